This is an optimization exercise on Yosys and OpenROAD, whose aim is a short achievable clock period and few clock cycles, not a production implementation.
Function was checked by simulation only, so behaviour that the tests miss may differ from the original.
Runs are listed by start time; runs that overlapped did not see each other's results, and the first one shown may already differ from the original design.
Not every run is shown, and edits may drop behaviour that the tests do not exercise.
Power is estimated from default activity; no workload was simulated.

$ cat flow/run.sh
#!/bin/bash
# synth_recipe.tcl (not shown) runs the flow's synth.tcl, then flattens the netlist and writes it again
# the make line also repeats each setting of config.mk as NAME=value (left out here)
make -C /OpenROAD-flow-scripts/flow DESIGN_CONFIG=/design/flow/config.mk WORK_HOME=/design/flow/orfs CLKGATE_MAP_FILE= SYNTH_SCRIPT=/design/flow/synth_recipe.tcl finish
$ cat flow/constraint.sdc
create_clock -name core_clock -period 10.0 [get_ports {clk}]
set_input_delay 2.0000 -clock core_clock [delete_from_list [all_inputs] [get_ports {clk}]]
set_output_delay 2.0000 -clock core_clock [all_outputs]
set_load 0.01 [all_outputs]
$ cat flow/config.mk
export PLATFORM = sky130hd
export DESIGN_NAME = cpu18_top
export DESIGN_NICKNAME = cpu18_top
export VERILOG_FILES = /design/flow/design.v
export SDC_FILE = /design/flow/constraint.sdc
export NUM_CORES = 4
export LEC_CHECK = 0
export CAP_MARGIN = 40
export CORE_MARGIN = 2
export CORE_UTILIZATION = 35
export SLEW_MARGIN = 30
$ cat flow/design.v
package cpu18_pkg;
	localparam int ADDR_W = 16;
	localparam int DATA_W = 8;
	localparam int NUM_REGS = 16;
	localparam int RAM_SIZE = 256;
	localparam logic [ADDR_W-1:0] RAM_BASE = 16'h8000;
	localparam logic [ADDR_W-1:0] OUT_PORT_ADDR = 16'hFFF0;
	typedef enum logic [3:0] {
		IDL_LDN = 4'h0,  
		INC = 4'h1,
		DEC = 4'h2,
		BRANCH = 4'h3,   
		LDA = 4'h4,
		STR = 4'h5,
		GROUP7 = 4'h7,   
		GLO = 4'h8,
		GHI = 4'h9,
		PLO = 4'hA,
		PHI = 4'hB,
		SEP = 4'hD,
		SEX = 4'hE,
		GROUP_F = 4'hF
	} opcode_t;
	typedef enum logic [2:0] {
		LDX = 3'd0,      
		OR = 3'd1,
		AND = 3'd2,
		XOR = 3'd3,
		ADD = 3'd4,
		SD = 3'd5,
		SHIFT = 3'd6,    
		SM = 3'd7
	} alu_op_t;
	typedef enum logic [2:0] {
		FETCH,
		DECODE,
		MEM_WAIT,
		FINISH,
		IDLE
	} seq_state_t;
	typedef struct packed {
		logic [ADDR_W-1:0] addr;
		logic [DATA_W-1:0] wdata;
		logic write;
	} bus_req_t;
	typedef struct packed {
		logic [ADDR_W-2:0] addr;
	} rom_req_t;
endpackage
`timescale 1ns/1ps
module cpu18_top (
	input logic clk,
	input logic rst_n,
	output cpu18_pkg::rom_req_t rom_req,
	output logic rom_req_valid,
	input logic rom_req_ready,
	input logic [cpu18_pkg::DATA_W-1:0] rom_data,
	input logic rom_data_valid,
	output logic rom_data_ready,
	output logic [cpu18_pkg::DATA_W-1:0] out_data,
	output logic out_valid,
	input logic out_ready,
	output logic q,
	output logic idle
);
	localparam int QN = 8;    
	logic [15:0] regs [16];
	logic [15:0] pc;          
	logic [3:0] p;
	logic [3:0] x;
	logic [7:0] d;
	logic df;
	logic qf;
	logic [7:0] ram [256];
	logic [7:0] qb [QN];
	logic [2:0] qhead;
	logic [2:0] qtail;
	logic [3:0] qcnt;
	logic [15:0] fpc;         
	logic [2:0] ocnt;         
	logic [2:0] skip;         
	logic halted;
	logic dreq_v;             
	logic [14:0] dreq_a;
	logic dwait;              
	logic [2:0] dcnt;         
	typedef enum logic [1:0] {PH_EXEC, PH_MEM, PH_ROMWAIT, PH_ROMDONE} ph_t;
	ph_t ph;
	logic [15:0] maddr;       
	logic [7:0] mrd;          
	logic ov0, ov1;
	logic [8:0] od0, od1;
	logic [7:0] h0, h1;
	logic [3:0] hi, n;
	logic is2;
	logic have;
	logic [15:0] pc1, pc2;
	assign h0 = qb[qhead];
	assign h1 = qb[qhead + 3'd1];
	assign hi = h0[7:4];
	assign n = h0[3:0];
	assign is2 = (hi == 4'h3) || (hi == 4'hF && h0[3] && h0[2:0] != 3'd6);
	assign have = (qcnt != 4'd0) && (!is2 || qcnt >= 4'd2);
	assign pc1 = pc + 16'd1;
	assign pc2 = pc + 16'd2;
	logic is_memrd, is_str, is_fmem;
	assign is_fmem = (hi == 4'hF) && !h0[3] && (h0[2:0] != 3'd6);
	assign is_memrd = (hi == 4'h0 && n != 4'h0) || (hi == 4'h4) || is_fmem;
	assign is_str = (hi == 4'h5);
	logic [3:0] msel;
	logic [15:0] rn_val, rm_val;
	assign msel = (hi == 4'hF) ? x : n;
	assign rn_val = (n == p) ? pc1 : regs[n];
	assign rm_val = (msel == p) ? pc1 : regs[msel];
	logic m_rom, m_ram, m_out;
	assign m_rom = !maddr[15];
	assign m_ram = (maddr[15:8] == 8'h80);
	assign m_out = (maddr == 16'hFFF0);
	logic [7:0] opnd;
	logic [7:0] alu_d;
	logic alu_df;
	logic [8:0] sum, dbd, ddb;
	always_comb begin
		if (ph == PH_ROMDONE) opnd = mrd;
		else if (ph == PH_MEM) opnd = m_ram ? ram[maddr[7:0]] : 8'h00;
		else opnd = h1;
	end
	assign sum = {1'b0, d} + {1'b0, opnd};
	assign dbd = {1'b0, opnd} - {1'b0, d};
	assign ddb = {1'b0, d} - {1'b0, opnd};
	always_comb begin
		alu_d = d;
		alu_df = df;
		case (h0[2:0])
			3'd0: alu_d = opnd;
			3'd1: alu_d = d | opnd;
			3'd2: alu_d = d & opnd;
			3'd3: alu_d = d ^ opnd;
			3'd4: begin alu_d = sum[7:0]; alu_df = sum[8]; end
			3'd5: begin alu_d = dbd[7:0]; alu_df = ~dbd[8]; end
			3'd6: begin
				if (h0[3]) begin alu_d = {d[6:0], 1'b0}; alu_df = d[7]; end
				else begin alu_d = {1'b0, d[7:1]}; alu_df = d[0]; end
			end
			default: begin alu_d = ddb[7:0]; alu_df = ~ddb[8]; end
		endcase
	end
	logic cond_raw, taken;
	always_comb begin
		case (n[2:0])
			3'd0: cond_raw = 1'b1;
			3'd1: cond_raw = qf;
			3'd2: cond_raw = (d == 8'h00);
			3'd3: cond_raw = df;
			default: cond_raw = 1'b0;
		endcase
	end
	assign taken = cond_raw ^ n[3];
	logic consume;            
	logic [1:0] clen;         
	logic redirect;           
	logic [15:0] npc;         
	logic wen;
	logic [3:0] wsel;
	logic [15:0] wdata;
	logic d_we;
	logic [7:0] d_nx;
	logic df_we;
	logic df_nx;
	logic ram_we;
	logic push;
	logic exec_idl;
	logic go_mem;
	logic go_romwait;
	logic p_we;
	logic x_we;
	logic q_we;
	logic ld_done;
	logic [7:0] ld_val;
	always_comb begin
		consume = 1'b0;
		clen = 2'd1;
		redirect = 1'b0;
		npc = pc1;
		wen = 1'b0;
		wsel = n;
		wdata = rn_val + 16'd1;
		d_we = 1'b0;
		d_nx = alu_d;
		df_we = 1'b0;
		df_nx = alu_df;
		ram_we = 1'b0;
		push = 1'b0;
		exec_idl = 1'b0;
		go_mem = 1'b0;
		go_romwait = 1'b0;
		p_we = 1'b0;
		x_we = 1'b0;
		q_we = 1'b0;
		ld_done = 1'b0;
		ld_val = opnd;
		case (ph)
			PH_EXEC: if (have && !halted) begin
				if (is_memrd || is_str) begin
					go_mem = 1'b1;
				end else begin
					consume = 1'b1;
					case (hi)
						4'h0: begin    
							consume = 1'b0;
							exec_idl = 1'b1;
						end
						4'h1: begin
							wen = 1'b1;
							wdata = rn_val + 16'd1;
						end
						4'h2: begin
							wen = 1'b1;
							wdata = rn_val - 16'd1;
						end
						4'h3: begin
							clen = 2'd2;
							npc = pc2;
							if (taken && h1 != pc2[7:0]) begin
								redirect = 1'b1;
								npc = {pc2[15:8], h1};
							end
						end
						4'h7: q_we = (n == 4'hA) || (n == 4'hB);
						4'h8: begin d_we = 1'b1; d_nx = rn_val[7:0]; end
						4'h9: begin d_we = 1'b1; d_nx = rn_val[15:8]; end
						4'hA: begin
							wen = 1'b1;
							wdata = {rn_val[15:8], d};
						end
						4'hB: begin
							wen = 1'b1;
							wdata = {d, rn_val[7:0]};
						end
						4'hD: if (n != p) begin
							wen = 1'b1;
							wsel = p;
							wdata = pc1;
							p_we = 1'b1;
							redirect = 1'b1;
							npc = regs[n];
						end
						4'hE: x_we = 1'b1;
						4'hF: begin    
							d_we = 1'b1;
							df_we = 1'b1;
							if (h0[2:0] != 3'd6) begin
								clen = 2'd2;
								npc = pc2;
							end
						end
						default: ;
					endcase
					if (wen && hi != 4'hD && n == p) begin
						wen = 1'b0;
						redirect = 1'b1;
						npc = wdata;
					end
				end
			end
			PH_MEM: begin
				if (is_str) begin
					if (m_out) begin
						if (!ov1) begin
							push = 1'b1;
							consume = 1'b1;
						end
					end else begin
						consume = 1'b1;
						if (m_ram) begin
							ram_we = 1'b1;
							if (pc[15] || fpc[15]) redirect = 1'b1;
						end
					end
				end else if (m_rom) begin
					go_romwait = 1'b1;
				end else begin
					ld_done = 1'b1;
				end
			end
			PH_ROMDONE: ld_done = 1'b1;
			default: ;
		endcase
		if (ld_done) begin
			consume = 1'b1;
			d_we = 1'b1;
			d_nx = is_fmem ? alu_d : ld_val;
			df_we = is_fmem;
			if (hi == 4'h4) begin    
				wen = 1'b1;
				wdata = maddr + 16'd1;
				if (n == p) begin
					wen = 1'b0;
					redirect = 1'b1;
					npc = wdata;
				end
			end
		end
	end
	logic ans;
	logic ans_data;           
	logic ans_drop;
	logic ans_enq;
	logic f_rom;              
	logic accept;
	logic int_fetch;          
	logic [7:0] int_byte;
	logic enq;
	logic [7:0] enq_byte;
	logic [2:0] ocnt_nx;
	assign rom_data_ready = 1'b1;
	assign ans = rom_data_valid;
	assign ans_data = ans && dwait && (dcnt == 3'd0);
	assign ans_drop = ans && !ans_data && (skip != 3'd0);
	assign ans_enq = ans && !ans_data && (skip == 3'd0);
	assign f_rom = !halted && !fpc[15] && ({1'b0, qcnt} + {2'b00, ocnt} < 5'(QN)) && (ocnt < 3'd4);
	assign rom_req_valid = dreq_v || f_rom;
	assign rom_req.addr = dreq_v ? dreq_a : fpc[14:0];
	assign accept = rom_req_valid && rom_req_ready;
	assign int_fetch = !halted && fpc[15] && (ocnt == 3'd0) && (qcnt < 4'(QN));
	assign int_byte = (fpc[15:8] == 8'h80) ? ram[fpc[7:0]] : 8'h00;
	assign enq = int_fetch || ans_enq;
	assign enq_byte = int_fetch ? int_byte : rom_data;
	assign ocnt_nx = ocnt + {2'b00, accept} - {2'b00, ans};
	logic pop;
	assign pop = ov0 && out_ready;
	assign out_valid = ov0;
	assign out_data = od0[7:0];
	assign q = ov0 ? od0[8] : qf;
	always_ff @(posedge clk) begin
		if (!rst_n) begin
			ov0 <= 1'b0;
			ov1 <= 1'b0;
		end else begin
			if (pop) begin
				ov0 <= ov1 || push;
				ov1 <= ov1 && push;
				if (ov1) od0 <= od1;
				else if (push) od0 <= {qf, d};
				if (ov1 && push) od1 <= {qf, d};
			end else if (push) begin
				if (!ov0) begin
					ov0 <= 1'b1;
					od0 <= {qf, d};
				end else begin
					ov1 <= 1'b1;
					od1 <= {qf, d};
				end
			end
		end
	end
	always_ff @(posedge clk) begin
		if (!rst_n) begin
			pc <= '0;
			p <= '0;
			x <= '0;
			d <= '0;
			df <= 1'b0;
			qf <= 1'b0;
			ph <= PH_EXEC;
			halted <= 1'b0;
			idle <= 1'b0;
			fpc <= '0;
			qhead <= '0;
			qtail <= '0;
			qcnt <= '0;
			ocnt <= '0;
			skip <= '0;
			dreq_v <= 1'b0;
			dwait <= 1'b0;
			dcnt <= '0;
		end else begin
			if (d_we) d <= d_nx;
			if (df_we) df <= df_nx;
			if (q_we) qf <= n[0];
			if (p_we) p <= n;
			if (x_we) x <= n;
			if (exec_idl) halted <= 1'b1;
			if ((halted || exec_idl) && !ov1 && (!ov0 || out_ready)) idle <= 1'b1;
			case (ph)
				PH_EXEC: if (go_mem) ph <= PH_MEM;
				PH_MEM: if (go_romwait) ph <= PH_ROMWAIT; else if (consume) ph <= PH_EXEC;
				PH_ROMWAIT: if (ans_data) ph <= PH_ROMDONE;
				default: ph <= PH_EXEC;
			endcase
			if (consume) pc <= npc;
			if (go_romwait) begin
				dreq_v <= 1'b1;
				dreq_a <= maddr[14:0];
			end
			if (dreq_v && rom_req_ready) begin
				dreq_v <= 1'b0;
				dwait <= 1'b1;
				dcnt <= ocnt - {2'b00, ans};
			end else if (ans_data) begin
				dwait <= 1'b0;
			end else if (dwait && ans) begin
				dcnt <= dcnt - 3'd1;
			end
			ocnt <= ocnt_nx;
			if (redirect) begin
				fpc <= npc;
				qhead <= '0;
				qtail <= '0;
				qcnt <= '0;
				skip <= ocnt_nx;
			end else begin
				if (accept && !dreq_v) fpc <= fpc + 16'd1;
				if (int_fetch) fpc <= fpc + 16'd1;
				if (enq) begin
					qb[qtail] <= enq_byte;
					qtail <= qtail + 3'd1;
				end
				if (consume) qhead <= qhead + {1'b0, clen};
				qcnt <= qcnt + {3'b000, enq} - (consume ? {2'b00, clen} : 4'd0);
				if (ans_drop) skip <= skip - 3'd1;
			end
		end
	end
	always_ff @(posedge clk) begin
		if (go_mem) maddr <= rm_val;
		if (ans_data) mrd <= rom_data;
		if (ram_we) ram[maddr[7:0]] <= d;
		if (wen) regs[wsel] <= wdata;
	end
endmodule
==> impl_metrics.csv, run 1 <==
group,metric,value,unit
detailed_routing,via_per_inst,6.12,
placed_design,place_ws,2940,ps
placed_design,port_buffers,39,
critical_path,path_cells,"buf_16 -> buf_4 -> buf_4 -> mux4_2 -> mux4_2 -> mux4_2 -> mux4_2 -> a21oi_1 -> inv_1 -> ha_1 -> a21oi_1 -> nor2_1 -> nor2_1 -> o21ai_0 -> a21oi_1 -> xor2_1 -> o21ai_0 -> a21oi_1 -> o221a_2 -> a221oi_1 -> o21ai_0 -> nand2_1 -> o31ai_1",
synthesis,synth_nets,7092,
critical_path,crit_family,"multiplexers",
placed_design,dp_hpwl,252000,um
pwr,leakagePower,0.0435,uW
critical_path,critPathLaunchType,"flip-flop",
timing,relSlewSlack,0.315,
synthesis,synth-main-ff-cell,"edfxtp_1",
synthesis,synthArstFlopShare,0,
cts,cts.clk_slew.worst_paths,70,ps
timing,setup_violations,0,
detailed_routing,routedWlPerCell,32.4,um
synthesis,syn_inst,7012,
synthesis,synth_enable_flop_cells,2425,
pwr,total_power,47100,uW
synthesis,synth_top_cells_by_area,"edfxtp_1, mux4_2, nand2_1, dfxtp_1, nor2_1",
critical_path,r2r_slack,2950,ps
synthesis,ys_seq_area_frac,0.605,
detailed_routing,drc,0,
global_routing,antenna_found_initial,35,
cts,clk_latency,930,ps
global_routing,grt_pass1_vias,73900,
detailed_routing,antenna_left,0,
critical_path,arrival,7820,ps
synthesis,synth_seq_cells,2521,
detailed_routing,route.vias.total,74100,
critical_path,r2r_cells,23,
synthesis,yosys_warnings,1,
detailed_routing,first_pass_iters,8,
global_routing,grt_pass1_wl,557000,um
timing,fin_crit_sh,0.705,
critical_path,path_class,"flip-flop to flip-flop",
critical_path,path_max_fanout,24,
min_path,hold_start,"idle$_SDFFE_PN0P_",
min_path,min_path_cells,2,
synthesis,syn-cell-area,0.124,mm^2
run_status,status,"timing/DRC/antenna clean",
timing,final-hold-violation-count,0,
floorplanning,die_w,598,um
synthesis,syn_avg_cell_area,17.6,um^2
global_routing,grt_start_max_net_pins,215,
floorplanning,dieArea,0.358,mm^2
timing,timing.fmax,142,MHz
synthesis,yosysTopAreaCell,"edfxtp_1",
timing,maxSlewViolCount,0,
cts,cts_num_sinks,2521,
cells_and_area,fillers,31200,
critical_path,crit_buf_inv,4,
timing,setup_ws,2950,ps
critical_path,slowest_delay,660,ps
cts,ctsResizeCount,0,
detailed_routing,wl,392000,um
synthesis,yosysUniqueCellTypes,111,
floorplanning,fp.dieH,598,um
cts,ctsHoldBuffers,0,
min_path,hp-class,"flip-flop to flip-flop",
synthesis,yosys.area.top_type_share,0.589,
global_routing,grt_overflow_total,0,
cts,cts_buffers,285,
floorplanning,core-area,0.352,mm^2
timing,skew,89.2,ps
critical_path,end_kind,"flip-flop",
min_path,hold-path-endpoint,"idle$_SDFFE_PN0P_",
floorplanning,num_rows,218,
pwr,peakVddDrop,299,uV
flow_run,maxCapViolCount,0,
timing,fin_crit,7050,ps
cts,htreeDepth,5,
detailed_routing,drtIter0Drc,10700,
timing,fin_hold_ws,470,ps
critical_path,required,10770,ps
global_routing,grt_usage,0.216,
placed_design,gp_congestion,0.950,
cts,root_buffer,"clkbuf_16",
cells_and_area,syn_to_final_growth,14.0,%
cells_and_area,fin_nets,7222,
critical_path,worstReg2RegEnd,"d[7]$_SDFFE_PN0P_",
pwr,powerDensity,334,mW/mm^2
timing,worst_pin_slew,1030,ps
floorplanning,ios,41,
cells_and_area,drive_above_1_share,0.339,
timing,setup_tns,0,ps
cts,cts_setup_buffers,0,
critical_path,cpMaxStageDelayCell,"mux4_2",
floorplanning,start_util,0.351,
timing,rsz0062_at_grt,"no",
cts,cts_max_path_buffers,4,
cts,cts_tree,"done",
-- layer usage --
layer | track usage | up-vias | part of all wire | routed length [um]
li1 | - | 29600 | - | -
met1 | 0.291 | 39500 | 0.39 | 152000
met2 | 0.342 | 4223 | 0.47 | 185000
met3 | 0.0422 | 780 | 0.091 | 35800
met4 | 0.0909 | 14 | 0.048 | 19000
met5 | 0 | - | 0.00025 | 98
-- registers in the layout (all words and copies together) (netlist names), 4 cells and up, named ones only --
signal and count:
pc 16, fpc 16, regs 256, qcnt 4, p 4, qb 64
ram 2048, maddr 16, d 8, od0 9, od1 9, x 4
mrd 8, dreq_a 15
-- synth_stat cells (all sizes together) (77+ instances only) --
library cell  number
edfxtp          2425
nand2            526
o21ai            117
mux4            1381
mux2i            111
xnor2             77
clkbuf           328
nor2             473
buf              226
a21oi            150
nand3            146
dfxtp             96
-- how the worst max path moves through the flow --
stage,to,from,cells after the start,slack [ps]
finish,d[7]$_SDFFE_PN0P_,flip-flop,23,2950
global placement,d[7]$_SDFFE_PN0P_,flip-flop,22,2620
CTS,d[7]$_SDFFE_PN0P_,flip-flop,23,2970
global route,d[6]$_SDFFE_PN0P_,flip-flop,22,2470
detailed placement,d[7]$_SDFFE_PN0P_,flip-flop,23,2940
floorplan,qb[0][0]$_DFFE_PP_,d[1]$_SDFFE_PN0P_,12,3270
-- power breakdown --
group / total [uW] / internal, uW / switching, uW
Combinational: 22100 / 8600 / 13500
Clock: 10400 / 5920 / 4430
Sequential: 14600 / 13800 / 785
-- kinds of logic after synthesis --
group / Yosys count / synth area share
adders and majority gates: 67 / 0.00714
and+or+nand+nor: 1416 / 0.0517
xor gates and xnor gates: 121 / 0.00857
AOI/OAI and AO/OA: 714 / 0.0403
other: 1 / 0.0000303
muxes: 1557 / 0.267
DFF: 2521 / 0.605
buffers and inverters: 615 / 0.0210
-- per-stage QoR --
step,utilization,instance area [um^2],std cells
2_1_floorplan,-,124000,7012
3_3_place_gp,0.369,130000,11500
3_5_place_dp,0.373,131000,11600
4_1_cts,0.399,140000,12100
5_1_grt,0.400,141000,12100
6_report,0.400,141000,12100
-- layout by cell type, fill, tap and decap left out, drive strengths merged, types with 15 or more instances in the layout --
cell type	netlist	routed
a21o	29	29
nor3	43	43
a21boi	23	23
a21oi	150	150
a31oi	40	40
inv	60	76
a211oi	51	51
nand4	22	22
bufinv	0	20
nor2b	18	18
o31ai	18	18
edfxtp	2425	2425
mux2	65	65
xor2	44	44
a22oi	16	16
mux2i	111	111
ha	61	61
clkbuf	328	355
o211ai	17	17
nor4	17	17
nand2b	15	15
a311oi	68	68
nand2	526	526
o22ai	67	67
nor2	473	473
or3	24	24
and3	63	63
clkinv	1	113
clkdlybuf4s50	0	38
xnor2	77	77
mux4	1381	1381
dfxtp	96	96
o21ai	117	117
a221oi	21	21
nand3	146	146
buf	226	358
-- worst register-to-register path: stages, from the launching register on --
cell and delay (ps):
dfxtp_4 550, buf_16 270, buf_4 490, buf_4 460
mux4_2 570, mux4_2 520, mux4_2 660, mux4_2 600
a21oi_1 350, inv_1 110, ha_1 460, a21oi_1 220
nor2_1 50, nor2_1 90, o21ai_0 100, a21oi_1 200
xor2_1 90, o21ai_0 160, a21oi_1 70, o221a_2 310
a221oi_1 370, o21ai_0 160, nand2_1 80, o31ai_1 60
-- final cells by class --
type / instances / area [um^2] / area share
Inverter: 61 / 229 / 0.00162
Multi-Input combinational cell: 3876 / 46900 / 0.333
Clock inverter: 157 / 1570 / 0.0111
Sequential cell: 2521 / 74800 / 0.531
Clock buffer: 354 / 7550 / 0.0535
Timing Repair Buffer: 397 / 3980 / 0.0282
Antenna cell: 9 / 22.5 / 0.000160
Tap cell: 4730 / 5920 / 0.0420
Testbench counts, summed over its fixed seeds: cycles 91,765.
==> run 2, diff against run 1 <==
--- a/flow/design.v
+++ b/flow/design.v
@@ -73,8 +73,6 @@
 	logic qf;
 	logic [7:0] ram [256];
 	logic [7:0] qb [QN];
-	logic [2:0] qhead;
-	logic [2:0] qtail;
 	logic [3:0] qcnt;
 	logic [15:0] fpc;         
 	logic [2:0] ocnt;         
@@ -84,10 +82,23 @@
 	logic [14:0] dreq_a;
 	logic dwait;              
 	logic [2:0] dcnt;         
-	typedef enum logic [1:0] {PH_EXEC, PH_MEM, PH_ROMWAIT, PH_ROMDONE} ph_t;
+	logic ibv;                
+	logic [7:0] ib;
+	typedef enum logic [2:0] {PH_EXEC, PH_MEM, PH_ROMWAIT, PH_DONE, PH_PFIX} ph_t;
 	ph_t ph;
 	logic [15:0] maddr;       
 	logic [7:0] mrd;          
+	logic [7:0] sdata;        
+	logic ans;
+	logic ans_data;           
+	logic ans_drop;
+	logic ans_enq;
+	logic f_rom;              
+	logic accept;
+	logic int_fetch;          
+	logic enq;
+	logic [7:0] enq_byte;
+	logic [2:0] ocnt_nx;
 	logic ov0, ov1;
 	logic [8:0] od0, od1;
 	logic [7:0] h0, h1;
@@ -95,8 +106,8 @@
 	logic is2;
 	logic have;
 	logic [15:0] pc1, pc2;
-	assign h0 = qb[qhead];
-	assign h1 = qb[qhead + 3'd1];
+	assign h0 = qb[0];
+	assign h1 = qb[1];
 	assign hi = h0[7:4];
 	assign n = h0[3:0];
 	assign is2 = (hi == 4'h3) || (hi == 4'hF && h0[3] && h0[2:0] != 3'd6);
@@ -107,11 +118,20 @@
 	assign is_fmem = (hi == 4'hF) && !h0[3] && (h0[2:0] != 3'd6);
 	assign is_memrd = (hi == 4'h0 && n != 4'h0) || (hi == 4'h4) || is_fmem;
 	assign is_str = (hi == 4'h5);
+	logic uses_rp;
+	always_comb begin
+		case (hi)
+			4'h0: uses_rp = (n != 4'h0) && (n == p);
+			4'h1, 4'h2, 4'h4, 4'h5, 4'h8, 4'h9, 4'hA, 4'hB: uses_rp = (n == p);
+			4'hF: uses_rp = is_fmem && (x == p);
+			default: uses_rp = 1'b0;
+		endcase
+	end
 	logic [3:0] msel;
 	logic [15:0] rn_val, rm_val;
 	assign msel = (hi == 4'hF) ? x : n;
-	assign rn_val = (n == p) ? pc1 : regs[n];
-	assign rm_val = (msel == p) ? pc1 : regs[msel];
+	assign rm_val = regs[msel];
+	assign rn_val = rm_val;
 	logic m_rom, m_ram, m_out;
 	assign m_rom = !maddr[15];
 	assign m_ram = (maddr[15:8] == 8'h80);
@@ -120,11 +140,7 @@
 	logic [7:0] alu_d;
 	logic alu_df;
 	logic [8:0] sum, dbd, ddb;
-	always_comb begin
-		if (ph == PH_ROMDONE) opnd = mrd;
-		else if (ph == PH_MEM) opnd = m_ram ? ram[maddr[7:0]] : 8'h00;
-		else opnd = h1;
-	end
+	assign opnd = (ph == PH_DONE) ? mrd : h1;
 	assign sum = {1'b0, d} + {1'b0, opnd};
 	assign dbd = {1'b0, opnd} - {1'b0, d};
 	assign ddb = {1'b0, d} - {1'b0, opnd};
@@ -159,6 +175,7 @@
 	logic consume;            
 	logic [1:0] clen;         
 	logic redirect;           
+	logic fast;               
 	logic [15:0] npc;         
 	logic wen;
 	logic [3:0] wsel;
@@ -166,21 +183,20 @@
 	logic d_we;
 	logic [7:0] d_nx;
 	logic df_we;
-	logic df_nx;
 	logic ram_we;
 	logic push;
 	logic exec_idl;
 	logic go_mem;
-	logic go_romwait;
 	logic p_we;
 	logic x_we;
 	logic q_we;
 	logic ld_done;
-	logic [7:0] ld_val;
+	logic [2:0] ph_nx;
 	always_comb begin
 		consume = 1'b0;
 		clen = 2'd1;
 		redirect = 1'b0;
+		fast = 1'b0;
 		npc = pc1;
 		wen = 1'b0;
 		wsel = n;
@@ -188,23 +204,28 @@
 		d_we = 1'b0;
 		d_nx = alu_d;
 		df_we = 1'b0;
-		df_nx = alu_df;
 		ram_we = 1'b0;
 		push = 1'b0;
 		exec_idl = 1'b0;
 		go_mem = 1'b0;
-		go_romwait = 1'b0;
 		p_we = 1'b0;
 		x_we = 1'b0;
 		q_we = 1'b0;
 		ld_done = 1'b0;
-		ld_val = opnd;
+		ph_nx = ph;
 		case (ph)
-			PH_EXEC: if (have && !halted) begin
-				if (is_memrd || is_str) begin
+			PH_EXEC, PH_PFIX: if (have && !halted) begin
+				if (uses_rp && ph == PH_EXEC) begin
+					wen = 1'b1;
+					wsel = p;
+					wdata = pc1;
+					ph_nx = PH_PFIX;
+				end else if (is_memrd || is_str) begin
 					go_mem = 1'b1;
+					ph_nx = PH_MEM;
 				end else begin
 					consume = 1'b1;
+					ph_nx = PH_EXEC;
 					case (hi)
 						4'h0: begin    
 							consume = 1'b0;
@@ -223,6 +244,7 @@
 							npc = pc2;
 							if (taken && h1 != pc2[7:0]) begin
 								redirect = 1'b1;
+								fast = 1'b1;
 								npc = {pc2[15:8], h1};
 							end
 						end
@@ -243,7 +265,7 @@
 							wdata = pc1;
 							p_we = 1'b1;
 							redirect = 1'b1;
-							npc = regs[n];
+							npc = rn_val;
 						end
 						4'hE: x_we = 1'b1;
 						4'hF: begin    
@@ -256,19 +278,22 @@
 						end
 						default: ;
 					endcase
-					if (wen && hi != 4'hD && n == p) begin
-						wen = 1'b0;
+					if (ph == PH_PFIX && hi != 4'hD && hi != 4'h3 && hi != 4'hF && wen) begin
 						redirect = 1'b1;
 						npc = wdata;
 					end
 				end
 			end
 			PH_MEM: begin
+				ph_nx = PH_DONE;
 				if (is_str) begin
+					ph_nx = PH_EXEC;
 					if (m_out) begin
 						if (!ov1) begin
 							push = 1'b1;
 							consume = 1'b1;
+						end else begin
+							ph_nx = PH_MEM;
 						end
 					end else begin
 						consume = 1'b1;
@@ -278,54 +303,45 @@
 						end
 					end
 				end else if (m_rom) begin
-					go_romwait = 1'b1;
-				end else begin
-					ld_done = 1'b1;
+					ph_nx = PH_ROMWAIT;
 				end
 			end
-			PH_ROMDONE: ld_done = 1'b1;
-			default: ;
+			PH_ROMWAIT: if (ans_data) ph_nx = PH_DONE;
+			PH_DONE: begin
+				ph_nx = PH_EXEC;
+				ld_done = 1'b1;
+			end
+			default: ph_nx = PH_EXEC;
 		endcase
 		if (ld_done) begin
 			consume = 1'b1;
 			d_we = 1'b1;
-			d_nx = is_fmem ? alu_d : ld_val;
+			d_nx = is_fmem ? alu_d : mrd;
 			df_we = is_fmem;
 			if (hi == 4'h4) begin    
 				wen = 1'b1;
 				wdata = maddr + 16'd1;
 				if (n == p) begin
-					wen = 1'b0;
 					redirect = 1'b1;
 					npc = wdata;
 				end
 			end
 		end
 	end
-	logic ans;
-	logic ans_data;           
-	logic ans_drop;
-	logic ans_enq;
-	logic f_rom;              
-	logic accept;
-	logic int_fetch;          
-	logic [7:0] int_byte;
-	logic enq;
-	logic [7:0] enq_byte;
-	logic [2:0] ocnt_nx;
 	assign rom_data_ready = 1'b1;
 	assign ans = rom_data_valid;
 	assign ans_data = ans && dwait && (dcnt == 3'd0);
 	assign ans_drop = ans && !ans_data && (skip != 3'd0);
 	assign ans_enq = ans && !ans_data && (skip == 3'd0);
 	assign f_rom = !halted && !fpc[15] && ({1'b0, qcnt} + {2'b00, ocnt} < 5'(QN)) && (ocnt < 3'd4);
-	assign rom_req_valid = dreq_v || f_rom;
-	assign rom_req.addr = dreq_v ? dreq_a : fpc[14:0];
+	assign rom_req_valid = fast ? !pc2[15] : (dreq_v || f_rom);
+	assign rom_req.addr = fast ? {pc2[14:8], h1} : dreq_v ? dreq_a : fpc[14:0];
 	assign accept = rom_req_valid && rom_req_ready;
-	assign int_fetch = !halted && fpc[15] && (ocnt == 3'd0) && (qcnt < 4'(QN));
-	assign int_byte = (fpc[15:8] == 8'h80) ? ram[fpc[7:0]] : 8'h00;
-	assign enq = int_fetch || ans_enq;
-	assign enq_byte = int_fetch ? int_byte : rom_data;
+	assign int_fetch = !halted && fpc[15] && (ocnt == 3'd0) && (qcnt + {3'b000, ibv} < 4'(QN)) && (ph != PH_MEM);
+	logic [7:0] ram_rd;
+	assign ram_rd = ram[(ph == PH_MEM) ? maddr[7:0] : fpc[7:0]];
+	assign enq = ibv || ans_enq;
+	assign enq_byte = ibv ? ib : rom_data;
 	assign ocnt_nx = ocnt + {2'b00, accept} - {2'b00, ans};
 	logic pop;
 	assign pop = ov0 && out_ready;
@@ -354,6 +370,17 @@
 			end
 		end
 	end
+	logic [3:0] qcnt_sh;      
+	logic [7:0] qb_nx [QN];
+	assign qcnt_sh = qcnt - (consume ? {2'b00, clen} : 4'd0);
+	always_comb begin
+		for (int i = 0; i < QN; i++) begin
+			if (!consume) qb_nx[i] = qb[i];
+			else if (clen == 2'd1) qb_nx[i] = (i + 1 < QN) ? qb[(i + 1) % QN] : 8'h00;
+			else qb_nx[i] = (i + 2 < QN) ? qb[(i + 2) % QN] : 8'h00;
+			if (enq && qcnt_sh == 4'(i)) qb_nx[i] = enq_byte;
+		end
+	end
 	always_ff @(posedge clk) begin
 		if (!rst_n) begin
 			pc <= '0;
@@ -366,30 +393,24 @@
 			halted <= 1'b0;
 			idle <= 1'b0;
 			fpc <= '0;
-			qhead <= '0;
-			qtail <= '0;
 			qcnt <= '0;
 			ocnt <= '0;
 			skip <= '0;
 			dreq_v <= 1'b0;
 			dwait <= 1'b0;
 			dcnt <= '0;
+			ibv <= 1'b0;
 		end else begin
 			if (d_we) d <= d_nx;
-			if (df_we) df <= df_nx;
+			if (df_we) df <= alu_df;
 			if (q_we) qf <= n[0];
 			if (p_we) p <= n;
 			if (x_we) x <= n;
 			if (exec_idl) halted <= 1'b1;
 			if ((halted || exec_idl) && !ov1 && (!ov0 || out_ready)) idle <= 1'b1;
-			case (ph)
-				PH_EXEC: if (go_mem) ph <= PH_MEM;
-				PH_MEM: if (go_romwait) ph <= PH_ROMWAIT; else if (consume) ph <= PH_EXEC;
-				PH_ROMWAIT: if (ans_data) ph <= PH_ROMDONE;
-				default: ph <= PH_EXEC;
-			endcase
+			ph <= ph_t'(ph_nx);
 			if (consume) pc <= npc;
-			if (go_romwait) begin
+			if (ph == PH_MEM && ph_nx == PH_ROMWAIT) begin
 				dreq_v <= 1'b1;
 				dreq_a <= maddr[14:0];
 			end
@@ -404,28 +425,29 @@
 			end
 			ocnt <= ocnt_nx;
 			if (redirect) begin
-				fpc <= npc;
-				qhead <= '0;
-				qtail <= '0;
+				fpc <= npc + {15'd0, fast && accept};
 				qcnt <= '0;
-				skip <= ocnt_nx;
+				skip <= ocnt_nx - {2'b00, fast && accept};
+				ibv <= 1'b0;
 			end else begin
 				if (accept && !dreq_v) fpc <= fpc + 16'd1;
 				if (int_fetch) fpc <= fpc + 16'd1;
-				if (enq) begin
-					qb[qtail] <= enq_byte;
-					qtail <= qtail + 3'd1;
-				end
-				if (consume) qhead <= qhead + {1'b0, clen};
-				qcnt <= qcnt + {3'b000, enq} - (consume ? {2'b00, clen} : 4'd0);
+				ibv <= int_fetch;
+				qcnt <= qcnt_sh + {3'b000, enq};
 				if (ans_drop) skip <= skip - 3'd1;
 			end
 		end
 	end
 	always_ff @(posedge clk) begin
-		if (go_mem) maddr <= rm_val;
+		for (int i = 0; i < QN; i++) qb[i] <= qb_nx[i];
+		if (go_mem) begin
+			maddr <= rm_val;
+			sdata <= d;
+		end
 		if (ans_data) mrd <= rom_data;
-		if (ram_we) ram[maddr[7:0]] <= d;
+		else if (ph == PH_MEM) mrd <= m_ram ? ram_rd : 8'h00;
+		if (int_fetch) ib <= (fpc[15:8] == 8'h80) ? ram_rd : 8'h00;
+		if (ram_we) ram[maddr[7:0]] <= sdata;
 		if (wen) regs[wsel] <= wdata;
 	end
 endmodule
--- a/flow/config.mk
+++ b/flow/config.mk
@@ -5,7 +5,9 @@
 export SDC_FILE = /design/flow/constraint.sdc
 export NUM_CORES = 4
 export LEC_CHECK = 0
+export ABC_CLOCK_PERIOD_IN_PS = 4000
 export CAP_MARGIN = 40
 export CORE_MARGIN = 2
-export CORE_UTILIZATION = 35
+export CORE_UTILIZATION = 30
+export SETUP_SLACK_MARGIN = 5
 export SLEW_MARGIN = 30
==> impl_metrics.csv, run 2 <==
group,metric,value,unit
run_status,status,"timing/DRC/antenna clean",
cells_and_area,final_common_cell,"edfxtp_1",
synthesis,syn_inst,6576,
synthesis,synth_enable_flop_cells,2441,
synthesis,yosys.area.top_type_share,0.683,
cts,cts_max_path_buffers,4,
cts,cts_buffers,247,
cts,clk_latency,960,ps
flow_run,maxCapViolCount,0,
placed_design,dp.cells,11100,
cts,root_buffer,"clkbuf_16",
placed_design,port_buffers,39,
synthesis,synth-main-ff-cell,"edfxtp_1",
cts,cts_tree,"done",
timing,setup_tns,0,ps
floorplanning,dieArea,0.362,mm^2
cells_and_area,multiInputGateArea,0.0317,mm^2
timing,skew,123,ps
pwr,peakVddDrop,214,uV
detailed_routing,first_pass_iters,6,
timing,relSlewSlack,0.340,
critical_path,worstReg2RegEnd,"fpc[12]$_SDFFE_PN0P_",
global_routing,grt_pass1_vias,62000,
pwr,leakagePower,0.0403,uW
critical_path,end_kind,"output port",
timing,setup_violations,0,
min_path,hold-path-endpoint,"df$_SDFFE_PN0P_",
critical_path,path_cells,"nor4bb_4 -> buf_6 -> a311oi_4 -> o211ai_1 -> buf_6 -> or4_4 -> nor4_4 -> buf_4 -> buf_12 -> a211oi_2 -> a21oi_2 -> buf_2",
cells_and_area,drive_above_1_share,0.241,
pwr,powerDensity,327,mW/mm^2
timing,timing.fmax,175,MHz
detailed_routing,wl,305000,um
critical_path,arrival,3710,ps
global_routing,grt_overflow_total,0,
detailed_routing,antenna_left,0,
detailed_routing,routedWlPerCell,25.8,um
global_routing,grt_pass1_wl,438000,um
cells_and_area,fin_cells,11800,
timing,maxSlewViolCount,0,
detailed_routing,drtIter0Drc,7653,
floorplanning,start_util,0.301,
timing,final-hold-violation-count,0,
timing,fin_crit_sh,0.571,
timing,fin_crit,5710,ps
synthesis,post-synth-top-count-cell,"edfxtp_1",
placed_design,gp_congestion,0.938,
detailed_routing,via_per_inst,5.35,
cts,htreeDepth,4,
critical_path,critPathLaunchType,"flip-flop",
critical_path,r2r_slack,4980,ps
synthesis,synth_seq_cells,2514,
cells_and_area,fillers,33100,
synthesis,yosys_warnings,3,
critical_path,r2r_cells,23,
cells_and_area,mostFrequentLayoutCells,"edfxtp_1, nand2_1, mux4_2, nor2_1, buf_4",
synthesis,syn_avg_cell_area,16.3,um^2
global_routing,grt_start_max_net_pins,219,
cells_and_area,syn_to_final_growth,17.4,%
floorplanning,die_w,602,um
cells_and_area,largest_reg_flops,2048,
min_path,hp-class,"flip-flop to flip-flop",
detailed_routing,drc,0,
global_routing,grt_usage,0.161,
min_path,min_path_cells,2,
synthesis,synthArstFlopShare,0,
synthesis,yosysTopAreaCell,"edfxtp_1",
cells_and_area,fin_nets,6938,
critical_path,cpMaxStageDelayCell,"edfxtp_1",
detailed_routing,route.vias.total,63200,
cts,cts_num_sinks,2514,
timing,rsz0062_at_grt,"yes",
floorplanning,fp.dieH,602,um
placed_design,dp_hpwl,181000,um
critical_path,path_class,"flip-flop to output port",
min_path,hold_start,"df$_SDFFE_PN0P_",
timing,worst_pin_slew,991,ps
floorplanning,num_rows,219,
floorplanning,ios,41,
critical_path,reg2reg_from,"qb[0][4]$_DFFE_PP_",
synthesis,syn-cell-area,0.107,mm^2
synthesis,synth_top_cells_by_area,"edfxtp_1, mux4_2, nand2_1, nor2_1, a211oi_1",
synthesis,ys_seq_area_frac,0.697,
cts,cts.clk_slew.worst_paths,60,ps
critical_path,critPathMostFrequentCell,"buf_6",
critical_path,required,8000,ps
cells_and_area,seqCellArea,0.0748,mm^2
floorplanning,core-area,0.356,mm^2
synthesis,synth_nets,6653,
critical_path,path_max_fanout,7,
global_routing,antenna_found_initial,9,
critical_path,slowest_delay,470,ps
synthesis,yosysUniqueCellTypes,119,
synthesis,synthTopCellsByCount,"edfxtp_1, nand2_1, mux4_2, nor2_1, clkbuf_1",
## run 2: layout make-up
cell class              count  area share
clock buffers             296      0.0512
diodes                      2   0.0000397
multi-input cells        3534       0.252
inverters                  82     0.00255
well taps                4751      0.0472
clock inverters           151      0.0110
repair buffers            482      0.0423
flip-flops and latches   2514       0.594
## run 2: worst max-delay path, delay by kind of cell (launching register included)
kind	cells	cell delay, ps
AOI/OAI and AO/OA	4	710
buffers and inverters	5	780
DFF	1	470
and+or+nand+nor	3	890
## run 2: where the power goes
part           switching [uW]  internal (uW)
Sequential                404          13700
Combinational           11500           6490
Clock                    4020           5140
## run 2: what timing repair did
item / CTS / global route
setup endpoints to repair: 717 / 316
hold buffers: 0 / 0
gates resized for setup: 329 / 115
pin swaps: 27 / 41
cloned: 24 / 7
setup buffers: 72 / 44
## run 2: how the worst max path moves through the flow
| stage | start | depth (start not counted) | slack, ps | endpoint |
|---|---|---|---|---|
| detailed placement | qb[0][6]$_DFFE_PP_ | 21 | 3050 | fpc[14]$_SDFFE_PN0P_ |
| CTS | qb[0][0]$_DFFE_PP_ | 11 | 4180 | rom_req[14] |
| floorplan | qb[0][4]$_DFFE_PP_ | 22 | 4990 | qb[4][0]$_DFFE_PP_ |
| global placement | qb[0][6]$_DFFE_PP_ | 17 | 2940 | regs[5][12]$_DFFE_PP_ |
| global route | qb[0][4]$_DFFE_PP_ | 12 | 4220 | rom_req[11] |
| finish | qb[0][4]$_DFFE_PP_ | 12 | 4290 | rom_req[14] |
## run 2: metrics by stage
stage	util	power [uW]	worst slack, ps	cell area (um^2)	hold slack [ps]
5_1_grt	0.354	42600	4220	126000	500
3_5_place_dp	0.320	29900	3050	114000	451
2_1_floorplan	-	24200	4990	107000	424
3_3_place_gp	0.318	29500	2940	113000	446
4_1_cts	0.348	40500	4180	124000	460
6_report	0.354	41200	4290	126000	462
## run 2: kinds of logic (layout without fill, tap and decap cells)
kind of cell | Yosys count | after routing | synth area share
flip-flops | 2514 | 2514 | 0.697
AND/OR/NAND/NOR | 1572 | 1573 | 0.0667
AO/OA/AOI/OAI | 1034 | 1034 | 0.0665
multiplexers | 744 | 745 | 0.131
buffers and inverters | 530 | 1011 | 0.0209
XOR/XNOR | 117 | 117 | 0.0101
adder cells (fa/ha/maj) | 64 | 64 | 0.00782
other | 1 | 3 | 0.0000350
## run 2: routing by layer
layer	wire (um)	global-route usage	share of wire
met1	124000	0.220	0.41
met3	24700	0.0265	0.081
met5	23	0	0.000075
met2	143000	0.257	0.47
met4	13100	0.0653	0.043
Testbench counts for the RTL of run 2, summed over its fixed seeds: cycles 93,585.
==> run 3, diff against run 2 <==
--- a/flow/design.v
+++ b/flow/design.v
@@ -88,12 +88,21 @@
 	ph_t ph;
 	logic [15:0] maddr;       
 	logic [7:0] mrd;          
-	logic [7:0] sdata;        
+	logic sb_v;
+	logic [15:0] sb_a;
+	logic [7:0] sb_d;
+	logic sb_q;
+	logic sb_ram, sb_out, sb_hold;
 	logic ans;
 	logic ans_data;           
 	logic ans_drop;
 	logic ans_enq;
-	logic f_rom;              
+	logic rq_v;               
+	logic [14:0] rq_a;
+	logic rq_dat;             
+	logic slot_free;          
+	logic ld_data;
+	logic ld_inst;
 	logic accept;
 	logic int_fetch;          
 	logic enq;
@@ -175,7 +184,6 @@
 	logic consume;            
 	logic [1:0] clen;         
 	logic redirect;           
-	logic fast;               
 	logic [15:0] npc;         
 	logic wen;
 	logic [3:0] wsel;
@@ -183,8 +191,7 @@
 	logic d_we;
 	logic [7:0] d_nx;
 	logic df_we;
-	logic ram_we;
-	logic push;
+	logic st_go;
 	logic exec_idl;
 	logic go_mem;
 	logic p_we;
@@ -196,7 +203,6 @@
 		consume = 1'b0;
 		clen = 2'd1;
 		redirect = 1'b0;
-		fast = 1'b0;
 		npc = pc1;
 		wen = 1'b0;
 		wsel = n;
@@ -204,8 +210,7 @@
 		d_we = 1'b0;
 		d_nx = alu_d;
 		df_we = 1'b0;
-		ram_we = 1'b0;
-		push = 1'b0;
+		st_go = 1'b0;
 		exec_idl = 1'b0;
 		go_mem = 1'b0;
 		p_we = 1'b0;
@@ -220,7 +225,14 @@
 					wsel = p;
 					wdata = pc1;
 					ph_nx = PH_PFIX;
-				end else if (is_memrd || is_str) begin
+				end else if (is_str) begin
+					if (!sb_hold) begin
+						consume = 1'b1;
+						st_go = 1'b1;
+						ph_nx = PH_EXEC;
+						if (pc[15] || fpc[15]) redirect = 1'b1;
+					end
+				end else if (is_memrd) begin
 					go_mem = 1'b1;
 					ph_nx = PH_MEM;
 				end else begin
@@ -244,7 +256,6 @@
 							npc = pc2;
 							if (taken && h1 != pc2[7:0]) begin
 								redirect = 1'b1;
-								fast = 1'b1;
 								npc = {pc2[15:8], h1};
 							end
 						end
@@ -286,23 +297,7 @@
 			end
 			PH_MEM: begin
 				ph_nx = PH_DONE;
-				if (is_str) begin
-					ph_nx = PH_EXEC;
-					if (m_out) begin
-						if (!ov1) begin
-							push = 1'b1;
-							consume = 1'b1;
-						end else begin
-							ph_nx = PH_MEM;
-						end
-					end else begin
-						consume = 1'b1;
-						if (m_ram) begin
-							ram_we = 1'b1;
-							if (pc[15] || fpc[15]) redirect = 1'b1;
-						end
-					end
-				end else if (m_rom) begin
+				if (m_rom) begin
 					ph_nx = PH_ROMWAIT;
 				end
 			end
@@ -333,16 +328,40 @@
 	assign ans_data = ans && dwait && (dcnt == 3'd0);
 	assign ans_drop = ans && !ans_data && (skip != 3'd0);
 	assign ans_enq = ans && !ans_data && (skip == 3'd0);
-	assign f_rom = !halted && !fpc[15] && ({1'b0, qcnt} + {2'b00, ocnt} < 5'(QN)) && (ocnt < 3'd4);
-	assign rom_req_valid = fast ? !pc2[15] : (dreq_v || f_rom);
-	assign rom_req.addr = fast ? {pc2[14:8], h1} : dreq_v ? dreq_a : fpc[14:0];
-	assign accept = rom_req_valid && rom_req_ready;
-	assign int_fetch = !halted && fpc[15] && (ocnt == 3'd0) && (qcnt + {3'b000, ibv} < 4'(QN)) && (ph != PH_MEM);
+	assign rom_req_valid = rq_v;
+	assign rom_req.addr = rq_a;
+	assign accept = rq_v && rom_req_ready;
+	assign slot_free = !rq_v || rom_req_ready;
+	logic rom_ld;             
+	assign rom_ld = (ph == PH_MEM) && m_rom;
+	assign ld_data = slot_free && (dreq_v || rom_ld);
+	assign ld_inst = slot_free && !dreq_v && !halted && !exec_idl && !fpc[15] &&
+		({1'b0, qcnt} + {2'b00, ocnt} < 5'(QN - 1));
+	assign int_fetch = !halted && fpc[15] && (ocnt == 3'd0) && !rq_v && (qcnt + {3'b000, ibv} < 4'(QN)) && (ph != PH_MEM) && !sb_v;
 	logic [7:0] ram_rd;
 	assign ram_rd = ram[(ph == PH_MEM) ? maddr[7:0] : fpc[7:0]];
 	assign enq = ibv || ans_enq;
 	assign enq_byte = ibv ? ib : rom_data;
 	assign ocnt_nx = ocnt + {2'b00, accept} - {2'b00, ans};
+	logic push;
+	logic ram_we;
+	assign sb_ram = (sb_a[15:8] == 8'h80);
+	assign sb_out = (sb_a == 16'hFFF0);
+	assign sb_hold = sb_v && sb_out && ov1;    
+	assign push = sb_v && sb_out && !ov1;
+	assign ram_we = sb_v && sb_ram;
+	always_ff @(posedge clk) begin
+		if (!rst_n) begin
+			sb_v <= 1'b0;
+		end else begin
+			sb_v <= st_go || sb_hold;
+		end
+		if (st_go) begin
+			sb_a <= rm_val;
+			sb_d <= d;
+			sb_q <= qf;
+		end
+	end
 	logic pop;
 	assign pop = ov0 && out_ready;
 	assign out_valid = ov0;
@@ -357,15 +376,15 @@
 				ov0 <= ov1 || push;
 				ov1 <= ov1 && push;
 				if (ov1) od0 <= od1;
-				else if (push) od0 <= {qf, d};
-				if (ov1 && push) od1 <= {qf, d};
+				else if (push) od0 <= {sb_q, sb_d};
+				if (ov1 && push) od1 <= {sb_q, sb_d};
 			end else if (push) begin
 				if (!ov0) begin
 					ov0 <= 1'b1;
-					od0 <= {qf, d};
+					od0 <= {sb_q, sb_d};
 				end else begin
 					ov1 <= 1'b1;
-					od1 <= {qf, d};
+					od1 <= {sb_q, sb_d};
 				end
 			end
 		end
@@ -378,7 +397,9 @@
 			if (!consume) qb_nx[i] = qb[i];
 			else if (clen == 2'd1) qb_nx[i] = (i + 1 < QN) ? qb[(i + 1) % QN] : 8'h00;
 			else qb_nx[i] = (i + 2 < QN) ? qb[(i + 2) % QN] : 8'h00;
-			if (enq && qcnt_sh == 4'(i)) qb_nx[i] = enq_byte;
+			if (enq && (!consume ? (qcnt == 4'(i)) :
+					(clen == 2'd1) ? (qcnt == 4'(i + 1)) : (qcnt == 4'(i + 2))))
+				qb_nx[i] = enq_byte;
 		end
 	end
 	always_ff @(posedge clk) begin
@@ -392,11 +413,14 @@
 			ph <= PH_EXEC;
 			halted <= 1'b0;
 			idle <= 1'b0;
-			fpc <= '0;
+			fpc <= 16'd1;
 			qcnt <= '0;
 			ocnt <= '0;
 			skip <= '0;
 			dreq_v <= 1'b0;
+			rq_v <= 1'b1;    
+			rq_a <= '0;
+			rq_dat <= 1'b0;
 			dwait <= 1'b0;
 			dcnt <= '0;
 			ibv <= 1'b0;
@@ -407,15 +431,16 @@
 			if (p_we) p <= n;
 			if (x_we) x <= n;
 			if (exec_idl) halted <= 1'b1;
-			if ((halted || exec_idl) && !ov1 && (!ov0 || out_ready)) idle <= 1'b1;
+			if ((halted || exec_idl) && !sb_v && !ov1 && (!ov0 || out_ready)) idle <= 1'b1;
 			ph <= ph_t'(ph_nx);
 			if (consume) pc <= npc;
-			if (ph == PH_MEM && ph_nx == PH_ROMWAIT) begin
-				dreq_v <= 1'b1;
+			if (rom_ld) begin
+				dreq_v <= !slot_free;
 				dreq_a <= maddr[14:0];
-			end
-			if (dreq_v && rom_req_ready) begin
+			end else if (ld_data) begin
 				dreq_v <= 1'b0;
+			end
+			if (accept && rq_dat) begin
 				dwait <= 1'b1;
 				dcnt <= ocnt - {2'b00, ans};
 			end else if (ans_data) begin
@@ -425,12 +450,26 @@
 			end
 			ocnt <= ocnt_nx;
 			if (redirect) begin
-				fpc <= npc + {15'd0, fast && accept};
+				rq_v <= !npc[15];
+				rq_a <= npc[14:0];
+				rq_dat <= 1'b0;
+				fpc <= npc[15] ? npc : npc + 16'd1;
 				qcnt <= '0;
-				skip <= ocnt_nx - {2'b00, fast && accept};
+				skip <= ocnt_nx;
 				ibv <= 1'b0;
 			end else begin
-				if (accept && !dreq_v) fpc <= fpc + 16'd1;
+				if (ld_data) begin
+					rq_v <= 1'b1;
+					rq_a <= dreq_v ? dreq_a : maddr[14:0];
+					rq_dat <= 1'b1;
+				end else if (ld_inst) begin
+					rq_v <= 1'b1;
+					rq_a <= fpc[14:0];
+					rq_dat <= 1'b0;
+					fpc <= fpc + 16'd1;
+				end else if (slot_free || exec_idl) begin
+					rq_v <= 1'b0;
+				end
 				if (int_fetch) fpc <= fpc + 16'd1;
 				ibv <= int_fetch;
 				qcnt <= qcnt_sh + {3'b000, enq};
@@ -440,14 +479,11 @@
 	end
 	always_ff @(posedge clk) begin
 		for (int i = 0; i < QN; i++) qb[i] <= qb_nx[i];
-		if (go_mem) begin
-			maddr <= rm_val;
-			sdata <= d;
-		end
+		if (go_mem) maddr <= rm_val;
 		if (ans_data) mrd <= rom_data;
 		else if (ph == PH_MEM) mrd <= m_ram ? ram_rd : 8'h00;
 		if (int_fetch) ib <= (fpc[15:8] == 8'h80) ? ram_rd : 8'h00;
-		if (ram_we) ram[maddr[7:0]] <= sdata;
+		if (ram_we) ram[sb_a[7:0]] <= sb_d;
 		if (wen) regs[wsel] <= wdata;
 	end
 endmodule
==> flow/flow/run.sh (new file) <==
#!/bin/bash
# Standard ORFS layout, with timing repair aimed past the clock period:
# repair_timing works until every path has SETUP_SLACK_MARGIN of slack.
set -euo pipefail
bash standard.sh SETUP_SLACK_MARGIN=6 finish > standard.log 2>&1
==> flow/standard.sh (new file) <==
#!/bin/bash
# synth_recipe.tcl (not shown) runs the flow's synth.tcl, then flattens the netlist and writes it again
# the make line also repeats each setting of config.mk as NAME=value (left out here)
make -C /OpenROAD-flow-scripts/flow DESIGN_CONFIG=/design/flow/config.mk WORK_HOME=/design/flow/orfs CLKGATE_MAP_FILE= SYNTH_SCRIPT=/design/flow/synth_recipe.tcl "${@:-finish}"
--- a/flow/config.mk
+++ b/flow/config.mk
@@ -9,5 +9,4 @@
 export CAP_MARGIN = 40
 export CORE_MARGIN = 2
 export CORE_UTILIZATION = 30
-export SETUP_SLACK_MARGIN = 5
 export SLEW_MARGIN = 30
removed: flow/run.sh
==> impl_metrics.csv, run 3 <==
group,metric,value,unit
timing,worst_pin_slew,1040,ps
global_routing,grt_start_max_net_pins,213,
cells_and_area,largest_reg_flops,2048,
timing,rsz0062_at_grt,"yes",
pwr,total_power,44900,uW
floorplanning,core-area,0.363,mm^2
timing,timing.fmax,209,MHz
detailed_routing,route.vias.total,68600,
detailed_routing,first_pass_iters,8,
cts,cts_tree,"done",
critical_path,critPathLaunchType,"flip-flop",
cells_and_area,drive_above_1_share,0.307,
critical_path,r2r_cells,24,
critical_path,path_class,"flip-flop to flip-flop",
placed_design,placedInstanceArea,0.116,mm^2
global_routing,grt_pass1_vias,65700,
floorplanning,die_w,608,um
detailed_routing,antenna_left,0,
synthesis,syn_inst,6802,
floorplanning,fp.dieH,608,um
detailed_routing,drc,0,
synthesis,syn-cell-area,0.110,mm^2
synthesis,synth_enable_flop_cells,2458,
synthesis,syn_avg_cell_area,16.1,um^2
cts,root_buffer,"clkbuf_16",
min_path,min_path_cells,0,
placed_design,dp_hpwl,189000,um
pwr,peakVddDrop,270,uV
timing,final-hold-violation-count,0,
flow_run,maxCapViolCount,0,
floorplanning,dieArea,0.370,mm^2
synthesis,synthArstFlopShare,0,
global_routing,grt_pass1_wl,484000,um
min_path,hp-class,"flip-flop to flip-flop",
timing,setup_violations,0,
critical_path,arrival,5590,ps
synthesis,yosysTopAreaCell,"edfxtp_1",
critical_path,end_kind,"flip-flop",
critical_path,crit_start,"qb[0][4]$_DFFE_PP_",
synthesis,ys_seq_area_frac,0.691,
floorplanning,num_rows,221,
cts,htreeDepth,4,
cells_and_area,fillers,33300,
cts,clk_latency,930,ps
detailed_routing,drtIter0Drc,9520,
critical_path,r2r_slack,5210,ps
placed_design,dp.cells,11400,
cts,cts_max_path_buffers,4,
timing,fin_crit_sh,0.479,
synthesis,yosys.area.top_type_share,0.674,
cts,cts_buffers,242,
cells_and_area,fin_nets,7511,
synthesis,post-synth-top-count-cell,"edfxtp_1",
detailed_routing,routedWlPerCell,27.7,um
timing,fin_crit,4790,ps
floorplanning,start_util,0.302,
run_status,status,"timing/DRC/antenna clean",
detailed_routing,via_per_inst,5.52,
cells_and_area,multiInputGateArea,0.0357,mm^2
cells_and_area,final_common_cell,"edfxtp_1",
placed_design,port_buffers,39,
critical_path,path_max_fanout,5,
cts,cts.clk_slew.worst_paths,70,ps
critical_path,reg2reg_from,"qb[0][4]$_DFFE_PP_",
global_routing,grt_overflow_total,0,
synthesis,synth_nets,6879,
placed_design,gp_congestion,0.916,
timing,maxSlewViolCount,0,
critical_path,required,10800,ps
global_routing,grt_usage,0.177,
floorplanning,ios,41,
cts,cts_num_sinks,2549,
cells_and_area,fin_area,0.135,mm^2
cts,ctsHoldBuffers,0,
global_routing,antenna_found_initial,9,
min_path,hold_start,"sb_q$_DFFE_PP_",
cells_and_area,seqCellArea,0.0757,mm^2
detailed_routing,wl,344000,um
cells_and_area,syn_to_final_growth,23.1,%
synthesis,synth-main-ff-cell,"edfxtp_1",
synthesis,synthTopCellsByCount,"edfxtp_1, nand2_1, nor2_1, mux4_2, clkbuf_1",
timing,skew,90.1,ps
synthesis,yosys_warnings,3,
pwr,leakagePower,0.0428,uW
synthesis,synth_seq_cells,2549,
synthesis,synth_top_cells_by_area,"edfxtp_1, mux4_2, mux2i_1, nand2_1, nor2_1",
timing,relSlewSlack,0.306,
cells_and_area,fin_cells,12400,
cells_and_area,mostFrequentLayoutCells,"edfxtp_1, nand2_1, mux4_2, nor2_1, buf_4",
synthesis,yosysUniqueCellTypes,126,
pwr,powerDensity,333,mW/mm^2
timing,setup_tns,0,ps
run 3: timing repair:
item,in CTS,in global routing
pin swaps,144,147
setup buffers,287,105
resized for setup,665,301
cloned,61,16
endpoints found under the setup margin,766,619
run 3: report_power, final:
group,leakage [uW],total (uW),internal (uW),switching (uW)
combinational,0.0161,22000,9060,12900
clock,0.00379,9180,5120,4050
sequential,0.0229,13800,13300,479
total,0.0428,44900,27500,17400
run 3: kinds of logic after synthesis:
group,count (synthesis),synth area share
buffers and inverters,508,0.0199
AOI/OAI and AO/OA,1045,0.0661
and+or+nand+nor,1714,0.0724
DFF,2549,0.691
other,1,0.0000342
muxes,810,0.134
adders and majority gates,64,0.00772
xor gates and xnor gates,111,0.00921
run 3: area by class of cell:
type,count,share of cell area
multi-input combinational,3755,0.265
clock inverter,147,0.0104
tap,4794,0.0445
clock buffer,288,0.0472
antenna,5,0.0000928
inverter,74,0.00239
timing repair buffer,812,0.0694
sequential,2549,0.561
run 3: final timing paths:
kind | end
worst min register to register | od1[8]$_DFFE_PP_
worst min-delay path | od1[8]$_DFFE_PP_
worst max-delay path | fpc[11]$_SDFFE_PN0P_
worst max register to register | fpc[11]$_SDFFE_PN0P_
run 3: stage by stage:
step / util / setup slack [ps] / hold slack [ps]
2_1_floorplan: - / 5610 / 420
3_3_place_gp: 0.319 / 3240 / 448
3_5_place_dp: 0.320 / 3470 / 451
4_1_cts: 0.362 / 5330 / 430
5_1_grt: 0.371 / 5110 / 422
6_report: 0.371 / 5210 / 417
run 3: critical path, stage by stage (launching register included):
cell      delay, ps
edfxtp_1        420
buf_12          140
and4_4          240
buf_12          150
mux2_8          410
mux2i_4         200
a32oi_2         240
nand4_2         190
nand2_4         150
inv_2            50
ha_4            300
nor2_4           40
a21oi_2         150
o21ai_2          90
a211oi_2        270
nor3_1           90
o32a_1          340
buf_4           160
nand4_1          90
nand3b_1        210
buf_4           160
buf_6            90
nor2_4           40
and4_4          220
a211oi_4        240
run 3: per-layer routing:
layer	global-route usage	vias to the layer above	routed length, um
met5	0	-	0
met4	0.0649	0	14400
met3	0.0305	742	31800
li1	-	28200	-
met1	0.242	35800	138000
met2	0.282	3875	160000
Testbench counts for the RTL of run 3, summed over its fixed seeds: cycles 94,209.
==> run 4, diff against run 3 <==
--- a/flow/design.v
+++ b/flow/design.v
@@ -84,10 +84,22 @@
 	logic [2:0] dcnt;         
 	logic ibv;                
 	logic [7:0] ib;
+	localparam int LB = 4;            
+	localparam int LN = 1 << LB;
+	localparam int TB = 13 - LB;      
+	logic [31:0] ic_d [LN];
+	logic [TB-1:0] ic_t [LN];
+	logic [3:0] ic_v [LN];
+	logic [15:0] aaddr;       
+	logic [2:0] lcnt;         
+	logic spec;               
 	typedef enum logic [2:0] {PH_EXEC, PH_MEM, PH_ROMWAIT, PH_DONE, PH_PFIX} ph_t;
 	ph_t ph;
 	logic [15:0] maddr;       
 	logic [7:0] mrd;          
+	logic [7:0] ram_rd;       
+	logic pre_v;              
+	logic in_mem;             
 	logic sb_v;
 	logic [15:0] sb_a;
 	logic [7:0] sb_d;
@@ -136,11 +148,14 @@
 			default: uses_rp = 1'b0;
 		endcase
 	end
-	logic [3:0] msel;
-	logic [15:0] rn_val, rm_val;
-	assign msel = (hi == 4'hF) ? x : n;
-	assign rm_val = regs[msel];
-	assign rn_val = rm_val;
+	logic [15:0] rn_val, rx_val, rm_val, rn_inc;
+	assign rn_val = regs[n];
+	assign rx_val = regs[x];
+	assign rm_val = (hi == 4'hF) ? rx_val : rn_val;
+	assign rn_inc = rn_val + 16'd1;
+	logic [15:0] bt, bt1;
+	assign bt = {pc2[15:8], h1};
+	assign bt1 = {pc2[15:8] + {7'd0, h1 == 8'hFF}, h1 + 8'd1};
 	logic m_rom, m_ram, m_out;
 	assign m_rom = !maddr[15];
 	assign m_ram = (maddr[15:8] == 8'h80);
@@ -184,6 +199,7 @@
 	logic consume;            
 	logic [1:0] clen;         
 	logic redirect;           
+	logic fastr;              
 	logic [15:0] npc;         
 	logic wen;
 	logic [3:0] wsel;
@@ -203,10 +219,11 @@
 		consume = 1'b0;
 		clen = 2'd1;
 		redirect = 1'b0;
+		fastr = 1'b0;
 		npc = pc1;
 		wen = 1'b0;
 		wsel = n;
-		wdata = rn_val + 16'd1;
+		wdata = rn_inc;
 		d_we = 1'b0;
 		d_nx = alu_d;
 		df_we = 1'b0;
@@ -218,7 +235,15 @@
 		q_we = 1'b0;
 		ld_done = 1'b0;
 		ph_nx = ph;
-		case (ph)
+		if (in_mem) begin
+			ph_nx = PH_DONE;
+			if (m_rom) begin
+				ph_nx = PH_ROMWAIT;
+			end else if (!is_fmem) begin
+				ph_nx = PH_EXEC;
+				ld_done = 1'b1;
+			end
+		end else case (ph)
 			PH_EXEC, PH_PFIX: if (have && !halted) begin
 				if (uses_rp && ph == PH_EXEC) begin
 					wen = 1'b1;
@@ -245,7 +270,7 @@
 						end
 						4'h1: begin
 							wen = 1'b1;
-							wdata = rn_val + 16'd1;
+							wdata = rn_inc;
 						end
 						4'h2: begin
 							wen = 1'b1;
@@ -256,7 +281,8 @@
 							npc = pc2;
 							if (taken && h1 != pc2[7:0]) begin
 								redirect = 1'b1;
-								npc = {pc2[15:8], h1};
+								fastr = 1'b1;
+								npc = bt;
 							end
 						end
 						4'h7: q_we = (n == 4'hA) || (n == 4'hB);
@@ -276,6 +302,7 @@
 							wdata = pc1;
 							p_we = 1'b1;
 							redirect = 1'b1;
+							fastr = 1'b1;
 							npc = rn_val;
 						end
 						4'hE: x_we = 1'b1;
@@ -295,12 +322,6 @@
 					end
 				end
 			end
-			PH_MEM: begin
-				ph_nx = PH_DONE;
-				if (m_rom) begin
-					ph_nx = PH_ROMWAIT;
-				end
-			end
 			PH_ROMWAIT: if (ans_data) ph_nx = PH_DONE;
 			PH_DONE: begin
 				ph_nx = PH_EXEC;
@@ -311,7 +332,7 @@
 		if (ld_done) begin
 			consume = 1'b1;
 			d_we = 1'b1;
-			d_nx = is_fmem ? alu_d : mrd;
+			d_nx = is_fmem ? alu_d : in_mem ? (m_ram ? ram_rd : 8'h00) : mrd;
 			df_we = is_fmem;
 			if (hi == 4'h4) begin    
 				wen = 1'b1;
@@ -323,6 +344,20 @@
 			end
 		end
 	end
+	logic [7:0] nxo;
+	logic [3:0] nx_sel;
+	logic [15:0] pre_val;
+	logic pre_ok;
+	assign nxo = is2 ? qb[2] : qb[1];
+	assign nx_sel = (nxo[7:4] == 4'hF) ? x : nxo[3:0];
+	assign pre_val = regs[nx_sel];
+	assign pre_ok = consume && !redirect && (qcnt > (is2 ? 4'd2 : 4'd1)) &&
+		!(wen && wsel == nx_sel) && !x_we && !p_we && (nx_sel != p);
+	assign in_mem = (ph == PH_MEM) || (ph == PH_EXEC && pre_v && is_memrd && !halted && !sb_v);
+	always_ff @(posedge clk) begin
+		if (!rst_n) pre_v <= 1'b0;
+		else pre_v <= pre_ok;
+	end
 	assign rom_data_ready = 1'b1;
 	assign ans = rom_data_valid;
 	assign ans_data = ans && dwait && (dcnt == 3'd0);
@@ -333,15 +368,61 @@
 	assign accept = rq_v && rom_req_ready;
 	assign slot_free = !rq_v || rom_req_ready;
 	logic rom_ld;             
-	assign rom_ld = (ph == PH_MEM) && m_rom;
+	assign rom_ld = in_mem && m_rom;
 	assign ld_data = slot_free && (dreq_v || rom_ld);
-	assign ld_inst = slot_free && !dreq_v && !halted && !exec_idl && !fpc[15] &&
+	logic [15:0] la;
+	logic [LB-1:0] ll;
+	logic tmatch;
+	logic [3:0] lv;
+	logic [31:0] ld;
+	logic [1:0] lo1;
+	logic hit0, hit1;
+	logic [7:0] cb0, cb1;
+	logic c_take;             
+	logic c_two;              
+	logic [15:0] la_nx;
+	logic [15:0] la1, la2;
+	assign la = fpc;
+	assign la1 = fpc + 16'd1;
+	assign la2 = fpc + 16'd2;
+	assign ll = la[LB+1:2];
+	assign tmatch = !la[15] && (ic_t[ll] == la[14:LB+2]);
+	assign lv = ic_v[ll];
+	assign ld = ic_d[ll];
+	assign lo1 = la[1:0] + 2'd1;
+	assign hit0 = tmatch && lv[la[1:0]];
+	assign hit1 = tmatch && (la[1:0] != 2'd3) && lv[lo1];
+	assign cb0 = ld[8 * la[1:0] +: 8];
+	assign cb1 = ld[8 * lo1 +: 8];
+	assign c_take = hit0 && (spec || lcnt == 3'd0) && !halted && !exec_idl && !ibv &&
+		(qcnt < 4'(QN));
+	assign c_two = c_take && hit1 && (qcnt < 4'(QN - 1));
+	assign la_nx = c_two ? la2 : la1;
+	logic [LB-1:0] bl;
+	logic btmatch;
+	logic [3:0] bv;
+	logic [31:0] bd;
+	logic [1:0] bo1;
+	logic bhit0, bhit1;
+	logic bhit;               
+	logic [7:0] cbb0, cbb1;
+	assign bl = bt[LB+1:2];
+	assign btmatch = !bt[15] && (ic_t[bl] == bt[14:LB+2]);
+	assign bv = ic_v[bl];
+	assign bd = ic_d[bl];
+	assign bo1 = bt[1:0] + 2'd1;
+	assign bhit0 = btmatch && bv[bt[1:0]];
+	assign bhit1 = btmatch && (bt[1:0] != 2'd3) && bv[bo1];
+	assign cbb0 = bd[8 * bt[1:0] +: 8];
+	assign cbb1 = bd[8 * bo1 +: 8];
+	assign bhit = redirect && fastr && (hi == 4'h3) && bhit0;
+	assign ld_inst = slot_free && !dreq_v && !rom_ld && !halted && !exec_idl && !fpc[15] && !c_take &&
+		!(spec && la1[15]) &&
 		({1'b0, qcnt} + {2'b00, ocnt} < 5'(QN - 1));
-	assign int_fetch = !halted && fpc[15] && (ocnt == 3'd0) && !rq_v && (qcnt + {3'b000, ibv} < 4'(QN)) && (ph != PH_MEM) && !sb_v;
-	logic [7:0] ram_rd;
-	assign ram_rd = ram[(ph == PH_MEM) ? maddr[7:0] : fpc[7:0]];
-	assign enq = ibv || ans_enq;
-	assign enq_byte = ibv ? ib : rom_data;
+	assign int_fetch = !halted && fpc[15] && (ocnt == 3'd0) && !rq_v && (qcnt + {3'b000, ibv} < 4'(QN)) && !sb_v;
+	assign ram_rd = ram[maddr[7:0]];
+	assign enq = ibv || ans_enq || c_take;
+	assign enq_byte = ibv ? ib : c_take ? cb0 : rom_data;
 	assign ocnt_nx = ocnt + {2'b00, accept} - {2'b00, ans};
 	logic push;
 	logic ram_we;
@@ -392,6 +473,23 @@
 	logic [3:0] qcnt_sh;      
 	logic [7:0] qb_nx [QN];
 	assign qcnt_sh = qcnt - (consume ? {2'b00, clen} : 4'd0);
+	logic [3:0] qcnt_nx;
+	logic [3:0] qc_m2, qc_m1, qc_p1, qc_p2;
+	assign qc_m2 = qcnt - 4'd2;
+	assign qc_m1 = qcnt - 4'd1;
+	assign qc_p1 = qcnt + 4'd1;
+	assign qc_p2 = qcnt + 4'd2;
+	always_comb begin
+		logic [3:0] c0, c1, c2;    
+		if (!consume) begin
+			c0 = qcnt; c1 = qc_p1; c2 = qc_p2;
+		end else if (clen == 2'd1) begin
+			c0 = qc_m1; c1 = qcnt; c2 = qc_p1;
+		end else begin
+			c0 = qc_m2; c1 = qc_m1; c2 = qcnt;
+		end
+		qcnt_nx = c_two ? c2 : enq ? c1 : c0;
+	end
 	always_comb begin
 		for (int i = 0; i < QN; i++) begin
 			if (!consume) qb_nx[i] = qb[i];
@@ -400,6 +498,11 @@
 			if (enq && (!consume ? (qcnt == 4'(i)) :
 					(clen == 2'd1) ? (qcnt == 4'(i + 1)) : (qcnt == 4'(i + 2))))
 				qb_nx[i] = enq_byte;
+			if (c_two && (!consume ? (qcnt == 4'(i - 1)) :
+					(clen == 2'd1) ? (qcnt == 4'(i)) : (qcnt == 4'(i + 1))))
+				qb_nx[i] = cb1;
+			if (bhit && i == 0) qb_nx[i] = cbb0;
+			if (bhit && i == 1) qb_nx[i] = cbb1;
 		end
 	end
 	always_ff @(posedge clk) begin
@@ -421,6 +524,10 @@
 			rq_v <= 1'b1;    
 			rq_a <= '0;
 			rq_dat <= 1'b0;
+			for (int i = 0; i < LN; i++) ic_v[i] <= '0;
+			lcnt <= 3'd1;
+			spec <= 1'b0;
+			aaddr <= '0;
 			dwait <= 1'b0;
 			dcnt <= '0;
 			ibv <= 1'b0;
@@ -449,40 +556,75 @@
 				dcnt <= dcnt - 3'd1;
 			end
 			ocnt <= ocnt_nx;
-			if (redirect) begin
+			if (ans_enq) begin
+				if (ic_t[aaddr[LB+1:2]] == aaddr[14:LB+2]) begin
+					ic_v[aaddr[LB+1:2]][aaddr[1:0]] <= 1'b1;
+				end else begin
+					ic_t[aaddr[LB+1:2]] <= aaddr[14:LB+2];
+					ic_v[aaddr[LB+1:2]] <= 4'b0001 << aaddr[1:0];
+				end
+				ic_d[aaddr[LB+1:2]][8 * aaddr[1:0] +: 8] <= rom_data;
+			end
+			spec <= 1'b0;
+			if (redirect && fastr) begin
 				rq_v <= !npc[15];
 				rq_a <= npc[14:0];
 				rq_dat <= 1'b0;
-				fpc <= npc[15] ? npc : npc + 16'd1;
+				spec <= !npc[15];
+				lcnt <= {2'b00, !npc[15]};
+				aaddr <= npc;
+				fpc <= npc;
+				qcnt <= '0;
+				skip <= ocnt_nx;
+				ibv <= 1'b0;
+				if (bhit) begin
+					rq_v <= 1'b0;
+					spec <= 1'b0;
+					lcnt <= '0;
+					fpc <= bhit1 ? bt + 16'd2 : bt1;
+					qcnt <= bhit1 ? 4'd2 : 4'd1;
+				end
+			end else if (redirect) begin
+				rq_v <= 1'b0;
+				lcnt <= '0;
+				fpc <= npc;
 				qcnt <= '0;
 				skip <= ocnt_nx;
 				ibv <= 1'b0;
 			end else begin
+				lcnt <= lcnt + {2'b00, ld_inst} - {2'b00, ans_enq} - {2'b00, spec && c_take};
+				if (ans_enq) aaddr <= aaddr + 16'd1;
+				else if (ld_inst && lcnt == 3'd0) aaddr <= fpc;
+				if (c_take) fpc <= la_nx;
+				else if (spec) fpc <= ld_inst ? la2 : la1;    
+				else if (ld_inst || int_fetch) fpc <= la1;
+				if (spec && c_take) begin
+					if (!accept) rq_v <= 1'b0;
+				end
 				if (ld_data) begin
 					rq_v <= 1'b1;
 					rq_a <= dreq_v ? dreq_a : maddr[14:0];
 					rq_dat <= 1'b1;
 				end else if (ld_inst) begin
 					rq_v <= 1'b1;
-					rq_a <= fpc[14:0];
+					rq_a <= spec ? la1[14:0] : fpc[14:0];
 					rq_dat <= 1'b0;
-					fpc <= fpc + 16'd1;
 				end else if (slot_free || exec_idl) begin
 					rq_v <= 1'b0;
 				end
-				if (int_fetch) fpc <= fpc + 16'd1;
 				ibv <= int_fetch;
-				qcnt <= qcnt_sh + {3'b000, enq};
-				if (ans_drop) skip <= skip - 3'd1;
+				qcnt <= qcnt_nx;
+				skip <= skip - {2'b00, ans_drop} + {2'b00, spec && c_take && accept};
 			end
 		end
 	end
 	always_ff @(posedge clk) begin
 		for (int i = 0; i < QN; i++) qb[i] <= qb_nx[i];
 		if (go_mem) maddr <= rm_val;
+		else if (pre_ok) maddr <= pre_val;
 		if (ans_data) mrd <= rom_data;
-		else if (ph == PH_MEM) mrd <= m_ram ? ram_rd : 8'h00;
-		if (int_fetch) ib <= (fpc[15:8] == 8'h80) ? ram_rd : 8'h00;
+		else if (in_mem) mrd <= m_ram ? ram_rd : 8'h00;
+		if (int_fetch) ib <= (fpc[15:8] == 8'h80) ? ram[fpc[7:0]] : 8'h00;
 		if (ram_we) ram[sb_a[7:0]] <= sb_d;
 		if (wen) regs[wsel] <= wdata;
 	end
==> flow/flow/run.sh (replaced) <==
#!/bin/bash
# Standard ORFS layout, with timing repair aimed past the clock period:
# repair_timing works until every path has SETUP_SLACK_MARGIN of slack.
set -euo pipefail
bash standard.sh SETUP_SLACK_MARGIN=6.5 finish > standard.log 2>&1
--- a/flow/config.mk
+++ b/flow/config.mk
@@ -5,7 +5,7 @@
 export SDC_FILE = /design/flow/constraint.sdc
 export NUM_CORES = 4
 export LEC_CHECK = 0
-export ABC_CLOCK_PERIOD_IN_PS = 4000
+export ABC_CLOCK_PERIOD_IN_PS = 3000
 export CAP_MARGIN = 40
 export CORE_MARGIN = 2
 export CORE_UTILIZATION = 30
==> impl_metrics.csv, run 4 <==
group,metric,value,unit
pwr,peakVddDrop,246,uV
global_routing,antenna_found_initial,30,
min_path,hold-path-endpoint,"od1[8]$_DFFE_PP_",
critical_path,required,10820,ps
synthesis,yosysTopAreaCell,"edfxtp_1",
global_routing,grt_pass1_wl,828000,um
floorplanning,num_rows,274,
cts,root_buffer,"clkbuf_16",
cts,cts_num_sinks,3317,
pwr,combPwrFrac,0.523,
synthesis,synth_enable_flop_cells,3170,
floorplanning,fp.dieH,751,um
synthesis,syn-cell-area,0.168,mm^2
critical_path,crit_family,"simple AND/OR/NAND/NOR gates",
pwr,p_seq_frac,0.273,
critical_path,end_kind,"flip-flop",
critical_path,critPathLaunchType,"flip-flop",
synthesis,syn_avg_cell_area,17.1,um^2
timing,rsz0062_at_grt,"yes",
global_routing,grt_usage,0.204,
timing,final-hold-violation-count,0,
cells_and_area,fin_area,0.209,mm^2
timing,setup_violations,0,
detailed_routing,drtIter0Drc,16900,
detailed_routing,drc,0,
synthesis,synth_seq_cells,3317,
detailed_routing,antenna_left,0,
global_routing,grt_pass1_vias,105000,
cells_and_area,drive_above_1_share,0.441,
cts,cts_tree,"done",
pwr,total_power,65700,uW
timing,setup_tns,0,ps
pwr,p_switching,25600,uW
cts,cts_buffers,361,
flow_run,maxCapViolCount,0,
min_path,hold_start,"sb_q$_DFFE_PP_",
floorplanning,core-area,0.556,mm^2
synthesis,synthTopCellsByCount,"edfxtp_1, mux4_2, nor2_1, clkbuf_1, nand2_1",
cells_and_area,largest_reg_flops,2048,
cells_and_area,mostFrequentLayoutCells,"edfxtp_1, mux4_2, buf_4, nor2_1, nand2_1",
pwr,clkPwrFrac,0.204,
critical_path,arrival,5160,ps
timing,relSlewSlack,0.0732,
placed_design,placedInstanceArea,0.179,mm^2
min_path,hp-class,"flip-flop to flip-flop",
global_routing,grt_overflow_total,0,
cells_and_area,final_common_cell,"edfxtp_1",
detailed_routing,route.vias.total,109000,
global_routing,grt_start_max_net_pins,202,
timing,fin_crit,4330,ps
synthesis,synth_nets,9886,
timing,maxSlewViolCount,0,
cells_and_area,syn_to_final_growth,24.5,%
critical_path,cpMaxStageDelayCell,"mux4_2",
floorplanning,die_w,751,um
synthesis,synth-main-ff-cell,"edfxtp_1",
critical_path,worstReg2RegEnd,"regs[9][12]$_DFFE_PP_",
critical_path,slowest_delay,580,ps
timing,worst_pin_slew,1390,ps
synthesis,syn_inst,9795,
pwr,intPower,40100,uW
synthesis,yosysUniqueCellTypes,112,
detailed_routing,wl,601000,um
placed_design,port_buffers,39,
critical_path,r2r_slack,5670,ps
cts,cts_max_path_buffers,4,
placed_design,dp_hpwl,359000,um
synthesis,ys_seq_area_frac,0.586,
critical_path,crit_buf_inv,5,
detailed_routing,via_per_inst,5.95,
synthesis,yosys_warnings,3,
synthesis,synthArstFlopShare,0,
critical_path,path_cells,"buf_8 -> mux4_2 -> mux4_2 -> inv_4 -> ha_4 -> and4_4 -> o211ai_4 -> buf_6 -> or4_4 -> o211ai_1 -> o21ai_1 -> or4_1 -> o21ai_2 -> a211oi_2 -> a21oi_4 -> buf_6 -> buf_12",
timing,timing.fmax,231,MHz
synthesis,synth_top_cells_by_area,"edfxtp_1, mux4_2, mux2i_1, nor2_1, dfxtp_1",
pwr,switching_share,0.390,
run_status,status,"timing/DRC/antenna clean",
floorplanning,dieArea,0.564,mm^2
synthesis,post-synth-top-count-cell,"edfxtp_1",
floorplanning,start_util,0.301,
placed_design,gp_congestion,0.925,
synthesis,yosys.area.top_type_share,0.568,
detailed_routing,routedWlPerCell,32.7,um
critical_path,path_max_fanout,8,
timing,skew,162,ps
cts,clk_latency,1060,ps
critical_path,path_class,"flip-flop to flip-flop",
detailed_routing,first_pass_iters,10,
min_path,min_path_cells,0,
cts,cts.clk_slew.worst_paths,60,ps
cells_and_area,fin_nets,10700,
floorplanning,ios,41,
timing,fin_crit_sh,0.433,
pwr,powerDensity,315,mW/mm^2
pwr,leakagePower,0.0662,uW
cts,htreeDepth,5,
critical_path,r2r_cells,17,
run 4: how the worst max path moves through the flow:
stage	start	to	slack [ps]	cells past startpoint
global placement	flip-flop	fpc[14]$_SDFFE_PN0N_	4230	14
CTS	flip-flop	fpc[14]$_SDFFE_PN0N_	5750	14
finish	flip-flop	regs[9][12]$_DFFE_PP_	5670	17
global route	flip-flop	regs[10][12]$_DFFE_PP_	5580	17
floorplan	flip-flop	fpc[14]$_SDFFE_PN0N_	5670	16
detailed placement	flip-flop	fpc[14]$_SDFFE_PN0N_	4240	14
run 4: cells by family after synthesis:
kind of cell	count (synthesis)	synth area share
AO/OA/AOI/OAI	1173	0.0456
multiplexers	2329	0.282
AND/OR/NAND/NOR	1853	0.0497
buffers and inverters	878	0.0215
adder cells (fa/ha/maj)	78	0.00614
flip-flops	3317	0.586
XOR/XNOR	166	0.00902
other	1	0.0000224
run 4: timing repair:
item | 4_1_cts | 5_1_grt
hold endpoints to repair | 0 | 0
setup buffers | 523 | 154
cloned | 125 | 17
pin swaps | 249 | 205
hold buffers | 0 | 0
gates resized for setup | 1380 | 431
setup endpoints to repair | 3238 | 1742
run 4: power groups by stage:
| stage | clock [uW] | sequential [uW] | combinational (uW) |
|---|---|---|---|
| detailed placement | 0 | 18500 | 25100 |
| floorplan | 0 | 17900 | 16800 |
| global placement | 0 | 18600 | 24700 |
| global route | 14100 | 17900 | 35200 |
| CTS | 13500 | 17900 | 32100 |
| finish | 13400 | 17900 | 34400 |
run 4: per-stage QoR:
stage                     utilization  setup slack [ps]  cells  hold WS [ps]
final                           0.375              5670  18400           458
after global routing            0.375              5580  18400           477
after CTS                       0.368              5750  18200           455
after detailed placement        0.322              4240  16900           442
after global placement          0.320              4230  16700           452
after floorplan                     -              5670   9795           420
run 4: area by class of cell:
cell class	count	area (um^2)
clock inverter	213	1960
multi-input combinational	5619	72200
timing repair buffer	1239	16700
clock buffer	449	9650
inverter	80	340
fill	50400	348000
tap	7452	9320
sequential	3317	98300
antenna	13	32.5
run 4: layer usage:
layer	track usage	vias up	part of all wire
li1	-	42800	-
met1	0.272	57900	0.37
met2	0.319	7264	0.46
met3	0.0488	1503	0.11
met4	0.0924	18	0.056
met5	0	-	0.00025
Testbench counts for the RTL of run 4, summed over its fixed seeds: cycles 81,498.
==> run 5, diff against run 4 <==
--- a/flow/design.v
+++ b/flow/design.v
@@ -99,6 +99,7 @@
 	logic [7:0] mrd;          
 	logic [7:0] ram_rd;       
 	logic pre_v;              
+	logic rfix;               
 	logic in_mem;             
 	logic sb_v;
 	logic [15:0] sb_a;
@@ -255,7 +256,12 @@
 						consume = 1'b1;
 						st_go = 1'b1;
 						ph_nx = PH_EXEC;
-						if (pc[15] || fpc[15]) redirect = 1'b1;
+						if (pc[15] || fpc[15]) begin
+							redirect = 1'b1;
+							wen = 1'b1;
+							wsel = p;
+							wdata = pc1;
+						end
 					end
 				end else if (is_memrd) begin
 					go_mem = 1'b1;
@@ -318,7 +324,6 @@
 					endcase
 					if (ph == PH_PFIX && hi != 4'hD && hi != 4'h3 && hi != 4'hF && wen) begin
 						redirect = 1'b1;
-						npc = wdata;
 					end
 				end
 			end
@@ -339,7 +344,6 @@
 				wdata = maddr + 16'd1;
 				if (n == p) begin
 					redirect = 1'b1;
-					npc = wdata;
 				end
 			end
 		end
@@ -394,7 +398,7 @@
 	assign hit1 = tmatch && (la[1:0] != 2'd3) && lv[lo1];
 	assign cb0 = ld[8 * la[1:0] +: 8];
 	assign cb1 = ld[8 * lo1 +: 8];
-	assign c_take = hit0 && (spec || lcnt == 3'd0) && !halted && !exec_idl && !ibv &&
+	assign c_take = hit0 && (spec || lcnt == 3'd0) && !halted && !exec_idl && !ibv && !rfix &&
 		(qcnt < 4'(QN));
 	assign c_two = c_take && hit1 && (qcnt < 4'(QN - 1));
 	assign la_nx = c_two ? la2 : la1;
@@ -416,10 +420,10 @@
 	assign cbb0 = bd[8 * bt[1:0] +: 8];
 	assign cbb1 = bd[8 * bo1 +: 8];
 	assign bhit = redirect && fastr && (hi == 4'h3) && bhit0;
-	assign ld_inst = slot_free && !dreq_v && !rom_ld && !halted && !exec_idl && !fpc[15] && !c_take &&
+	assign ld_inst = slot_free && !dreq_v && !rom_ld && !halted && !exec_idl && !fpc[15] && !c_take && !rfix &&
 		!(spec && la1[15]) &&
 		({1'b0, qcnt} + {2'b00, ocnt} < 5'(QN - 1));
-	assign int_fetch = !halted && fpc[15] && (ocnt == 3'd0) && !rq_v && (qcnt + {3'b000, ibv} < 4'(QN)) && !sb_v;
+	assign int_fetch = !halted && !rfix && fpc[15] && (ocnt == 3'd0) && !rq_v && (qcnt + {3'b000, ibv} < 4'(QN)) && !sb_v;
 	assign ram_rd = ram[maddr[7:0]];
 	assign enq = ibv || ans_enq || c_take;
 	assign enq_byte = ibv ? ib : c_take ? cb0 : rom_data;
@@ -531,6 +535,7 @@
 			dwait <= 1'b0;
 			dcnt <= '0;
 			ibv <= 1'b0;
+			rfix <= 1'b0;
 		end else begin
 			if (d_we) d <= d_nx;
 			if (df_we) df <= alu_df;
@@ -541,6 +546,11 @@
 			if ((halted || exec_idl) && !sb_v && !ov1 && (!ov0 || out_ready)) idle <= 1'b1;
 			ph <= ph_t'(ph_nx);
 			if (consume) pc <= npc;
+			rfix <= 1'b0;
+			if (rfix) begin
+				pc <= regs[p];
+				fpc <= regs[p];
+			end
 			if (rom_ld) begin
 				dreq_v <= !slot_free;
 				dreq_a <= maddr[14:0];
@@ -585,9 +595,9 @@
 					qcnt <= bhit1 ? 4'd2 : 4'd1;
 				end
 			end else if (redirect) begin
+				rfix <= 1'b1;
 				rq_v <= 1'b0;
 				lcnt <= '0;
-				fpc <= npc;
 				qcnt <= '0;
 				skip <= ocnt_nx;
 				ibv <= 1'b0;
==> flow/flow/run.sh (replaced) <==
#!/bin/bash
# Standard ORFS layout, with timing repair aimed past the clock period:
# repair_timing works until every path has SETUP_SLACK_MARGIN of slack,
# and may resize cells to any footprint.
set -euo pipefail
bash standard.sh SETUP_SLACK_MARGIN=6.5 MATCH_CELL_FOOTPRINT=0 finish > standard.log 2>&1
==> impl_metrics.csv, run 5 <==
group,metric,value,unit
placed_design,gp_congestion,0.960,
detailed_routing,first_pass_iters,9,
cts,htreeDepth,5,
timing,setup_tns,0,ps
floorplanning,fp.dieH,756,um
pwr,clkPwrFrac,0.202,
placed_design,dp_hpwl,368000,um
critical_path,required,10900,ps
synthesis,synth_nets,10200,
cells_and_area,fin_nets,11100,
timing,worst_pin_slew,1070,ps
detailed_routing,drtIter0Drc,17700,
critical_path,arrival,5160,ps
timing,rsz0062_at_grt,"yes",
synthesis,yosysTopAreaCell,"edfxtp_1",
pwr,p_seq_frac,0.263,
synthesis,synth_enable_flop_cells,3170,
pwr,switching_share,0.401,
placed_design,port_buffers,39,
pwr,peakVddDrop,280,uV
cells_and_area,fillers,51500,
synthesis,synth_seq_cells,3318,
timing,timing.fmax,235,MHz
critical_path,worstReg2RegEnd,"qcnt[1]$_SDFFE_PN0P_",
detailed_routing,via_per_inst,6.03,
cts,cts_buffers,361,
min_path,hp-class,"flip-flop to flip-flop",
global_routing,antenna_found_initial,25,
cells_and_area,syn_to_final_growth,24.8,%
synthesis,yosysUniqueCellTypes,101,
min_path,hold-path-endpoint,"od1[8]$_DFFE_PP_",
detailed_routing,antenna_left,0,
critical_path,r2r_slack,5750,ps
timing,skew,98.3,ps
timing,setup_ws,5750,ps
synthesis,synth_top_cells_by_area,"edfxtp_1, mux4_2, mux2i_1, dfxtp_1, nor2_1",
critical_path,path_max_fanout,5,
global_routing,grt_pass1_vias,109000,
flow_run,maxCapViolCount,0,
synthesis,syn_avg_cell_area,16.9,um^2
global_routing,grt_usage,0.212,
min_path,min_path_cells,0,
detailed_routing,route.vias.total,114000,
cts,cts.clk_slew.worst_paths,60,ps
global_routing,grt_pass1_wl,865000,um
detailed_routing,routedWlPerCell,33.6,um
cells_and_area,final_common_cell,"edfxtp_1",
pwr,powerDensity,318,mW/mm^2
cts,cts_num_sinks,3318,
synthesis,synthTopCellsByCount,"edfxtp_1, mux4_2, nor2_1, clkbuf_1, nand2_1",
timing,maxSlewViolCount,0,
cts,ctsHoldBuffers,0,
cts,root_buffer,"clkbuf_16",
floorplanning,ios,41,
placed_design,place_ws,3900,ps
pwr,p_switching,27000,uW
detailed_routing,dr_wl_met3,75600,um
critical_path,end_kind,"flip-flop",
detailed_routing,highest_layer,"met5",
timing,final-hold-violation-count,0,
critical_path,critPathLaunchType,"flip-flop",
critical_path,r2r_cells,18,
synthesis,post-synth-top-count-cell,"edfxtp_1",
cells_and_area,mostFrequentLayoutCells,"edfxtp_1, mux4_2, buf_4, clkbuf_16, nor2_1",
detailed_routing,drc,0,
floorplanning,die_w,756,um
pwr,combPwrFrac,0.535,
cts,clk_latency,1010,ps
critical_path,path_class,"flip-flop to flip-flop",
min_path,hold_start,"sb_q$_DFFE_PP_",
detailed_routing,wl_met1,232000,um
synthesis,syn-cell-area,0.170,mm^2
timing,setup_violations,0,
synthesis,yosys.area.top_type_share,0.561,
synthesis,syn_inst,10100,
synthesis,synth-main-ff-cell,"edfxtp_1",
floorplanning,core-area,0.564,mm^2
cts,cts_max_path_buffers,4,
run_status,status,"timing/DRC/antenna clean",
global_routing,grt_overflow_total,0,
timing,fin_crit_sh,0.425,
pwr,intPower,40300,uW
synthesis,synthArstFlopShare,0,
detailed_routing,wl,632000,um
floorplanning,start_util,0.301,
synthesis,yosys_warnings,3,
timing,relSlewSlack,0.285,
cells_and_area,drive_above_1_share,0.435,
cts,cts_tree,"done",
timing,fin_crit,4250,ps
synthesis,ys_seq_area_frac,0.578,
cells_and_area,largest_reg_flops,2048,
critical_path,reg2reg_from,"fpc[3]$_SDFF_PN0_",
detailed_routing,wl_met2,285000,um
floorplanning,dieArea,0.572,mm^2
global_routing,grt_start_max_net_pins,193,
floorplanning,num_rows,276,
pwr,leakagePower,0.0669,uW
[run 5: cell types whose count changed in the layout (fill, tap and decap cells not counted), moves of 32 or more]
cell	delta
o21ai_1	+34
clkbuf_16	+89
buf_16	-60
bufbuf_16	-39
xnor2_1	+34
a21oi_1	+45
mux2i_1	+89
nor2_2	-47
buf_6	+32
nor2_1	+36
[run 5: power by group through the flow]
stage	Clock [uW]	Combinational, uW	Sequential (uW)
2_1_floorplan	0	17900	17600
3_3_place_gp	0	26300	18400
3_5_place_dp	0	26600	18300
4_1_cts	13700	33400	17700
5_1_grt	14200	36700	17700
6_report	13600	36000	17700
[run 5: cell type report]
class	instances	area (um^2)	share of cell area
Sequential cell	3318	98300	0.464
Clock inverter	210	2120	0.0100
Antenna cell	16	40.0	0.000189
Inverter	108	534	0.00252
Multi-Input combinational cell	5841	74200	0.350
Timing Repair inverter	2	17.5	0.0000827
Clock buffer	460	9690	0.0457
Timing Repair Buffer	1356	17500	0.0828
Tap cell	7506	9390	0.0443
[run 5: worst max-delay path by stage]
stage | from | to | slack (ps)
2_1_floorplan | sb_d[0]$_DFFE_PP_ | od1[0]$_DFFE_PP_ | 5930
3_5_place_dp | qb[0][4]$_DFFE_PN_ | maddr[8]$_DFFE_PP_ | 3900
3_3_place_gp | flip-flop | flip-flop | 3890
5_1_grt | fpc[3]$_SDFF_PN0_ | skip[1]$_SDFF_PN0_ | 5710
4_1_cts | fpc[3]$_SDFF_PN0_ | skip[1]$_SDFF_PN0_ | 5780
6_report | fpc[3]$_SDFF_PN0_ | qcnt[1]$_SDFFE_PN0P_ | 5750
[run 5: repair_timing]
item                       4_1_cts  5_1_grt
resized for setup             1231      506
pin swaps                      232      263
setup endpoints to repair     3175     1886
setup buffers                  515      249
cloned                         138       17
[run 5: worst max-delay path, cell delays in order (launching register included)]
cell,delay [ps]
dfxtp_4,360
buf_12,130
mux4_2,500
mux4_2,580
xor2_2,190
a311o_1,370
nor4_4,160
buf_6,160
buf_8,90
and4_4,260
buf_4,120
buf_6,80
buf_6,80
buf_8,110
nor2_4,60
a22o_4,280
a21oi_4,220
o211ai_1,140
o221a_2,240
[run 5: layer usage]
metal	global-route usage	up-vias
met1	0.280	59600
met3	0.0521	1704
met5	0	-
li1	-	44000
met4	0.105	18
met2	0.325	8191
[run 5: logic make-up (layout without fill, tap and decap cells)]
group                      after synthesis  in the layout  synth area share
AOI/OAI and AO/OA                     1264           1267            0.0478
muxes                                 2457           2457             0.287
buffers and inverters                  934           2136            0.0226
and+or+nand+nor                       1833           1848            0.0481
DFF                                   3318           3318             0.578
adders and majority gates               78             78           0.00606
other                                    1             17         0.0000221
xor gates and xnor gates               190            190           0.00980
[run 5: stage by stage]
| step | utilization | total power [uW] | area [um^2] | cells | hold slack (ps) |
|---|---|---|---|---|---|
| 6_report | 0.375 | 67300 | 212000 | 18800 | 469 |
| 5_1_grt | 0.375 | 68700 | 212000 | 18800 | 487 |
| 4_1_cts | 0.366 | 64800 | 206000 | 18500 | 463 |
| 3_5_place_dp | 0.322 | 44900 | 182000 | 17200 | 436 |
| 3_3_place_gp | 0.319 | 44700 | 180000 | 17000 | 435 |
| 2_1_floorplan | - | 35500 | 172000 | 10100 | 420 |
Testbench counts for the RTL of run 5, summed over its fixed seeds: cycles 81,498.
==> run 6, diff against run 5 <==
--- a/flow/design.v
+++ b/flow/design.v
@@ -451,7 +451,16 @@
 	assign pop = ov0 && out_ready;
 	assign out_valid = ov0;
 	assign out_data = od0[7:0];
-	assign q = ov0 ? od0[8] : qf;
+	logic q_r;
+	logic ov0_n, od0q_n, qf_n;
+	assign q = q_r;
+	assign ov0_n = pop ? (ov1 || push) : (ov0 || push);
+	assign od0q_n = pop ? (ov1 ? od1[8] : push ? sb_q : od0[8]) : ((!ov0 && push) ? sb_q : od0[8]);
+	assign qf_n = q_we ? n[0] : qf;
+	always_ff @(posedge clk) begin
+		if (!rst_n) q_r <= 1'b0;
+		else q_r <= ov0_n ? od0q_n : qf_n;
+	end
 	always_ff @(posedge clk) begin
 		if (!rst_n) begin
 			ov0 <= 1'b0;
@@ -509,6 +518,12 @@
 			if (bhit && i == 1) qb_nx[i] = cbb1;
 		end
 	end
+	logic [2:0] lc_0, lc_up, lc_dn, sk_0, sk_up;
+	assign lc_0 = ans_enq ? lcnt - 3'd1 : lcnt;
+	assign lc_up = ans_enq ? lcnt : lcnt + 3'd1;
+	assign lc_dn = ans_enq ? lcnt - 3'd2 : lcnt - 3'd1;
+	assign sk_0 = ans_drop ? skip - 3'd1 : skip;
+	assign sk_up = ans_drop ? skip : skip + 3'd1;
 	always_ff @(posedge clk) begin
 		if (!rst_n) begin
 			pc <= '0;
@@ -602,7 +617,7 @@
 				skip <= ocnt_nx;
 				ibv <= 1'b0;
 			end else begin
-				lcnt <= lcnt + {2'b00, ld_inst} - {2'b00, ans_enq} - {2'b00, spec && c_take};
+				lcnt <= ld_inst ? lc_up : (spec && c_take) ? lc_dn : lc_0;
 				if (ans_enq) aaddr <= aaddr + 16'd1;
 				else if (ld_inst && lcnt == 3'd0) aaddr <= fpc;
 				if (c_take) fpc <= la_nx;
@@ -624,7 +639,7 @@
 				end
 				ibv <= int_fetch;
 				qcnt <= qcnt_nx;
-				skip <= skip - {2'b00, ans_drop} + {2'b00, spec && c_take && accept};
+				skip <= (spec && c_take && accept) ? sk_up : sk_0;
 			end
 		end
 	end
==> impl_metrics.csv, run 6 <==
group,metric,value,unit
cts,cts_max_path_buffers,4,
timing,setup_tns,0,ps
timing,final-hold-violation-count,0,
critical_path,r2r_cells,9,
cells_and_area,mostFrequentLayoutCells,"edfxtp_1, mux4_2, buf_4, clkbuf_16, nor2_1",
cts,cts_num_sinks,3319,
timing,maxSlewViolCount,0,
synthesis,synthArstFlopShare,0,
cells_and_area,syn_to_final_growth,24.9,%
floorplanning,ios,41,
synthesis,synth_seq_cells,3319,
pwr,peakVddDrop,251,uV
critical_path,path_max_fanout,7,
detailed_routing,drtIter0Drc,18500,
min_path,min_path_cells,2,
detailed_routing,antenna_left,0,
timing,rsz0062_at_grt,"yes",
synthesis,synthTopCellsByCount,"edfxtp_1, mux4_2, nor2_1, nand2_1, mux2i_1",
synthesis,syn_avg_cell_area,16.5,um^2
critical_path,arrival,4900,ps
synthesis,synth-main-ff-cell,"edfxtp_1",
synthesis,yosysUniqueCellTypes,117,
floorplanning,dieArea,0.575,mm^2
critical_path,path_class,"flip-flop to flip-flop",
pwr,combPwrFrac,0.543,
global_routing,grt_usage,0.215,
global_routing,grt_start_max_net_pins,227,
detailed_routing,routedWlPerCell,33.7,um
global_routing,grt_pass1_wl,880000,um
pwr,p_switching,28100,uW
detailed_routing,route.vias.total,117000,
cts,cts_buffers,361,
timing,timing.fmax,244,MHz
floorplanning,start_util,0.300,
pwr,powerDensity,324,mW/mm^2
timing,fin_crit_sh,0.410,
critical_path,critPathLaunchType,"flip-flop",
placed_design,dp_hpwl,369000,um
synthesis,yosys.area.top_type_share,0.558,
cells_and_area,fin_nets,11400,
cts,root_buffer,"clkbuf_16",
synthesis,yosysTopAreaCell,"edfxtp_1",
placed_design,place_ws,3720,ps
synthesis,synth_top_cells_by_area,"edfxtp_1, mux4_2, mux2i_1, dfxtp_1, nor2_1",
flow_run,maxCapViolCount,0,
min_path,hp-class,"flip-flop to flip-flop",
detailed_routing,drc,0,
pwr,leakagePower,0.0682,uW
pwr,p_seq_frac,0.263,
cts,cts.clk_slew.worst_paths,60,ps
floorplanning,fp.dieH,758,um
critical_path,r2r_slack,5900,ps
detailed_routing,first_pass_iters,10,
floorplanning,core-area,0.568,mm^2
detailed_routing,via_per_inst,6.10,
cts,clk_latency,1050,ps
timing,setup_violations,0,
critical_path,end_kind,"flip-flop",
placed_design,port_buffers,39,
synthesis,syn-cell-area,0.171,mm^2
timing,skew,100,ps
cts,htreeDepth,5,
pwr,switching_share,0.406,
synthesis,syn_inst,10300,
timing,worst_pin_slew,1060,ps
global_routing,grt_pass1_vias,110000,
run_status,status,"timing/DRC/antenna clean",
floorplanning,num_rows,277,
timing,relSlewSlack,0.291,
critical_path,required,10810,ps
pwr,clkPwrFrac,0.194,
detailed_routing,wl,645000,um
cts,cts_tree,"done",
cells_and_area,drive_above_1_share,0.431,
timing,setup_ws,5900,ps
critical_path,worstReg2RegEnd,"d[7]$_SDFFE_PN0P_",
cells_and_area,final_common_cell,"edfxtp_1",
synthesis,yosys_warnings,3,
global_routing,antenna_found_initial,34,
synthesis,synth_enable_flop_cells,3170,
synthesis,post-synth-top-count-cell,"edfxtp_1",
timing,fin_hold_ws,457,ps
cells_and_area,largest_reg_flops,2048,
synthesis,synth_nets,10400,
synthesis,ys_seq_area_frac,0.575,
min_path,hold-path-endpoint,"df$_SDFFE_PN0P_",
pwr,intPower,41100,uW
timing,fin_crit,4100,ps
global_routing,grt_overflow_total,0,
min_path,hold_start,"df$_SDFFE_PN0P_",
placed_design,gp_congestion,0.933,
floorplanning,die_w,758,um
run 6: what timing repair did:
item / 4_1_cts / 5_1_grt
setup endpoints to repair: 1961 / 1836
cloned: 161 / 16
endpoints found under the hold margin: 0 / 0
resized for setup: 1498 / 550
setup buffers: 627 / 195
hold buffers: 0 / 0
pin swaps: 308 / 240
run 6: cell type report:
type | count | area, um^2
fill | 51600 | 355000
sequential | 3319 | 98400
multi-input combinational | 6066 | 75100
timing repair buffer | 1455 | 18400
clock buffer | 446 | 9510
tap | 7533 | 9430
clock inverter | 207 | 2000
inverter | 97 | 430
antenna | 18 | 45.0
timing repair inverter | 1 | 5.00
run 6: metal layers:
layer | part of all wire | GRT usage | vias to the layer above
met5 | 0.00016 | 0 | -
met4 | 0.057 | 0.0964 | 16
met3 | 0.13 | 0.0575 | 1703
met2 | 0.45 | 0.329 | 8555
met1 | 0.37 | 0.286 | 61300
li1 | - | - | 45100
run 6: cell families after synthesis:
logic type / synth area share
compound gates: 0.0530
xor+xnor: 0.00901
fa+ha+maj: 0.00576
buf+inv: 0.0246
flops: 0.575
mux: 0.281
other cells: 0.0000220
simple gates: 0.0518
run 6: worst max-delay path: stages, from the launching register on:
cell and delay (ps):
dfxtp_4 450, buf_16 210, buf_12 170, clkbuf_16 190, mux4_2 540, mux4_2 610, mux4_2 630, mux4_2 670
a22oi_2 290, a2111oi_1 130
run 6: worst max path at each step:
stage	startpoint	end	depth (start not counted)
after global placement	rom_data_valid	flip-flop	7
after floorplan	sb_d[0]$_DFFE_PP_	od1[0]$_DFFE_PP_	0
after detailed placement	rom_data_valid	flip-flop	7
after global routing	flip-flop	flip-flop	14
final	flip-flop	d[7]$_SDFFE_PN0P_	9
after CTS	flip-flop	d[2]$_SDFFE_PN0P_	11
run 6: power groups by stage:
stage,combinational [uW],clock (uW),sequential [uW]
after floorplan,17700,0,18100
after global placement,26200,0,18800
after detailed placement,26600,0,18800
after CTS,34600,13500,18100
after global routing,38200,14000,18200
final,37500,13400,18200
run 6: metrics by stage:
stage | instance area [um^2] | utilization | power [uW] | cells
global route | 213000 | 0.375 | 70500 | 19100
floorplan | 173000 | - | 35800 | 10300
CTS | 208000 | 0.367 | 66200 | 18800
detailed placement | 182000 | 0.320 | 45400 | 17400
global placement | 181000 | 0.318 | 45100 | 17300
finish | 213000 | 0.375 | 69200 | 19100
Testbench counts for the RTL of run 6, summed over its fixed seeds: cycles 81,498.
==> run 7, diff against run 6 <==
--- a/flow/config.mk
+++ b/flow/config.mk
@@ -8,5 +8,5 @@
 export ABC_CLOCK_PERIOD_IN_PS = 3000
 export CAP_MARGIN = 40
 export CORE_MARGIN = 2
-export CORE_UTILIZATION = 30
+export CORE_UTILIZATION = 25
 export SLEW_MARGIN = 30
==> impl_metrics.csv, run 7 <==
group,metric,value,unit
synthesis,post-synth-top-count-cell,"edfxtp_1",
cts,cts_num_sinks,3319,
critical_path,worstReg2RegEnd,"d[7]$_SDFFE_PN0P_",
floorplanning,ios,41,
floorplanning,num_rows,303,
synthesis,synth_nets,10400,
critical_path,cpMaxStageDelayCell,"mux4_2",
critical_path,arrival,5020,ps
cts,ctsHoldBuffers,0,
synthesis,syn_avg_cell_area,16.5,um^2
critical_path,crit_cells,12,
detailed_routing,wl_met2,293000,um
critical_path,critPathLaunchType,"flip-flop",
synthesis,synth_fa_ha_area_frac,0.00576,
flow_run,maxCapViolCount,0,
critical_path,slowest_delay,650,ps
min_path,hp-class,"flip-flop to flip-flop",
global_routing,grt_overflow_total,0,
critical_path,r2r_cells,12,
synthesis,ys_seq_area_frac,0.575,
global_routing,antenna_found_initial,46,
detailed_routing,route.vias.total,119000,
synthesis,synthArstFlopShare,0,
synthesis,yosys.area_share.simple,0.0518,
timing,setup_violations,0,
pwr,powerDensity,323,mW/mm^2
floorplanning,core-area,0.681,mm^2
critical_path,r2r_slack,5810,ps
pwr,peakVddDrop,267,uV
placed_design,place_ws,4170,ps
timing,setup_ws,5810,ps
detailed_routing,drtIter0Drc,18600,
critical_path,path_cells,"buf_16 -> buf_12 -> buf_16 -> buf_6 -> clkbuf_16 -> buf_6 -> mux4_2 -> mux4_2 -> mux4_2 -> mux4_2 -> a22oi_2 -> a2111oi_2",
cts,cts_buffers,358,
synthesis,synth_xor_area_frac,0.00901,
floorplanning,dieArea,0.689,mm^2
synthesis,synth-compound-area-share,0.0530,
timing,skew,81.2,ps
global_routing,grt_usage,0.181,
placed_design,port_buffers,39,
synthesis,synth-main-ff-cell,"edfxtp_1",
cts,clk_latency,1010,ps
cts,cts.clk_slew.worst_paths,60,ps
synthesis,synth_top_cells_by_area,"edfxtp_1, mux4_2, mux2i_1, dfxtp_1, nor2_1",
timing,fin_crit_sh,0.419,
timing,relSlewSlack,0.351,
timing,worst_pin_slew,963,ps
floorplanning,start_util,0.251,
global_routing,grt_pass1_vias,112000,
synthesis,yosys.area.top_type_share,0.558,
cells_and_area,mostFrequentLayoutCells,"edfxtp_1, mux4_2, buf_4, clkbuf_16, nor2_1",
synthesis,synthTopCellsByCount,"edfxtp_1, mux4_2, nor2_1, nand2_1, mux2i_1",
cts,cts_tree,"done",
cts,root_buffer,"clkbuf_16",
detailed_routing,antenna_left,0,
cells_and_area,multiInputGateArea,0.0753,mm^2
global_routing,grt_start_max_net_pins,225,
synthesis,synth_enable_flop_cells,3170,
run_status,status,"timing/DRC/antenna clean",
synthesis,yosysUniqueCellTypes,117,
cells_and_area,utilization,0.319,
timing,maxSlewViolCount,0,
detailed_routing,wl_met1,240000,um
floorplanning,fp.dieH,830,um
synthesis,yosys_warnings,3,
synthesis,yosysTopAreaCell,"edfxtp_1",
synthesis,synth_comb_area_leader,"multiplexers",
placed_design,gp_congestion,0.937,
critical_path,crit_family,"multiplexers",
detailed_routing,first_pass_iters,6,
synthesis,syn-cell-area,0.171,mm^2
detailed_routing,via_per_inst,5.71,
timing,rsz0062_at_grt,"yes",
placed_design,dp_hpwl,379000,um
critical_path,required,10830,ps
critical_path,path_class,"flip-flop to flip-flop",
cells_and_area,largest_reg_flops,2048,
timing,fin_crit,4190,ps
synthesis,syn_inst,10300,
cells_and_area,final_common_cell,"edfxtp_1",
critical_path,critPathCapture,"d[7]$_SDFFE_PN0P_",
global_routing,grt_pass1_wl,900000,um
timing,timing.fmax,239,MHz
cells_and_area,syn_to_final_growth,27.1,%
detailed_routing,wl,664000,um
cells_and_area,fin_nets,11500,
detailed_routing,highest_layer,"met5",
critical_path,path_max_fanout,7,
synthesis,synth_mux_area_frac,0.281,
timing,setup_tns,0,ps
cts,cts_max_path_buffers,4,
cells_and_area,fillers,64700,
detailed_routing,routedWlPerCell,32.0,um
critical_path,critPathMostFrequentCell,"mux4_2",
critical_path,crit_buf_inv,6,
cts,htreeDepth,5,
synthesis,synth_seq_cells,3319,
cells_and_area,seqCellArea,0.0984,mm^2
detailed_routing,dr_wl_met3,88200,um
floorplanning,die_w,830,um
timing,final-hold-violation-count,0,
detailed_routing,drc,0,
critical_path,end_kind,"flip-flop",
cells_and_area,drive_above_1_share,0.438,
pwr,leakagePower,0.0691,uW
run 7: power by group:
part / switching (uW) / total (uW) / leakage (uW) / internal (uW)
clock network: 5950 / 13400 / 0.00554 / 7410
logic: 21700 / 38500 / 0.0337 / 16800
registers: 946 / 18200 / 0.0299 / 17300
total: 28600 / 70100 / 0.0691 / 41500
run 7: metrics by stage:
step | cell area (um^2) | hold WS [ps] | cells | power (uW)
after floorplan | 173000 | 429 | 10300 | 35800
after global placement | 182000 | 449 | 18800 | 45100
after detailed placement | 184000 | 455 | 18900 | 45400
after CTS | 212000 | 463 | 20400 | 66800
after global routing | 217000 | 488 | 20700 | 71400
final | 217000 | 458 | 20800 | 70100
run 7: timing repair:
item | 4_1_cts | 5_1_grt
endpoints found under the hold margin | 0 | 0
resized for setup | 1552 | 474
setup buffers | 655 | 254
endpoints found under the setup margin | 2087 | 1812
pin swaps | 322 | 224
gates cloned | 177 | 32
run 7: final cells by class:
cell class / instances / share of cell area
Antenna cell: 28 / 0.000323
Multi-Input combinational cell: 6067 / 0.347
Timing Repair Buffer: 1599 / 0.0929
Tap cell: 8997 / 0.0519
Inverter: 97 / 0.00188
Sequential cell: 3319 / 0.453
Clock inverter: 201 / 0.00957
Clock buffer: 449 / 0.0433
run 7: worst min path at each step:
stage,endpoint,cells after the start,start
final,df$_SDFFE_PN0P_,2,df$_SDFFE_PN0P_
after global routing,df$_SDFFE_PN0P_,2,df$_SDFFE_PN0P_
after CTS,df$_SDFFE_PN0P_,2,df$_SDFFE_PN0P_
after detailed placement,df$_SDFFE_PN0P_,2,df$_SDFFE_PN0P_
after global placement,df$_SDFFE_PN0P_,2,df$_SDFFE_PN0P_
after floorplan,sb_q$_DFFE_PP_,0,qf$_SDFF_PN0_
run 7: worst register-to-register path, cell delays in order (launching register included):
cell	delay, ps
dfxtp_4	390
buf_16	180
buf_12	130
buf_16	150
buf_6	160
clkbuf_16	140
buf_6	90
mux4_2	530
mux4_2	570
mux4_2	580
mux4_2	650
a22oi_2	330
a2111oi_2	110
run 7: cells by family (layout without fill, tap and decap cells):
family	Yosys count	after routing
flops	3319	3319
mux	2444	2444
simple gates	1947	1962
compound gates	1404	1415
buf+inv	964	2346
xor+xnor	170	170
fa+ha+maj	75	75
other cells	1	29
run 7: per-layer routing:
layer  GRT usage  up-vias
li1            -    45400
met1       0.238    62000
met2       0.275     9175
met3      0.0499     1942
met4      0.0934       22
met5           0        -

==> what the ideal ports hide <==
How much do the figures lean on ideal ports? The routed layouts below were timed once more, with nothing changed but the port constraints.
Step 1, drivers: a clkbuf_16 drives clk and a buf_2 each remaining input, both assumed.
Step 2, shift: input delay + t, output delay - t, t = (earliest + latest rising clock arrival at the registers) / 2. This alone moves slack from input paths to output paths.
Three values: ideal, step 1, step 2; two values: the first two.
| run | t (ns) | setup WS [ns] | worst register clock-pin slew, ns |
|---|---|---|---|
| run 1 | 0.988 | 2.949 / 2.949 / 2.949 | 0.07 / 0.07 |
| run 2 | 1.004 | 4.287 / 4.185 / 4.980 | 0.07 / 0.07 |
| run 3 | 0.982 | 5.208 / 5.208 / 4.504 | 0.07 / 0.07 |
| run 4 | 1.084 | 5.665 / 5.665 / 5.312 | 0.08 / 0.08 |
| run 5 | 1.106 | 5.745 / 5.745 / 5.030 | 0.07 / 0.07 |
| run 6 | 1.124 | 5.903 / 5.903 / 4.831 | 0.07 / 0.07 |
| run 7 | 1.102 | 5.812 / 5.812 / 5.370 | 0.08 / 0.08 |
After both steps setup and hold are still met in every run listed. For run 6, which loses most, drivers alone change the setup slack by 0.000 ns; drivers and shift together by -1.072 ns.
